This design comes from an exercise in tuning for small area, a short achievable clock period and few clock cycles on the open sky130 flow, not from production work. In this exercise RTL edits were held to simulation tests only and were not proved equivalent to the original. Order is by start time. A run may have started before the one above it ended, and the first run may already hold edits. Not every run is shown, and edits may drop behaviour that the tests do not exercise.

## flow/design.v

```verilog
package cache_pkg;
	typedef logic [32-1:0] addr_t;
	typedef logic [32-1:0] word_t;
	typedef logic [(32 - 4 - 2 - 2)-1:0] tag_t;
	typedef logic [4-1:0] index_t;
	typedef logic [2-1:0] word_sel_t;
	typedef logic way_t;
	typedef logic [32/8-1:0] byte_en_t;
	typedef enum logic [4:0] {
		LD_B  = 5'b00001,
		LD_H  = 5'b00010,
		LD_W  = 5'b00100,
		LD_BU = 5'b01000,
		LD_HU = 5'b10000
	} load_kind_t;
	typedef enum logic [2:0] {
		ST_B = 3'b001,
		ST_H = 3'b010,
		ST_W = 3'b100
	} store_kind_t;
	typedef enum logic [2:0] {IDLE, LOOKUP, WRITEBACK, REFILL, ACCESS} ctrl_state_t;
endpackage
`timescale 1ns/1ps
module load_store_align (
	input  logic                   [1:0] byte_off,
	input  cache_pkg::load_kind_t  load_kind,
	input  cache_pkg::store_kind_t store_kind,
	input  cache_pkg::word_t       store_data,
	input  cache_pkg::word_t       load_word,
	output cache_pkg::word_t       store_lanes,
	output cache_pkg::byte_en_t    store_en,
	output cache_pkg::word_t       load_data
);
	cache_pkg::word_t shifted;
	always_comb begin
		case (store_kind)
			cache_pkg::ST_B: begin
				store_lanes = {4{store_data[7:0]}};
				store_en = 4'b0001 << byte_off;
			end
			cache_pkg::ST_H: begin
				store_lanes = {2{store_data[15:0]}};
				store_en = 4'b0011 << byte_off;
			end
			cache_pkg::ST_W: begin
				store_lanes = store_data;
				store_en = 4'b1111;
			end
			default: begin
				store_lanes = store_data;
				store_en = 4'b0000;
			end
		endcase
	end
	assign shifted = load_word >> {byte_off, 3'b000};
	always_comb begin
		case (load_kind)
			cache_pkg::LD_B:    load_data = {{24{shifted[7]}}, shifted[7:0]};
			cache_pkg::LD_H:    load_data = {{16{shifted[15]}}, shifted[15:0]};
			cache_pkg::LD_W:    load_data = load_word;
			cache_pkg::LD_BU:   load_data = {24'h0, shifted[7:0]};
			cache_pkg::LD_HU:   load_data = {16'h0, shifted[15:0]};
			default: load_data = '0;
		endcase
	end
endmodule
`timescale 1ns/1ps
module tag_store (
	input  logic              clk,
	input  logic              rst,
	input  cache_pkg::index_t index,
	input  cache_pkg::tag_t   tag,
	input  logic              touch_en,
	input  cache_pkg::way_t   touch_way,
	input  logic              fill_en,
	input  logic              fill_dirty,
	input  logic              dirty_set,
	output logic              hit,
	output cache_pkg::way_t   hit_way,
	output cache_pkg::way_t   victim_way,
	output logic              victim_dirty,
	output cache_pkg::tag_t   victim_tag
);
	cache_pkg::tag_t tags [16][2];
	logic [2-1:0] valid [16];
	logic [2-1:0] dirty [16];
	logic lru [16];
	logic [2-1:0] match;
	always_comb begin
		for (int w = 0; w < 2; w++) begin
			match[w] = valid[index][w] && (tags[index][w] == tag);
		end
	end
	assign hit = |match;
	assign hit_way = match[1];
	always_comb begin
		if (!valid[index][0])
			victim_way = 1'b0;
		else if (!valid[index][1])
			victim_way = 1'b1;
		else
			victim_way = lru[index];
	end
	assign victim_dirty = dirty[index][victim_way];
	assign victim_tag = tags[index][victim_way];
	always_ff @(posedge clk) begin
		if (fill_en)
			tags[index][victim_way] <= tag;
	end
	always_ff @(posedge clk) begin
		if (rst) begin
			for (int s = 0; s < 16; s++) begin
				valid[s] <= '0;
				dirty[s] <= '0;
				lru[s] <= 1'b0;
			end
		end else begin
			if (fill_en) begin
				valid[index][victim_way] <= 1'b1;
				dirty[index][victim_way] <= fill_dirty;
			end
			if (dirty_set)
				dirty[index][touch_way] <= 1'b1;
			if (touch_en)
				lru[index] <= ~touch_way;
		end
	end
endmodule
`timescale 1ns/1ps
module data_store (
	input  logic                 clk,
	input  cache_pkg::way_t      way,
	input  cache_pkg::index_t    index,
	input  cache_pkg::word_sel_t word_sel,
	input  cache_pkg::byte_en_t  byte_en,
	input  cache_pkg::word_t     wdata,
	output cache_pkg::word_t     rdata
);
	cache_pkg::word_t mem [2][16][4];
	always_ff @(posedge clk) begin
		for (int i = 0; i < 32/8; i++) begin
			if (byte_en[i])
				mem[way][index][word_sel][8*i +: 8] <= wdata[8*i +: 8];
		end
		rdata <= mem[way][index][word_sel];
	end
endmodule
`timescale 1ns/1ps
module cache_ctrl (
	input  logic                   clk,
	input  logic                   rst,
	input  logic                   ren,
	input  logic                   wen,
	input  cache_pkg::addr_t       addr,
	input  cache_pkg::word_t       din,
	input  cache_pkg::load_kind_t  load_kind,
	input  cache_pkg::store_kind_t store_kind,
	output logic                   cache_rdy,
	output cache_pkg::word_t       dout,
	output logic                   mem_ren,
	output logic                   mem_wen,
	output cache_pkg::addr_t       mem_addr,
	output cache_pkg::word_t       mem_din,
	input  cache_pkg::word_t       mem_dout,
	output cache_pkg::index_t      index,
	output cache_pkg::tag_t        tag,
	output logic                   touch_en,
	output cache_pkg::way_t        touch_way,
	output logic                   fill_en,
	output logic                   fill_dirty,
	output logic                   dirty_set,
	input  logic                   hit,
	input  cache_pkg::way_t        hit_way,
	input  cache_pkg::way_t        victim_way,
	input  logic                   victim_dirty,
	input  cache_pkg::tag_t        victim_tag,
	output cache_pkg::way_t        way,
	output cache_pkg::word_sel_t   word_sel,
	output cache_pkg::byte_en_t    byte_en,
	output cache_pkg::word_t       wdata,
	input  cache_pkg::word_t       rdata,
	output logic             [1:0] byte_off,
	output cache_pkg::load_kind_t  req_load_kind,
	output cache_pkg::store_kind_t req_store_kind,
	output cache_pkg::word_t       req_data,
	input  cache_pkg::word_t       store_lanes,
	input  cache_pkg::byte_en_t    store_en,
	input  cache_pkg::word_t       load_data
);
	localparam logic [2:0] last_step = 4;
	cache_pkg::ctrl_state_t state;
	logic [2:0] cnt;
	cache_pkg::addr_t req_addr;
	logic req_wen;
	logic req_miss;
	cache_pkg::word_sel_t req_word;
	cache_pkg::word_sel_t cur_word;
	cache_pkg::word_sel_t prev_word;
	cache_pkg::word_t lane_mask;
	logic accept;
	logic acc_issue;
	logic acc_store;
	logic merge;
	assign {tag, index, req_word, byte_off} = req_addr;
	assign accept = (state == cache_pkg::IDLE) && cache_rdy && (ren || wen);
	assign acc_issue = (state == cache_pkg::ACCESS) && (cnt == '0);
	assign acc_store = acc_issue && req_wen && !req_miss;
	assign cur_word = cnt[2-1:0];
	assign prev_word = cur_word - 1'b1;
	assign merge = req_wen && (prev_word == req_word);
	always_comb begin
		for (int i = 0; i < 32/8; i++) begin
			lane_mask[8*i +: 8] = {8{store_en[i]}};
		end
	end
	assign mem_ren = (state == cache_pkg::REFILL) && (cnt != last_step);
	assign mem_wen = (state == cache_pkg::WRITEBACK) && (cnt != '0);
	assign mem_addr = (state == cache_pkg::WRITEBACK) ? {victim_tag, index, prev_word, 2'b00}
		: {tag, index, cur_word, 2'b00};
	assign mem_din = rdata;
	assign touch_en = acc_issue;
	assign touch_way = hit_way;
	assign fill_en = (state == cache_pkg::REFILL) && (cnt == last_step);
	assign fill_dirty = req_wen;
	assign dirty_set = acc_store;
	always_comb begin
		way = (state == cache_pkg::ACCESS) ? hit_way : victim_way;
		word_sel = req_word;
		byte_en = '0;
		wdata = store_lanes;
		case (state)
			cache_pkg::WRITEBACK: word_sel = cur_word;
			cache_pkg::REFILL: begin
				word_sel = prev_word;
				if (cnt != '0)
					byte_en = '1;
				if (merge)
					wdata = (mem_dout & ~lane_mask) | (store_lanes & lane_mask);
				else
					wdata = mem_dout;
			end
			cache_pkg::ACCESS: begin
				if (acc_store)
					byte_en = store_en;
			end
			default: word_sel = req_word;
		endcase
	end
	always_ff @(posedge clk) begin
		if (rst) begin
			state <= cache_pkg::IDLE;
			cnt <= '0;
			cache_rdy <= 1'b0;
			req_wen <= 1'b0;
			req_miss <= 1'b0;
		end else begin
			case (state)
				cache_pkg::IDLE: begin
					if (accept) begin
						state <= cache_pkg::LOOKUP;
						cache_rdy <= 1'b0;
						req_wen <= wen;
					end else begin
						cache_rdy <= 1'b1;
					end
				end
				cache_pkg::LOOKUP: begin
					cnt <= '0;
					req_miss <= !hit;
					if (hit)
						state <= cache_pkg::ACCESS;
					else if (victim_dirty)
						state <= cache_pkg::WRITEBACK;
					else
						state <= cache_pkg::REFILL;
				end
				cache_pkg::WRITEBACK: begin
					if (cnt == last_step) begin
						cnt <= '0;
						state <= cache_pkg::REFILL;
					end else begin
						cnt <= cnt + 1'b1;
					end
				end
				cache_pkg::REFILL: begin
					if (cnt == last_step) begin
						cnt <= '0;
						state <= cache_pkg::ACCESS;
					end else begin
						cnt <= cnt + 1'b1;
					end
				end
				cache_pkg::ACCESS: begin
					if (cnt == '0) begin
						cnt <= cnt + 1'b1;
					end else begin
						state <= cache_pkg::IDLE;
						cache_rdy <= 1'b1;
					end
				end
				default: state <= cache_pkg::IDLE;
			endcase
		end
	end
	always_ff @(posedge clk) begin
		if (accept) begin
			req_addr <= addr;
			req_data <= din;
			req_load_kind <= load_kind;
			req_store_kind <= store_kind;
		end
		if ((state == cache_pkg::ACCESS) && (cnt != '0) && !req_wen)
			dout <= load_data;
	end
endmodule
`timescale 1ns/1ps
module cache_top (
	input  logic                   clk,
	input  logic                   rst,
	input  logic                   ren,
	input  logic                   wen,
	input  cache_pkg::addr_t       addr,
	input  cache_pkg::word_t       din,
	input  cache_pkg::load_kind_t  load_kind,
	input  cache_pkg::store_kind_t store_kind,
	output logic                   cache_rdy,
	output cache_pkg::word_t       dout,
	output logic                   mem_ren,
	output logic                   mem_wen,
	output cache_pkg::addr_t       mem_addr,
	output cache_pkg::word_t       mem_din,
	input  cache_pkg::word_t       mem_dout
);
	cache_pkg::index_t index;
	cache_pkg::tag_t tag;
	logic touch_en;
	cache_pkg::way_t touch_way;
	logic fill_en;
	logic fill_dirty;
	logic dirty_set;
	logic hit;
	cache_pkg::way_t hit_way;
	cache_pkg::way_t victim_way;
	logic victim_dirty;
	cache_pkg::tag_t victim_tag;
	cache_pkg::way_t way;
	cache_pkg::word_sel_t word_sel;
	cache_pkg::byte_en_t byte_en;
	cache_pkg::word_t wdata;
	cache_pkg::word_t rdata;
	logic [1:0] byte_off;
	cache_pkg::load_kind_t req_load_kind;
	cache_pkg::store_kind_t req_store_kind;
	cache_pkg::word_t req_data;
	cache_pkg::word_t store_lanes;
	cache_pkg::byte_en_t store_en;
	cache_pkg::word_t load_data;
	cache_ctrl cache_ctrl_inst (.*);
	tag_store tag_store_inst (.*);
	data_store data_store_inst (.*);
	load_store_align load_store_align_inst (
		.load_kind  (req_load_kind),
		.store_kind (req_store_kind),
		.store_data (req_data),
		.load_word  (rdata),
		.*
	);
endmodule
```

## flow/run.sh

```bash
#!/bin/bash
# synth_recipe.tcl (not shown) runs the flow's synth.tcl, then flattens the netlist and writes it again
# the make line also repeats each setting of config.mk as NAME=value (left out here)
make -C /OpenROAD-flow-scripts/flow DESIGN_CONFIG=/design/flow/config.mk WORK_HOME=/design/flow/orfs CLKGATE_MAP_FILE= SYNTH_SCRIPT=/design/flow/synth_recipe.tcl finish
```

## flow/config.mk

```make
export PLATFORM = sky130hd
export DESIGN_NAME = cache_top
export DESIGN_NICKNAME = cache_top
export VERILOG_FILES = /design/flow/design.v
export SDC_FILE = /design/flow/constraint.sdc
export NUM_CORES = 4
export LEC_CHECK = 0
export CAP_MARGIN = 20
export CORE_MARGIN = 2
export CORE_UTILIZATION = 40
export SLEW_MARGIN = 20
```

## flow/constraint.sdc

```tcl
create_clock -name core_clock -period 10.0 [get_ports {clk}]
set_input_delay 2.0000 -clock core_clock [delete_from_list [all_inputs] [get_ports {clk}]]
set_output_delay 2.0000 -clock core_clock [all_outputs]
set_load 0.01 [all_outputs]
```

==> results by group, run 1 <==
Timing
  • # setup viols final: 0
  • RSZ-0062 raised after global routing: false
  • Achievable Freq: 129 MHz
  • Skew final: 0.0556 ns
  • Setup_tns: 0 ns
  • Fin crit share: 77.4%
  • Worst-Margin Slew: 1.29 ns
  • Worst slew margin: 13.0%
  • Final Slew Violations: 0
  • Final Hold Fails: 0
  • Fin crit period: 7.74 ns

Routing
  • M1 WL: around 270 mm
  • Detailed router's first-iteration violation count: 20.4k
  • Via count: 126k
  • Routed WL per cell: ~36 µm
  • DR WL met2: 311 mm
  • Drt via density: 6.45
  • DR pass1 iterations: 8
  • Final wirelength: 703 mm
  • Post-DRT Antenna Nets: 0
  • Top sig layer: met5
  • Met3 wire len: 94.7 mm
  • DRC errors left: 0

Synth
  • Syn Std Cell Area: 0.205 mm²
  • Yosys reg bits: 5,093
  • Fraction of registers with async set or reset after synthesis: 0%
  • Share of the synthesized area in the top cell type: 74.0%
  • Area contributors post-synth: edfxtp_1 74%, mux4_2 5.2%, a22oi_1 2.8%
  • Post-synthesis sequential area ratio: 74.5%
  • Cell variety after synth: 103
  • Synth area leader: edfxtp_1
  • Syn_area_per_cell: 16.7 µm²
  • Number of synthesized flops with an enable pin: 5,048
  • Top_reg_cell synth: edfxtp_1
  • Yosys warnings: 4
  • Syn Inst Count: 12.3k

Die
  • Core Rows: 262
  • Starting density of the core: 40.2%
  • Core area: 0.509 mm²
  • Die Ht: 719 µm
  • Die Footprint: ~0.52 mm²
  • Die width: 719 µm
  • I/O pins: 207

Place
  • PortBufs: 204
  • Dpl cell area: 0.215 mm²
  • Detailed Place HPWL: 410 mm
  • Routability Congestion: just under 0.9

Setup path
  • Worst Path Required: 8.00 ns
  • FF-to-FF End: data_store_inst.mem[94][28]
  • CP arrival: 5.74 ns
  • Register-to-register path setup slack: 3.11 ns
  • CP Launch Type: flip-flop
  • Kind of critical path: flip-flop to output port
  • Worst r2r path cells: 12
  • Worst setup EP type: output port
  • CP max FO: 30
  • R2r startpoint: cache_ctrl_inst.req_addr[4]

CTS
  • Hold_buf cts: 0
  • CTS root buffer: clkbuf_16
  • CTS tree: done
  • Postcts setup bufs: 0
  • Clock-pin slew on the worst setup and hold paths: 0.06 ns
  • Clock sinks: just over 5k
  • Longest Clk Path Bufs: 4
  • TritonCTS Buffers: 484
  • H-tree depth: 5
  • Clk latency of the worst-skew pair: roughly 1.1 ns
  • Post-CTS sizing: 0

Final layout
  • Most common cell after layout, fill and taps aside: edfxtp_1
  • Register area: between 0.15 and 0.2 mm²
  • Fillers: 43.6k
  • Design area: 0.231 mm²
  • Fraction of layout cells with a size suffix above 1: 15.2%
  • Synth-to-Final Area Change: 12.8%
  • Area of the multi-input gates: approximately 0.049 mm²
  • Layout net count: 12.5k
  • Most frequent cells in the layout: 5,048 x edfxtp_1, 762 x nand2_1, 755 x a22oi_1

Outcome
  • Status: timing/DRC/antenna clean

Hold path
  • Hold crit path type: flip-flop to flip-flop
  • WHS Path Cells: 2
  • Hold endpoint: cache_ctrl_inst.req_miss
  • Hold Path Origin: cache_ctrl_inst.req_miss

Global route
  • Vias in the first global route: between 100k and 150k
  • First-pass GRT wire length: just under 1000 mm
  • Total GRT Usage: 26.2%
  • Initial antenna violation count: 50
  • Largest net degree at the start of global routing: approximately 130
  • GRT overflow: 0

Job
  • Maxcap violations: 0
worst max path at each step:
| stage | startpoint | end | slack [ns] | depth (start not counted) |
|---|---|---|---|---|
| after detailed placement | cache_ctrl_inst.req_addr[4] | data_store_inst.mem[91][16] | 3.25 | 12 |
| after global placement | cache_ctrl_inst.req_addr[4] | data_store_inst.mem[94][1] | 2.80 | 12 |
| final | flip-flop | mem_addr[20] | 2.26 | 11 |
| after CTS | flip-flop | mem_addr[20] | 2.19 | 11 |
| after global routing | flip-flop | mem_addr[20] | 2.04 | 11 |
| after floorplan | cache_ctrl_inst.cnt[0] | data_store_inst.mem[0][22] | 2.06 | 8 |
metrics by stage:
step                setup WS, ns  cells  util, %  hold slack [ns]
global placement            2.80  18600     42.3            0.527
global route                2.04  19500     45.3            0.561
finish                      2.26  19600     45.3            0.539
floorplan                   2.06  12300        -            0.466
detailed placement          3.25  18600     42.3            0.535
CTS                         2.19  19500     45.3            0.545
synthesized netlist by cell type, types with 51 or more instances:
master / n
edfxtp_1: 5048
o22ai_1: 110
mux2_2: 159
buf_1: 69
nand3_1: 248
nor2b_1: 51
nand4_1: 123
a22o_1: 108
buf_2: 429
a21oi_1: 386
o21ai_0: 358
mux4_2: 472
nor2_1: 751
mux2i_1: 473
a22oi_1: 755
a31oi_1: 105
a211oi_1: 74
a311oi_1: 73
clkbuf_1: 391
and3_1: 104
a221oi_1: 269
nand2_1: 796
o211ai_1: 108
area by class of cell:
cell class	count	share of cell area (%)
Sequential cell	5093	66.0
Multi-Input combinational cell	6222	21.1
Clock buffer	608	5.58
Tap cell	6732	3.65
Timing Repair Buffer	575	2.40
Clock inverter	288	1.15
Inverter	25	0.0515
Antenna cell	29	0.0314
cells by family after synthesis:
| group | share of synthesized area (%) |
|---|---|
| other | 0.00183 |
| xor gates and xnor gates | 0.248 |
| AOI/OAI and AO/OA | 9.72 |
| adders and majority gates | 0.0122 |
| DFF | 74.5 |
| and+or+nand+nor | 4.96 |
| muxes | 8.39 |
| buffers and inverters | 2.18 |
routing by layer:
metal	vias up	track usage [%]
met3	1558	7.24
li1	50200	-
met4	32	10.1
met2	9149	39.2
met5	-	0
met1	65400	36.5
state kept, by name, indices dropped and copies added, names as in the netlist, named ones only:
| register | cells |
|---|---|
| cache_ctrl_inst.cache_rdy | 1 |
| cache_ctrl_inst.cnt | 3 |
| cache_ctrl_inst.dout | 32 |
| cache_ctrl_inst.req_addr | 32 |
| cache_ctrl_inst.req_data | 32 |
| cache_ctrl_inst.req_load_kind | 5 |
| cache_ctrl_inst.req_miss | 1 |
| cache_ctrl_inst.req_store_kind | 3 |
| cache_ctrl_inst.req_wen | 1 |
| cache_ctrl_inst.state | 3 |
| data_store_inst.mem | 4096 |
| data_store_inst.rdata | 32 |
| tag_store_inst.dirty | 32 |
| tag_store_inst.lru | 16 |
| tag_store_inst.tags | 768 |
| tag_store_inst.valid | 32 |
critical path, cell delays in order (launching register included):
cell	delay [ns]
dfxtp_4	0.77
mux4_2	0.61
mux2i_1	0.14
mux2_2	0.28
o21a_1	0.66
buf_4	0.44
a211oi_1	0.09
a21oi_1	0.20
o221ai_1	0.14
or4_1	0.44
o21ai_0	0.24
clkdlybuf4s50_1	0.64
Testbench counts, summed over its fixed seeds: cycles 933,061.
Power of run 1 is not shown: the default activity estimate is doubtful for this run.
==> inputs of run 2 (changes only) <==
==> flow/design.v (replaced) <==
package cache_pkg;
	typedef logic [32-1:0] addr_t;
	typedef logic [32-1:0] word_t;
	typedef logic [(32 - 4 - 2 - 2)-1:0] tag_t;
	typedef logic [4-1:0] index_t;
	typedef logic [2-1:0] word_sel_t;
	typedef logic way_t;
	typedef logic [32/8-1:0] byte_en_t;
	typedef enum logic [4:0] {
		LD_B  = 5'b00001,
		LD_H  = 5'b00010,
		LD_W  = 5'b00100,
		LD_BU = 5'b01000,
		LD_HU = 5'b10000
	} load_kind_t;
	typedef enum logic [2:0] {
		ST_B = 3'b001,
		ST_H = 3'b010,
		ST_W = 3'b100
	} store_kind_t;
	typedef enum logic [2:0] {IDLE, LOOKUP, WRITEBACK, REFILL, ACCESS} ctrl_state_t;
endpackage
`timescale 1ns/1ps
module load_store_align (
	input  logic                   [1:0] byte_off,
	input  cache_pkg::load_kind_t  load_kind,
	input  cache_pkg::store_kind_t store_kind,
	input  cache_pkg::word_t       store_data,
	input  cache_pkg::word_t       load_word,
	output cache_pkg::word_t       store_lanes,
	output cache_pkg::byte_en_t    store_en,
	output cache_pkg::word_t       load_data
);
	cache_pkg::word_t shifted;
	always_comb begin
		case (store_kind)
			cache_pkg::ST_B: begin
				store_lanes = {4{store_data[7:0]}};
				store_en = 4'b0001 << byte_off;
			end
			cache_pkg::ST_H: begin
				store_lanes = {2{store_data[15:0]}};
				store_en = 4'b0011 << byte_off;
			end
			cache_pkg::ST_W: begin
				store_lanes = store_data;
				store_en = 4'b1111;
			end
			default: begin
				store_lanes = store_data;
				store_en = 4'b0000;
			end
		endcase
	end
	assign shifted = load_word >> {byte_off, 3'b000};
	always_comb begin
		case (load_kind)
			cache_pkg::LD_B:    load_data = {{24{shifted[7]}}, shifted[7:0]};
			cache_pkg::LD_H:    load_data = {{16{shifted[15]}}, shifted[15:0]};
			cache_pkg::LD_W:    load_data = load_word;
			cache_pkg::LD_BU:   load_data = {24'h0, shifted[7:0]};
			cache_pkg::LD_HU:   load_data = {16'h0, shifted[15:0]};
			default: load_data = '0;
		endcase
	end
endmodule
`timescale 1ns/1ps
module tag_store (
	input  logic              clk,
	input  logic              rst,
	input  cache_pkg::index_t index,
	input  cache_pkg::tag_t   tag,
	output logic              hit,
	output cache_pkg::way_t   hit_way,
	output cache_pkg::way_t   victim_way,
	output logic              victim_dirty,
	output cache_pkg::tag_t   victim_tag,
	input  logic              touch_en,
	input  logic              store_hit,
	input  logic              fill_en,
	input  cache_pkg::index_t fill_index,
	input  cache_pkg::way_t   fill_way,
	input  cache_pkg::tag_t   fill_tag,
	input  logic              fill_dirty
);
	cache_pkg::tag_t tags [16][2];
	logic [2-1:0] valid [16];
	logic [2-1:0] dirty [16];
	logic lru [16];
	logic [2-1:0] match;
	always_comb begin
		for (int w = 0; w < 2; w++) begin
			match[w] = valid[index][w] && (tags[index][w] == tag);
		end
	end
	assign hit = |match;
	assign hit_way = match[1];
	always_comb begin
		if (!valid[index][0])
			victim_way = 1'b0;
		else if (!valid[index][1])
			victim_way = 1'b1;
		else
			victim_way = lru[index];
	end
	assign victim_dirty = dirty[index][victim_way];
	assign victim_tag = tags[index][victim_way];
	always_ff @(posedge clk) begin
		if (fill_en)
			tags[fill_index][fill_way] <= fill_tag;
	end
	always_ff @(posedge clk) begin
		if (rst) begin
			for (int s = 0; s < 16; s++) begin
				valid[s] <= '0;
				dirty[s] <= '0;
				lru[s] <= 1'b0;
			end
		end else begin
			if (fill_en) begin
				valid[fill_index][fill_way] <= 1'b1;
				dirty[fill_index][fill_way] <= fill_dirty;
			end
			if (store_hit)
				dirty[index][hit_way] <= 1'b1;
			if (touch_en)
				lru[index] <= hit ? ~hit_way : ~victim_way;
		end
	end
endmodule
`timescale 1ns/1ps
module data_store (
	input  logic                 clk,
	input  cache_pkg::index_t    rindex,
	output logic [4*32-1:0] line0,
	output logic [4*32-1:0] line1,
	input  logic                 wr_en,
	input  cache_pkg::way_t      wr_way,
	input  cache_pkg::index_t    wr_index,
	input  cache_pkg::word_sel_t wr_word,
	input  cache_pkg::byte_en_t  wr_lanes,
	input  cache_pkg::word_t     wdata
);
	cache_pkg::word_t mem [2][16][4];
	always_comb begin
		for (int k = 0; k < 4; k++) begin
			line0[32*k +: 32] = mem[0][rindex][k];
			line1[32*k +: 32] = mem[1][rindex][k];
		end
	end
	always_ff @(posedge clk) begin
		for (int i = 0; i < 32/8; i++) begin
			if (wr_en && wr_lanes[i])
				mem[wr_way][wr_index][wr_word][8*i +: 8] <= wdata[8*i +: 8];
		end
	end
endmodule
`timescale 1ns/1ps
module cache_ctrl (
	input  logic                   clk,
	input  logic                   rst,
	input  logic                   ren,
	input  logic                   wen,
	input  cache_pkg::addr_t       addr,
	input  cache_pkg::word_t       din,
	output logic                   cache_rdy,
	output logic                   mem_ren,
	output logic                   mem_wen,
	output cache_pkg::addr_t       mem_addr,
	output cache_pkg::word_t       mem_din,
	input  cache_pkg::word_t       mem_dout,
	input  logic                   hit,
	input  cache_pkg::way_t        hit_way,
	input  cache_pkg::way_t        victim_way,
	input  logic                   victim_dirty,
	input  cache_pkg::tag_t        victim_tag,
	output logic                   touch_en,
	output logic                   store_hit,
	output logic                   fill_en,
	output cache_pkg::index_t      fill_index,
	output cache_pkg::way_t        fill_way,
	output cache_pkg::tag_t        fill_tag,
	output logic                   fill_dirty,
	input  logic [4*32-1:0] line0,
	input  logic [4*32-1:0] line1,
	output logic                   wr_en,
	output cache_pkg::way_t        wr_way,
	output cache_pkg::index_t      wr_index,
	output cache_pkg::word_sel_t   wr_word,
	output cache_pkg::byte_en_t    wr_lanes,
	output cache_pkg::word_t       wdata,
	output logic             [1:0] req_off,
	output cache_pkg::word_t       req_data,
	input  cache_pkg::word_t       req_store_lanes,
	input  cache_pkg::byte_en_t    req_store_en,
	input  cache_pkg::word_t       req_load_data,
	output cache_pkg::word_t       way_word0,
	output cache_pkg::word_t       way_word1,
	input  cache_pkg::word_t       way_load0,
	input  cache_pkg::word_t       way_load1,
	output cache_pkg::word_t       dout
);
	logic st_wb;
	logic st_rd;
	logic st_wait;
	logic [1:0] cnt;
	cache_pkg::tag_t mem_tag;
	logic accept;
	cache_pkg::tag_t req_tag;
	cache_pkg::index_t req_index;
	cache_pkg::word_sel_t req_word;
	logic req_wen;
	cache_pkg::way_t req_way;
	logic st_pend;
	logic miss_new;
	logic rf_valid;
	cache_pkg::word_sel_t rf_cnt;
	logic [4*32-1:0] wb_buf;
	cache_pkg::word_t lane_mask;
	cache_pkg::word_t fill_word;
	logic fill_req;
	logic last_fill;
	logic fwd;
	cache_pkg::word_sel_t fwd_word;
	cache_pkg::byte_en_t fwd_lanes;
	assign accept = cache_rdy && (ren || wen) && !rst;
	assign touch_en = accept;
	assign store_hit = accept && wen && hit;
	assign fill_en = miss_new;
	assign fill_index = req_index;
	assign fill_way = req_way;
	assign fill_tag = req_tag;
	assign fill_dirty = req_wen;
	always_comb begin
		for (int i = 0; i < 32/8; i++) begin
			lane_mask[8*i +: 8] = {8{req_store_en[i]}};
		end
	end
	assign fill_req = req_wen && (st_pend || (rf_cnt == req_word));
	assign fill_word = fill_req ? ((mem_dout & ~lane_mask) | (req_store_lanes & lane_mask)) : mem_dout;
	assign last_fill = cache_rdy && rf_valid;
	assign wr_en = rf_valid || st_pend;
	assign wr_way = req_way;
	assign wr_index = req_index;
	assign wr_word = st_pend ? req_word : rf_cnt;
	assign wr_lanes = st_pend ? req_store_en : '1;
	assign wdata = fill_word;
	assign fwd_word = st_pend ? req_word : 2'd3;
	assign fwd = (st_pend || last_fill) && (addr[31:2] == {req_tag, req_index, fwd_word});
	assign fwd_lanes = fwd ? wr_lanes : '0;
	always_comb begin
		for (int i = 0; i < 32/8; i++) begin
			way_word0[8*i +: 8] = fwd_lanes[i] ? fill_word[8*i +: 8]
				: line0[32*addr[3:2] + 8*i +: 8];
			way_word1[8*i +: 8] = fwd_lanes[i] ? fill_word[8*i +: 8]
				: line1[32*addr[3:2] + 8*i +: 8];
		end
	end
	assign mem_wen = st_wb;
	assign mem_ren = st_rd;
	assign mem_addr = {mem_tag, req_index, cnt, 2'b00};
	assign mem_din = wb_buf[32-1:0];
	always_ff @(posedge clk) begin
		if (rst) begin
			cache_rdy <= 1'b1;
			st_wb <= 1'b0;
			st_rd <= 1'b0;
			st_wait <= 1'b0;
			cnt <= '0;
			rf_valid <= 1'b0;
			st_pend <= 1'b0;
			miss_new <= 1'b0;
		end else begin
			rf_valid <= mem_ren;
			st_pend <= store_hit;
			miss_new <= accept && !hit;
			if (cache_rdy) begin
				cnt <= '0;
				if (accept && !hit) begin
					cache_rdy <= 1'b0;
					st_wb <= victim_dirty;
					st_rd <= !victim_dirty;
				end
			end else if (st_wb) begin
				cnt <= cnt + 1'b1;
				if (cnt == 2'd3) begin
					st_wb <= 1'b0;
					st_rd <= 1'b1;
				end
			end else if (st_rd) begin
				cnt <= cnt + 1'b1;
				if (cnt == 2'd3) begin
					st_rd <= 1'b0;
					if (req_wen || (req_word != 2'd3))
						cache_rdy <= 1'b1;
					else
						st_wait <= 1'b1;
				end
			end else begin
				st_wait <= 1'b0;
				cache_rdy <= 1'b1;
			end
		end
	end
	always_ff @(posedge clk) begin
		rf_cnt <= cnt;
		if (cache_rdy) begin
			{req_tag, req_index, req_word, req_off} <= addr;
			req_data <= din;
			req_wen <= wen;
			req_way <= hit ? hit_way : victim_way;
			mem_tag <= victim_dirty ? victim_tag : addr[31:8];
			wb_buf <= victim_way ? line1 : line0;
			dout <= hit_way ? way_load1 : way_load0;
		end else begin
			wb_buf <= {{32{1'b0}}, wb_buf[4*32-1:32]};
			if (st_wb && (cnt == 2'd3))
				mem_tag <= req_tag;
			if (rf_valid && (rf_cnt == req_word))
				dout <= req_load_data;
		end
	end
endmodule
`timescale 1ns/1ps
module cache_top (
	input  logic                   clk,
	input  logic                   rst,
	input  logic                   ren,
	input  logic                   wen,
	input  cache_pkg::addr_t       addr,
	input  cache_pkg::word_t       din,
	input  cache_pkg::load_kind_t  load_kind,
	input  cache_pkg::store_kind_t store_kind,
	output logic                   cache_rdy,
	output cache_pkg::word_t       dout,
	output logic                   mem_ren,
	output logic                   mem_wen,
	output cache_pkg::addr_t       mem_addr,
	output cache_pkg::word_t       mem_din,
	input  cache_pkg::word_t       mem_dout
);
	logic hit;
	cache_pkg::way_t hit_way;
	cache_pkg::way_t victim_way;
	logic victim_dirty;
	cache_pkg::tag_t victim_tag;
	logic touch_en;
	logic store_hit;
	logic fill_en;
	cache_pkg::index_t fill_index;
	cache_pkg::way_t fill_way;
	cache_pkg::tag_t fill_tag;
	logic fill_dirty;
	logic [4*32-1:0] line0;
	logic [4*32-1:0] line1;
	logic wr_en;
	cache_pkg::way_t wr_way;
	cache_pkg::index_t wr_index;
	cache_pkg::word_sel_t wr_word;
	cache_pkg::byte_en_t wr_lanes;
	cache_pkg::word_t wdata;
	logic [1:0] req_off;
	cache_pkg::load_kind_t req_load_kind;
	cache_pkg::store_kind_t req_store_kind;
	cache_pkg::word_t req_data;
	cache_pkg::word_t req_store_lanes;
	cache_pkg::byte_en_t req_store_en;
	cache_pkg::word_t req_load_data;
	cache_pkg::word_t way_word0;
	cache_pkg::word_t way_word1;
	cache_pkg::word_t way_load0;
	cache_pkg::word_t way_load1;
	cache_pkg::byte_en_t unused_en0;
	cache_pkg::byte_en_t unused_en1;
	cache_pkg::word_t unused_lanes0;
	cache_pkg::word_t unused_lanes1;
	always_ff @(posedge clk) begin
		if (cache_rdy) begin
			req_load_kind <= load_kind;
			req_store_kind <= store_kind;
		end
	end
	cache_ctrl cache_ctrl_inst (.*);
	tag_store tag_store_inst (
		.index (addr[7:4]),
		.tag   (addr[31:8]),
		.*
	);
	data_store data_store_inst (
		.rindex (addr[7:4]),
		.*
	);
	load_store_align req_align_inst (
		.byte_off    (req_off),
		.load_kind   (req_load_kind),
		.store_kind  (req_store_kind),
		.store_data  (req_data),
		.load_word   (mem_dout),
		.store_lanes (req_store_lanes),
		.store_en    (req_store_en),
		.load_data   (req_load_data)
	);
	load_store_align way0_align_inst (
		.byte_off    (addr[1:0]),
		.load_kind   (load_kind),
		.store_kind  (store_kind),
		.store_data  (din),
		.load_word   (way_word0),
		.store_lanes (unused_lanes0),
		.store_en    (unused_en0),
		.load_data   (way_load0)
	);
	load_store_align way1_align_inst (
		.byte_off    (addr[1:0]),
		.load_kind   (load_kind),
		.store_kind  (store_kind),
		.store_data  (din),
		.load_word   (way_word1),
		.store_lanes (unused_lanes1),
		.store_en    (unused_en1),
		.load_data   (way_load1)
	);
endmodule
--- a/flow/config.mk
+++ b/flow/config.mk
@@ -8,4 +8,7 @@
 export CAP_MARGIN = 20
 export CORE_MARGIN = 2
 export CORE_UTILIZATION = 40
+export CTS_CLUSTER_DIAMETER = 100
+export CTS_CLUSTER_SIZE = 24
+export SETUP_SLACK_MARGIN = 5
 export SLEW_MARGIN = 20
==> results by group, run 2 <==
Global route
  • Vias in the first global route: 109k (-9.0%)
  • Total GRT Usage: 23.8% (-2.4 points)
  • First-pass GRT wire length: 889 mm (-8.0%)
  • Initial antenna violation count: 90 (+80%)
  • Largest net degree at the start of global routing: 159 (+23%)
  • GRT overflow: 0 (unchanged)

Setup path
  • Worst setup EP type: flip-flop
  • Kind of critical path: input pin to flip-flop
  • Worst path max stage delay: 0.48 ns (-0.29 ns)
  • Worst r2r path cells: 9 (-3)
  • Cell mode on critical path: buf_4
  • CP Launch Type: input pin
  • CP max stage cell: xor2_1
  • Cells along the critical path: buf_16, buf_4, nor2_4, buf_4, a22oi_1, nand2_1, xor2_1, o211ai_1, a2111oi_4, buf_4, and2_4, o21ai_1, o32a_1, o2bb2a_1
  • Register-to-register path setup slack: 5.12 ns (+2.01 ns)
  • CP arrival: 5.84 ns (+0.10 ns)
  • Worst Path Required: 10.71 ns (+2.71 ns)
  • CP max FO: 13 (-57%)

Routing
  • Routed WL per cell: 36.6 µm (+1.8%)
  • Final wirelength: 650 mm (-7.6%)
  • Via count: 111k (-12%)
  • Drt via density: 6.27 (-2.9%)
  • DR pass1 iterations: 8 (unchanged)
  • Post-DRT Antenna Nets: 0 (unchanged)
  • Detailed router's first-iteration violation count: 17.0k (-17%)
  • DRC errors left: 0 (unchanged)

Synth
  • Area contributors post-synth: edfxtp_1 72%, mux4_2 17%, dfxtp_1 1.3%
  • Fraction of registers with async set or reset after synthesis: 0% (unchanged)
  • Top_reg_cell synth: edfxtp_1
  • Synth top cells by count: 5,074 x edfxtp_1, 1,559 x mux4_2, 547 x nor3_1, 436 x nand2_1, 366 x clkbuf_1
  • Share of the synthesized area in the top cell type: 72.3% (-1.8 points)
  • Yosys warnings: 5 (+1)
  • Synth area leader: edfxtp_1
  • Syn Std Cell Area: 0.211 mm² (+3.0%)
  • Yosys reg bits: 5,212 (+2.3%)
  • Syn Inst Count: 10.3k (-16%)
  • Cell variety after synth: 83 (-19%)
  • Top-count cell post-synth: edfxtp_1
  • Number of synthesized flops with an enable pin: 5,074 (+0.52%)
  • Post-synthesis sequential area ratio: 73.6% (-0.91 points)
  • Syn_area_per_cell: 20.5 µm² (+23%)

Place
  • Setup slack at placement: 1.92 ns (-1.32 ns)
  • PortBufs: 204 (unchanged)
  • Detailed Place HPWL: 399 mm (-2.7%)
  • Routability Congestion: 0.965 (+9.5%)

CTS
  • Clock sinks: 5,212 (+2.3%)
  • CTS tree: done
  • Longest Clk Path Bufs: 4 (unchanged)
  • CTS root buffer: clkbuf_16
  • TritonCTS Buffers: 266 (-45%)
  • Clk latency of the worst-skew pair: 1.02 ns (-0.05 ns)
  • Clock-pin slew on the worst setup and hold paths: 0.10 ns (+0.04 ns)
  • H-tree depth: 5 (unchanged)

Final layout
  • Layout net count: 10.7k (-14%)
  • Largest register FFs: 4,096 (unchanged)
  • Synth-to-Final Area Change: 11.7%
  • Most common cell after layout, fill and taps aside: edfxtp_1
  • Largest registers: data_store_inst.mem (4096), tag_store_inst.tags (768), cache_ctrl_inst.wb_buf (128)
  • Fraction of layout cells with a size suffix above 1: 29.4% (+14 points)
  • Most frequent cells in the layout: 5,074 x edfxtp_1, 1,560 x mux4_2, 462 x buf_4
  • Largest reg by FF count: data_store_inst.mem
  • Fin util: 44.9% (-0.46 points)
  • Fillers: 43.6k (+0.069%)

Outcome
  • Status: timing/DRC/antenna clean

Die
  • I/O pins: 207 (unchanged)
  • Core Rows: 266 (+1.5%)
  • Core area: 0.525 mm² (+3.0%)
  • Die width: 730 µm (+1.5%)
  • Starting density of the core: 40.2% (about the same)
  • Die Footprint: 0.533 mm² (+3.0%)
  • Die Ht: 730 µm (+1.5%)

Timing
  • Final Slew Violations: 0 (unchanged)
  • Final WS setup: 4.87 ns (+2.61 ns)
  • RSZ-0062 raised after global routing: true
  • Fin crit period: 5.13 ns (-2.61 ns)
  • Skew final: 0.101 ns (+0.0453 ns)
  • # setup viols final: 0 (unchanged)
  • Worst slew margin: 15.1% (+2.1 points)
  • Worst hold margin: 0.452 ns (-0.0872 ns)
  • Final Hold Fails: 0 (unchanged)
  • Achievable Freq: 195 MHz (+51%)
  • Setup_tns: 0 ns (unchanged)
  • Fin crit share: 51.3% (-26 points)
  • Worst-Margin Slew: 1.27 ns (-0.0241 ns)

Job
  • Maxcap violations: 0 (unchanged)

Hold path
  • Hold crit path type: flip-flop to flip-flop
  • WHS Path Cells: 2 (unchanged)
[run 2: path summary, 6_finish.rpt]
check	from	to
hold / removal	cache_ctrl_inst.wb_buf[113]	cache_ctrl_inst.wb_buf[81]
setup reg to reg	cache_ctrl_inst.req_off[0]	data_store_inst.mem[0][22]
hold reg to reg	cache_ctrl_inst.wb_buf[113]	cache_ctrl_inst.wb_buf[81]
setup / recovery	addr[4]	cache_ctrl_inst.dout[8]
[run 2: what timing repair did]
item | 4_1_cts | 5_1_grt
pin swaps | 14 | 14
setup buffers | 44 | 68
gates cloned | 39 | 13
hold buffers | 0 | 0
endpoints found under the setup margin | 223 | 216
gates resized for setup | 221 | 112
[run 2: logic make-up (layout without fill, tap and decap cells)]
family	Yosys count	after routing	synth area share [%]
simple gates	1567	1570	3.46
other cells	1	50	0.00178
buf+inv	825	1283	2.12
fa+ha+maj	1	1	0.00593
mux	1848	1848	18.1
compound gates	736	736	2.30
xor+xnor	96	96	0.399
flops	5212	5212	73.6
[run 2: layout make-up]
cell class	instances	area (µm²)	share of cell area, %
repair buffers	845	9410	3.99
well taps	6968	8720	3.70
clock inverters	43	644	0.274
clock buffers	352	7110	3.02
flip-flops and latches	5212	155000	65.9
diodes	48	120	0.0510
multi-input cells	4253	54300	23.0
inverters	43	196	0.0834
[run 2: worst max-delay path, delay by kind of cell]
kind | cells | cell delay [ns]
and+or+nand+nor | 3 | 0.83
xor gates and xnor gates | 1 | 0.48
AOI/OAI and AO/OA | 6 | 1.47
buffers and inverters | 4 | 0.99
[run 2: through the flow]
stage	area, µm²	std cells
3_5_place_dp	223000	17100
5_1_grt	235000	17700
3_3_place_gp	222000	17100
4_1_cts	234000	17600
6_report	236000	17800
2_1_floorplan	212000	10300
[run 2: routing by layer]
layer  GRT usage [%]  vias to the layer above  share of wire (%)
li1                -                    43400                  -
met1            33.2                    60300                 39
met2            36.5                     6608                 46
met3            5.79                     1037                 11
met4            8.57                       48                4.2
met5               0                        -              0.060
Testbench counts for the RTL of run 2, summed over its fixed seeds: cycles 398,879.
Power of run 2 is not shown: the default activity estimate is doubtful for this run.
==> inputs of run 3 (changes only) <==
--- a/flow/design.v
+++ b/flow/design.v
@@ -78,8 +78,8 @@
 	input  logic              touch_en,
 	input  logic              store_hit,
 	input  logic              fill_en,
-	input  cache_pkg::index_t fill_index,
-	input  cache_pkg::way_t   fill_way,
+	input  cache_pkg::index_t upd_index,
+	input  cache_pkg::way_t   upd_way,
 	input  cache_pkg::tag_t   fill_tag,
 	input  logic              fill_dirty
 );
@@ -88,26 +88,30 @@
 	logic [2-1:0] dirty [16];
 	logic lru [16];
 	logic [2-1:0] match;
+	logic lru_way;
+	logic [2-1:0] set_match [16];
 	always_comb begin
-		for (int w = 0; w < 2; w++) begin
-			match[w] = valid[index][w] && (tags[index][w] == tag);
-		end
+		for (int s = 0; s < 16; s++)
+			for (int w = 0; w < 2; w++)
+				set_match[s][w] = valid[s][w] && (tags[s][w] == tag);
+		match = set_match[index];
 	end
 	assign hit = |match;
 	assign hit_way = match[1];
+	assign lru_way = (touch_en && (upd_index == index)) ? ~upd_way : lru[index];
 	always_comb begin
 		if (!valid[index][0])
 			victim_way = 1'b0;
 		else if (!valid[index][1])
 			victim_way = 1'b1;
 		else
-			victim_way = lru[index];
+			victim_way = lru_way;
 	end
 	assign victim_dirty = dirty[index][victim_way];
 	assign victim_tag = tags[index][victim_way];
 	always_ff @(posedge clk) begin
 		if (fill_en)
-			tags[fill_index][fill_way] <= fill_tag;
+			tags[upd_index][upd_way] <= fill_tag;
 	end
 	always_ff @(posedge clk) begin
 		if (rst) begin
@@ -118,13 +122,13 @@
 			end
 		end else begin
 			if (fill_en) begin
-				valid[fill_index][fill_way] <= 1'b1;
-				dirty[fill_index][fill_way] <= fill_dirty;
+				valid[upd_index][upd_way] <= 1'b1;
+				dirty[upd_index][upd_way] <= fill_dirty;
 			end
 			if (store_hit)
-				dirty[index][hit_way] <= 1'b1;
+				dirty[upd_index][upd_way] <= 1'b1;
 			if (touch_en)
-				lru[index] <= hit ? ~hit_way : ~victim_way;
+				lru[upd_index] <= ~upd_way;
 		end
 	end
 endmodule
@@ -177,8 +181,8 @@
 	output logic                   touch_en,
 	output logic                   store_hit,
 	output logic                   fill_en,
-	output cache_pkg::index_t      fill_index,
-	output cache_pkg::way_t        fill_way,
+	output cache_pkg::index_t      upd_index,
+	output cache_pkg::way_t        upd_way,
 	output cache_pkg::tag_t        fill_tag,
 	output logic                   fill_dirty,
 	input  logic [4*32-1:0] line0,
@@ -213,6 +217,10 @@
 	cache_pkg::way_t req_way;
 	logic st_pend;
 	logic miss_new;
+	logic touched;
+	cache_pkg::word_t dout0;
+	cache_pkg::word_t dout1;
+	logic dout_sel;
 	logic rf_valid;
 	cache_pkg::word_sel_t rf_cnt;
 	logic [4*32-1:0] wb_buf;
@@ -224,11 +232,11 @@
 	cache_pkg::word_sel_t fwd_word;
 	cache_pkg::byte_en_t fwd_lanes;
 	assign accept = cache_rdy && (ren || wen) && !rst;
-	assign touch_en = accept;
-	assign store_hit = accept && wen && hit;
+	assign touch_en = touched;
+	assign store_hit = st_pend;
 	assign fill_en = miss_new;
-	assign fill_index = req_index;
-	assign fill_way = req_way;
+	assign upd_index = req_index;
+	assign upd_way = req_way;
 	assign fill_tag = req_tag;
 	assign fill_dirty = req_wen;
 	always_comb begin
@@ -260,6 +268,7 @@
 	assign mem_ren = st_rd;
 	assign mem_addr = {mem_tag, req_index, cnt, 2'b00};
 	assign mem_din = wb_buf[32-1:0];
+	assign dout = dout_sel ? dout1 : dout0;
 	always_ff @(posedge clk) begin
 		if (rst) begin
 			cache_rdy <= 1'b1;
@@ -270,10 +279,12 @@
 			rf_valid <= 1'b0;
 			st_pend <= 1'b0;
 			miss_new <= 1'b0;
+			touched <= 1'b0;
 		end else begin
 			rf_valid <= mem_ren;
-			st_pend <= store_hit;
+			st_pend <= accept && wen && hit;
 			miss_new <= accept && !hit;
+			touched <= accept;
 			if (cache_rdy) begin
 				cnt <= '0;
 				if (accept && !hit) begin
@@ -311,13 +322,17 @@
 			req_way <= hit ? hit_way : victim_way;
 			mem_tag <= victim_dirty ? victim_tag : addr[31:8];
 			wb_buf <= victim_way ? line1 : line0;
-			dout <= hit_way ? way_load1 : way_load0;
+			dout0 <= way_load0;
+			dout1 <= way_load1;
+			dout_sel <= hit_way;
 		end else begin
 			wb_buf <= {{32{1'b0}}, wb_buf[4*32-1:32]};
 			if (st_wb && (cnt == 2'd3))
 				mem_tag <= req_tag;
-			if (rf_valid && (rf_cnt == req_word))
-				dout <= req_load_data;
+			if (rf_valid && (rf_cnt == req_word)) begin
+				dout0 <= req_load_data;
+				dout_sel <= 1'b0;
+			end
 		end
 	end
 endmodule
@@ -347,8 +362,8 @@
 	logic touch_en;
 	logic store_hit;
 	logic fill_en;
-	cache_pkg::index_t fill_index;
-	cache_pkg::way_t fill_way;
+	cache_pkg::index_t upd_index;
+	cache_pkg::way_t upd_way;
 	cache_pkg::tag_t fill_tag;
 	logic fill_dirty;
 	logic [4*32-1:0] line0;
==> flow/flow/run.sh (new file) <==
#!/bin/bash
set -euo pipefail
bash standard.sh SETUP_SLACK_MARGIN=6.5 finish > standard_flow.log 2>&1
==> flow/standard.sh (new file) <==
#!/bin/bash
# synth_recipe.tcl (not shown) runs the flow's synth.tcl, then flattens the netlist and writes it again
# the make line also repeats each setting of config.mk as NAME=value (left out here)
make -C /OpenROAD-flow-scripts/flow DESIGN_CONFIG=/design/flow/config.mk WORK_HOME=/design/flow/orfs CLKGATE_MAP_FILE= SYNTH_SCRIPT=/design/flow/synth_recipe.tcl "${@:-finish}"
--- a/flow/config.mk
+++ b/flow/config.mk
@@ -10,5 +10,4 @@
 export CORE_UTILIZATION = 40
 export CTS_CLUSTER_DIAMETER = 100
 export CTS_CLUSTER_SIZE = 24
-export SETUP_SLACK_MARGIN = 5
 export SLEW_MARGIN = 20
removed: flow/run.sh
==> results by group, run 3 <==
Global route
  • First-pass GRT wire length: 1060 mm (+19%)
  • Total GRT Usage: 26.7% (+2.9 points)
  • Vias in the first global route: 128k (+17%)
  • Initial antenna violation count: 67 (-26%)
  • Largest net degree at the start of global routing: 147 (-7.5%)
  • GRT overflow: 0 (unchanged)

Routing
  • DR pass1 iterations: 9 (+1)
  • Via count: 134k (+21%)
  • Routed WL per cell: 36.9 µm (+0.89%)
  • DRC errors left: 0 (unchanged)
  • Post-DRT Antenna Nets: 0 (unchanged)
  • Final wirelength: 780 mm (+20%)
  • Detailed router's first-iteration violation count: 22.1k (+30%)
  • Drt via density: 6.35 (+1.3%)

Final layout
  • Fraction of layout cells with a size suffix above 1: 31.9% (+2.5 points)
  • Largest register FFs: 4,096 (unchanged)
  • Largest registers: data_store_inst.mem (4096), tag_store_inst.tags (768), cache_ctrl_inst.wb_buf (128)
  • Synth-to-Final Area Change: 17.0%
  • Most common cell after layout, fill and taps aside: edfxtp_1
  • Fillers: 46.6k (+6.8%)
  • Most frequent cells in the layout: 5,107 x edfxtp_1, 1,330 x mux4_2, 869 x buf_4
  • Largest reg by FF count: data_store_inst.mem
  • Layout net count: 13.7k (+27%)
  • Fin util: 47.0% (+2.1 points)

Synth
  • Post-synthesis sequential area ratio: 69.8% (-3.8 points)
  • Yosys warnings: 6 (+1)
  • Adder-Cell Fraction of Synth Area: 0.00559% (-0.00034 points)
  • Synth top cells by count: 5,107 x edfxtp_1, 1,329 x mux4_2, 731 x nand2_1, 682 x xnor2_1, 608 x nor3_1
  • Share of the synthesized area in the top cell type: 68.6% (-3.7 points)
  • Syn Std Cell Area: 0.224 mm² (+6.1%)
  • Syn Inst Count: 12.7k (+23%)
  • Fraction of registers with async set or reset after synthesis: 0% (unchanged)
  • Number of synthesized flops with an enable pin: 5,107 (+0.65%)
  • Top-count cell post-synth: edfxtp_1
  • Yosys reg bits: 5,246 (+0.65%)
  • Top_reg_cell synth: edfxtp_1
  • Post-synthesis simple-gate area fraction: 5.23% (+1.8 points)
  • Post-synthesis mux area share: 15.4% (-2.7 points)
  • Cell variety after synth: 88 (+6.0%)
  • XOR/XNOR share of the synthesized area: 3.16% (+2.8 points)
  • Complex-gate fraction of the synthesized area: 4.16% (+1.9 points)
  • Largest family of logic cells by synthesized area: multiplexers
  • Area contributors post-synth: edfxtp_1 69%, mux4_2 13%, xnor2_1 2.7%
  • Synth area leader: edfxtp_1
  • Syn_area_per_cell: 17.6 µm² (-14%)

Place
  • Setup slack at placement: 2.38 ns (+0.455 ns)
  • Routability Congestion: 0.988 (+2.4%)
  • PortBufs: 204 (unchanged)
  • Detailed Place HPWL: 463 mm (+16%)

CTS
  • Clk latency of the worst-skew pair: 1.03 ns (about the same)
  • Clock-pin slew on the worst setup and hold paths: 0.10 ns (about the same)
  • Clock sinks: 5,246 (+0.65%)
  • H-tree depth: 5 (unchanged)
  • Longest Clk Path Bufs: 4 (unchanged)
  • CTS root buffer: clkbuf_16
  • CTS tree: done
  • TritonCTS Buffers: 262 (-1.5%)

Setup path
  • Kind of critical path: input pin to flip-flop
  • CP arrival: 5.37 ns (-0.47 ns)
  • Worst path max stage delay: 0.63 ns (+0.15 ns)
  • Worst Path Required: 10.77 ns (+0.06 ns)
  • Crit path from: addr[4]
  • FF-to-FF End: cache_ctrl_inst.dout0[8]
  • Cells along the critical path: buf_16, buf_12, buf_16, buf_16, clkbuf_16, buf_4, mux4_2, mux4_2, a22oi_2, nand2_4, nand2_4, a211oi_4, o21ai_4, clkbuf_16, o211ai_1
  • Worst setup EP type: flip-flop
  • CP max stage cell: mux4_2
  • R2r startpoint: cache_ctrl_inst.rf_valid
  • Worst r2r path cells: 10 (+1)
  • Register-to-register path setup slack: 5.66 ns (+0.54 ns)
  • CP max FO: 7 (-6)
  • Critical path endpoint: cache_ctrl_inst.dout1[18]
  • Cell mode on critical path: buf_16
  • CP Launch Type: input pin

Die
  • I/O pins: 207 (unchanged)
  • Starting density of the core: 40.2% (about the same)
  • Core Rows: 274 (+3.0%)
  • Core area: 0.557 mm² (+6.1%)
  • Die width: 752 µm (+3.0%)
  • Die Footprint: 0.565 mm² (+6.1%)
  • Die Ht: 752 µm (+3.0%)

Hold path
  • Hold crit path type: flip-flop to flip-flop

Timing
  • RSZ-0062 raised after global routing: true
  • Skew final: 0.0929 ns (-0.00792 ns)
  • Final Hold Fails: 0 (unchanged)
  • Worst-Margin Slew: 1.24 ns (-0.0332 ns)
  • # setup viols final: 0 (unchanged)
  • Achievable Freq: 217 MHz (+12%)
  • Fin crit share: 46.0% (-5.3 points)
  • Final Slew Violations: 0 (unchanged)
  • Fin crit period: 4.60 ns (-0.530 ns)
  • Setup_tns: 0 ns (unchanged)
  • Worst slew margin: 17.0% (+1.9 points)
  • Final WS setup: 5.40 ns (+0.530 ns)

Outcome
  • Status: timing/DRC/antenna clean

Job
  • Maxcap violations: 0 (unchanged)
==> run 3: cell types whose count changed in the layout (fill, tap and decap cells not counted), moves of 87 or more <==
cell | previous run | this run
nor3_2 | 318 | 122
o21ai_0 | 54 | 278
clkdlybuf4s50_1 | 181 | 76
mux2_2 | 39 | 131
nor3_1 | 226 | 413
mux4_2 | 1560 | 1330
a21oi_2 | 5 | 110
nand2_1 | 413 | 623
buf_16 | 47 | 134
xnor2_1 | 51 | 682
buf_4 | 462 | 869
nand4_1 | 26 | 168
buf_6 | 26 | 203
==> run 3: cells by family after synthesis <==
logic type                 count (synthesis)
AOI/OAI and AO/OA                       1393
muxes                                   1762
buffers and inverters                   1040
adders and majority gates                  1
and+or+nand+nor                         2442
xor gates and xnor gates                 806
other                                      1
DFF                                     5246
==> run 3: routing by layer <==
metal  share of wire, %  GRT usage (%)  wire length, µm
met1                 38           36.8           295000
met2                 44           40.0           347000
met3                 12           6.76            94400
met4                5.7           12.5            44300
met5              0.031              0              242
==> run 3: worst min path at each step <==
| stage | from | end | slack [ns] | depth (start not counted) |
|---|---|---|---|---|
| 2_1_floorplan | cache_ctrl_inst.cnt[1] | cache_ctrl_inst.rf_cnt[1] | 0.41 | 0 |
| 4_1_cts | cache_ctrl_inst.wb_buf[119] | cache_ctrl_inst.wb_buf[87] | 0.41 | 2 |
| 3_3_place_gp | cache_ctrl_inst.wb_buf[85] | cache_ctrl_inst.wb_buf[53] | 0.44 | 2 |
| 3_5_place_dp | cache_ctrl_inst.wb_buf[107] | cache_ctrl_inst.wb_buf[75] | 0.45 | 2 |
| 6_report | cache_ctrl_inst.wb_buf[119] | cache_ctrl_inst.wb_buf[87] | 0.43 | 2 |
| 5_1_grt | cache_ctrl_inst.wb_buf[119] | cache_ctrl_inst.wb_buf[87] | 0.44 | 2 |
==> run 3: final cells by class <==
type | count | area, µm² | share of cell area [%]
timing repair buffer | 1533 | 18400 | 7.02
antenna | 29 | 72.6 | 0.0277
inverter | 61 | 365 | 0.140
tap | 7452 | 9320 | 3.56
clock buffer | 349 | 7020 | 2.68
sequential | 5246 | 156000 | 59.7
clock inverter | 34 | 440 | 0.168
timing repair inverter | 16 | 108 | 0.0411
multi-input combinational | 6426 | 69800 | 26.7
==> run 3: repair_timing <==
item                                    4_1_cts  5_1_grt
setup buffers                               252      162
endpoints found under the hold margin         0        0
gates resized for setup                    1880      366
cloned                                      157       25
pin swaps                                   216      186
hold buffers                                  0        0
endpoints found under the setup margin     6389     3682
==> run 3: worst max-delay path, delay by kind of cell <==
kind	cells	cell delay, ns
AND/OR/NAND/NOR	2	0.24
AO/OA/AOI/OAI	4	0.75
buffers and inverters	7	1.18
multiplexers	2	1.13
==> run 3: metrics by stage <==
step / hold slack, ns / std cells / area (µm²)
2_1_floorplan: 0.408 / 12700 / 226000
3_3_place_gp: 0.444 / 20100 / 238000
3_5_place_dp: 0.447 / 20100 / 238000
4_1_cts: 0.412 / 20900 / 258000
5_1_grt: 0.445 / 21100 / 262000
6_report: 0.430 / 21100 / 262000
Testbench counts for the RTL of run 3, summed over its fixed seeds: cycles 398,879.
Power of run 3 is not shown: the default activity estimate is doubtful for this run.
==> inputs of run 4 (changes only) <==
==> flow/design.v: back to that of run 2 <==
==> flow/flow/run.sh (replaced) <==
#!/bin/bash
# The standard layout (standard synthesis, placement, CTS, routing). The
# resizer aims for 5 ns of setup slack up to CTS, and for a little more in the
# repair after global routing, to leave room for the detailed routing's
# parasitics. Constraints and clock are unchanged.
set -euo pipefail
bash standard.sh SETUP_SLACK_MARGIN=5 cts > standard_flow_cts.log 2>&1
bash standard.sh SETUP_SLACK_MARGIN=5.4 finish > standard_flow_finish.log 2>&1
==> results by group, run 4 <==
Outcome
  • Status: timing/DRC/antenna clean

Timing
  • Skew final: 0.111 ns (+0.0182 ns)
  • Final Hold Fails: 0 (unchanged)
  • Worst hold margin: 0.458 ns (+0.0281 ns)
  • Setup_tns: 0 ns (unchanged)
  • Achievable Freq: 195 MHz (-10%)
  • Worst-Margin Slew: 1.12 ns (-0.121 ns)
  • Worst slew margin: 25.6% (+8.7 points)
  • Final Slew Violations: 0 (unchanged)
  • # setup viols final: 0 (unchanged)
  • Fin crit share: 51.4% (+5.4 points)
  • RSZ-0062 raised after global routing: true
  • Fin crit period: 5.14 ns (+0.539 ns)

Place
  • Detailed Place HPWL: 399 mm (-14%)
  • PortBufs: 204 (unchanged)
  • Dpl cell area: 0.223 mm² (-6.2%)
  • Routability Congestion: 0.965 (-2.3%)

Global route
  • Largest net degree at the start of global routing: 159 (+8.2%)
  • First-pass GRT wire length: 889 mm (-16%)
  • Initial antenna violation count: 91 (+36%)
  • Total GRT Usage: 23.8% (-2.9 points)
  • Vias in the first global route: 109k (-15%)
  • GRT overflow: 0 (unchanged)

Setup path
  • CP max FO: 23 (+16)
  • CP arrival: 5.86 ns (+0.49 ns)
  • Worst setup EP type: flip-flop
  • Worst Path Required: 10.72 ns (-0.05 ns)
  • CP Launch Type: input pin
  • Kind of critical path: input pin to flip-flop

Die
  • Die Ht: 730 µm (-2.9%)
  • Die width: 730 µm (-2.9%)
  • I/O pins: 207 (unchanged)
  • Core Rows: 266 (-2.9%)
  • Core area: 0.525 mm² (-5.8%)
  • Die Footprint: 0.533 mm² (-5.7%)
  • Starting density of the core: 40.2% (about the same)

Synth
  • Top-count cell post-synth: edfxtp_1
  • Synth top cells by count: 5,074 x edfxtp_1, 1,559 x mux4_2, 547 x nor3_1, 436 x nand2_1, 366 x clkbuf_1
  • Yosys warnings: 5 (-1)
  • Yosys reg bits: 5,212 (-0.65%)
  • Syn Std Cell Area: 0.211 mm² (-5.8%)
  • Share of the synthesized area in the top cell type: 72.3% (+3.7 points)
  • Syn_area_per_cell: 20.5 µm² (+16%)
  • Post-synthesis sequential area ratio: 73.6% (+3.8 points)
  • Fraction of registers with async set or reset after synthesis: 0% (unchanged)
  • Syn Inst Count: 10.3k (-19%)
  • Synth area leader: edfxtp_1
  • Area contributors post-synth: edfxtp_1 72%, mux4_2 17%, dfxtp_1 1.3%
  • Top_reg_cell synth: edfxtp_1
  • Number of synthesized flops with an enable pin: 5,074 (-0.65%)
  • Cell variety after synth: 83 (-5.7%)

CTS
  • CTS root buffer: clkbuf_16
  • Clk latency of the worst-skew pair: 1.04 ns (about the same)
  • Clock-pin slew on the worst setup and hold paths: 0.10 ns (about the same)
  • H-tree depth: 5 (unchanged)
  • CTS tree: done
  • TritonCTS Buffers: 266 (+1.5%)
  • Longest Clk Path Bufs: 4 (unchanged)
  • Clock sinks: 5,212 (-0.65%)

Final layout
  • Largest register FFs: 4,096 (unchanged)
  • Most frequent cells in the layout: 5,074 x edfxtp_1, 1,560 x mux4_2, 564 x buf_4
  • Fraction of layout cells with a size suffix above 1: 31.8% (-0.17 points)
  • Largest registers: data_store_inst.mem (4096), tag_store_inst.tags (768), cache_ctrl_inst.wb_buf (128)
  • Synth-to-Final Area Change: 13.4%
  • Most common cell after layout, fill and taps aside: edfxtp_1
  • Design area: 0.239 mm² (-8.7%)
  • Largest reg by FF count: data_store_inst.mem
  • Layout net count: 10.9k (-20%)

Routing
  • Drt via density: 6.29 (-1.0%)
  • Post-DRT Antenna Nets: 0 (unchanged)
  • Via count: 113k (-16%)
  • Routed WL per cell: 36.9 µm (about the same)
  • DR pass1 iterations: 7 (-2)
  • DRC errors left: 0 (unchanged)
  • Final wirelength: 664 mm (-15%)
  • Detailed router's first-iteration violation count: 17.5k (-21%)

Job
  • Maxcap violations: 0 (unchanged)

Hold path
  • Hold crit path type: flip-flop to flip-flop
## run 4: changes by cell type after synthesis, sizes merged, moves of 88 or more
cell,delta
nand4,-141
nand3,-127
nand2,-295
o21ai,-213
xnor2,-626
clkbuf,-162
nor2,-88
a22oi,-122
a21oi,-120
mux2,-127
mux4,+239
## run 4: cell families (layout without fill, tap and decap cells)
kind of cell,count (synthesis),count (layout),share of synthesized area [%]
mux,1848,1848,18.1
compound gates,736,736,2.30
fa+ha+maj,1,1,0.00593
other cells,1,71,0.00178
xor+xnor,96,96,0.399
simple gates,1567,1576,3.46
flops,5212,5212,73.6
buf+inv,825,1476,2.12
## run 4: routing by layer
layer / wire length [µm] / part of all wire (%) / GRT usage [%]
met3: 77200 / 12 / 5.79
met4: 27700 / 4.2 / 8.57
met1: 255000 / 38 / 33.2
met5: 586 / 0.088 / 0
met2: 304000 / 46 / 36.5
## run 4: final cells by class
class,count,area [µm²]
inverter,43,196
tap,6968,8720
timing repair buffer,1038,11900
sequential,5212,155000
clock buffer,352,7110
clock inverter,43,644
fill,43300,286000
multi-input combinational,4259,55200
antenna,69,173
## run 4: critical path: stages
cell and delay (ns):
clkbuf_16 0.23, buf_8 0.29, mux4_2 0.59, and3_1 0.21, nor4_1 0.46, nand3_1 0.28, nand4_1 0.22, nor3_4 0.06
buf_12 0.15, nand3_1 0.09, buf_6 0.28, nand3_2 0.24, o32a_1 0.39, o2bb2a_1 0.30
## run 4: through the flow
stage | utilization [%] | setup WS (ns) | std cells
global route | 45.5 | 4.97 | 17900
finish | 45.6 | 4.86 | 18000
detailed placement | 42.5 | 1.92 | 17100
CTS | 44.5 | 4.92 | 17600
floorplan | - | 4.63 | 10300
global placement | 42.3 | 1.85 | 17100
## run 4: worst paths after layout
check                                   start                          to  slack, ns  depth (start not counted)
setup / recovery                      addr[4]     cache_ctrl_inst.dout[8]       4.86                         14
hold / removal    cache_ctrl_inst.wb_buf[113]  cache_ctrl_inst.wb_buf[81]       0.46                          2
setup reg to reg            req_store_kind[0]     cache_ctrl_inst.dout[8]       5.17                         11
hold reg to reg   cache_ctrl_inst.wb_buf[113]  cache_ctrl_inst.wb_buf[81]       0.46                          2
## run 4: timing repair
action	in CTS	in global routing
setup endpoints to repair	223	1337
pin swaps	14	63
hold buffers	0	0
resized for setup	221	394
cloned	39	52
setup buffers	44	228
Testbench counts for the RTL of run 4, summed over its fixed seeds: cycles 398,879.
Power of run 4 is not shown: the default activity estimate is doubtful for this run.
==> inputs of run 5 (changes only) <==
==> flow/design.v: back to that of run 3 <==
==> flow/flow/run.sh (replaced) <==
#!/bin/bash
set -euo pipefail
bash standard.sh SETUP_SLACK_MARGIN=6 cts > standard_flow_cts.log 2>&1
bash standard.sh SETUP_SLACK_MARGIN=6.6 finish > standard_flow_finish.log 2>&1
==> results by group, run 5 <==
Outcome
  • Status: timing/DRC/antenna clean

Die
  • Die width: 752 µm (+3.0%)
  • Starting density of the core: 40.2% (about the same)
  • Die Footprint: 0.565 mm² (+6.1%)
  • I/O pins: 207 (unchanged)
  • Core area: 0.557 mm² (+6.1%)
  • Die Ht: 752 µm (+3.0%)
  • Core Rows: 274 (+3.0%)

CTS
  • H-tree depth: 4 (-1)
  • CTS root buffer: clkbuf_16
  • Clk latency of the worst-skew pair: 1.08 ns (+0.04 ns)
  • Clock sinks: 5,246 (+0.65%)
  • Longest Clk Path Bufs: 4 (unchanged)
  • CTS tree: done
  • TritonCTS Buffers: 245 (-7.9%)
  • Clock-pin slew on the worst setup and hold paths: 0.12 ns (+0.02 ns)

Setup path
  • Worst Path Required: 10.80 ns (+0.08 ns)
  • FF-to-FF End: cache_ctrl_inst.dout0[15]
  • Worst r2r path cells: 8 (-3)
  • Cell mode on critical path: buf_16
  • R2r startpoint: cache_ctrl_inst.cache_rdy
  • Worst setup EP type: flip-flop
  • Crit path from: addr[5]
  • CP Launch Type: input pin
  • Kind of critical path: input pin to flip-flop
  • Register-to-register path setup slack: 5.92 ns (+0.75 ns)
  • Cells along the critical path: buf_16, buf_12, buf_16, buf_12, buf_16, mux4_2, a22o_1, a221oi_4, o22ai_2, a211o_4, and2_4, a2111oi_2, a21oi_1
  • CP arrival: 5.33 ns (-0.53 ns)
  • CP max FO: 31 (+35%)
  • Worst path max stage delay: 0.45 ns (-0.14 ns)
  • Critical path endpoint: cache_ctrl_inst.dout0[16]
  • CP max stage cell: a221oi_4

Place
  • Detailed Place HPWL: 462 mm (+16%)
  • Routability Congestion: 0.968 (+0.34%)
  • Setup slack at placement: 2.66 ns (+0.734 ns)
  • PortBufs: 204 (unchanged)
  • Dpl cell area: 0.238 mm² (+6.6%)

Timing
  • Achievable Freq: 221 MHz (+13%)
  • Skew final: 0.125 ns (+0.0137 ns)
  • Setup_tns: 0 ns (unchanged)
  • Final WS setup: 5.47 ns (+0.610 ns)
  • Fin crit share: 45.3% (-6.1 points)
  • Worst slew margin: 12.3% (-13 points)
  • Final Slew Violations: 0 (unchanged)
  • Worst-Margin Slew: 1.32 ns (+0.200 ns)
  • Final Hold Fails: 0 (unchanged)
  • # setup viols final: 0 (unchanged)
  • RSZ-0062 raised after global routing: true
  • Fin crit period: 4.53 ns (-0.610 ns)

Routing
  • Via count: 134k (+19%)
  • Drt via density: 6.35 (+1.0%)
  • DR pass1 iterations: 9 (+2)
  • Routed WL per cell: 37.0 µm (+0.10%)
  • Detailed router's first-iteration violation count: 22.1k (+26%)
  • DRC errors left: 0 (unchanged)
  • Final wirelength: 782 mm (+18%)
  • Post-DRT Antenna Nets: 0 (unchanged)

Hold path
  • WHS Path Cells: 2 (unchanged)
  • Hold crit path type: flip-flop to flip-flop

Synth
  • Syn Inst Count: 12.7k (+23%)
  • Yosys reg bits: 5,246 (+0.65%)
  • Cell variety after synth: 88 (+6.0%)
  • Area contributors post-synth: edfxtp_1 69%, mux4_2 13%, xnor2_1 2.7%
  • Post-synthesis sequential area ratio: 69.8% (-3.8 points)
  • Syn Std Cell Area: 0.224 mm² (+6.1%)
  • Share of the synthesized area in the top cell type: 68.6% (-3.7 points)
  • XOR/XNOR share of the synthesized area: 3.16% (+2.8 points)
  • Synth area leader: edfxtp_1
  • Synth top cells by count: 5,107 x edfxtp_1, 1,329 x mux4_2, 731 x nand2_1, 682 x xnor2_1, 608 x nor3_1
  • Complex-gate fraction of the synthesized area: 4.16% (+1.9 points)
  • Top-count cell post-synth: edfxtp_1
  • Post-synthesis mux area share: 15.4% (-2.7 points)
  • Yosys warnings: 6 (+1)
  • Number of synthesized flops with an enable pin: 5,107 (+0.65%)
  • Adder-Cell Fraction of Synth Area: 0.00559% (-0.00034 points)
  • Syn_area_per_cell: 17.6 µm² (-14%)
  • Top_reg_cell synth: edfxtp_1
  • Post-synthesis simple-gate area fraction: 5.23% (+1.8 points)
  • Largest family of logic cells by synthesized area: multiplexers
  • Fraction of registers with async set or reset after synthesis: 0% (unchanged)

Final layout
  • Largest register FFs: 4,096 (unchanged)
  • Fin util: 47.0% (+1.4 points)
  • Most frequent cells in the layout: 5,107 x edfxtp_1, 1,331 x mux4_2, 899 x buf_4
  • Most common cell after layout, fill and taps aside: edfxtp_1
  • Design area: 0.262 mm² (+9.5%)
  • Fillers: 46.8k (+8.0%)
  • Fraction of layout cells with a size suffix above 1: 32.5% (+0.78 points)
  • Synth-to-Final Area Change: 17.0%
  • Largest registers: data_store_inst.mem (4096), tag_store_inst.tags (768), cache_ctrl_inst.wb_buf (128)
  • Largest reg by FF count: data_store_inst.mem
  • Layout net count: 13.7k (+25%)

Job
  • Maxcap violations: 0 (unchanged)

Global route
  • GRT overflow: 0 (unchanged)
  • Vias in the first global route: 126k (+16%)
  • Largest net degree at the start of global routing: 202 (+27%)
  • Total GRT Usage: 26.3% (+2.6 points)
  • First-pass GRT wire length: 1040 mm (+17%)
  • Initial antenna violation count: 33 (-64%)
run 5: cells by family after synthesis:
kind of cell    Yosys count
mux                    1762
compound gates         1393
buf+inv                1040
xor+xnor                806
fa+ha+maj                 1
flops                  5246
simple gates           2442
other cells               1
run 5: how the worst min path moves through the flow:
stage / startpoint / end / slack [ns]
3_5_place_dp: cache_ctrl_inst.wb_buf[89] / cache_ctrl_inst.wb_buf[57] / 0.45
2_1_floorplan: cache_ctrl_inst.cnt[1] / cache_ctrl_inst.rf_cnt[1] / 0.41
4_1_cts: cache_ctrl_inst.wb_buf[51] / cache_ctrl_inst.wb_buf[19] / 0.46
3_3_place_gp: cache_ctrl_inst.wb_buf[119] / cache_ctrl_inst.wb_buf[87] / 0.44
5_1_grt: cache_ctrl_inst.wb_buf[37] / cache_ctrl_inst.wb_buf[5] / 0.47
6_report: cache_ctrl_inst.wb_buf[37] / cache_ctrl_inst.wb_buf[5] / 0.46
run 5: what timing repair did:
action / CTS / global route
setup buffers: 224 / 198
hold buffers: 0 / 0
endpoints found under the setup margin: 1919 / 6725
resized for setup: 1092 / 1332
pin swaps: 110 / 282
cloned: 121 / 51
run 5: metrics by stage:
step	hold WS, ns	std cells
after floorplan	0.408	12700
after global placement	0.439	20200
after detailed placement	0.448	20200
after CTS	0.456	20900
after global routing	0.474	21100
final	0.457	21200
run 5: critical path, delay by kind of cell:
kind	cells	cell delay [ns]
compound gates	6	1.75
buf+inv	5	0.82
mux	1	0.42
simple gates	1	0.21
run 5: cell type report:
class                      instances  area [µm²]  share of cell area [%]
timing repair buffer            1589       18800                    7.19
clock buffer                     329        6520                    2.49
sequential                      5246      156000                    59.7
clock inverter                    28         312                   0.119
antenna                           12        30.0                  0.0115
timing repair inverter             8        57.6                  0.0220
tap                             7452        9320                    3.56
inverter                          61         344                   0.131
multi-input combinational       6427       70000                    26.8
run 5: layer usage:
metal | global-route usage [%] | up-vias | wire (µm)
li1 | - | 52800 | -
met1 | 36.9 | 71100 | 301000
met2 | 39.8 | 8755 | 347000
met3 | 5.79 | 1678 | 90900
met4 | 11.5 | 16 | 42600
met5 | 0 | - | 98
Testbench counts for the RTL of run 5, summed over its fixed seeds: cycles 398,879.
Power of run 5 is not shown: the default activity estimate is doubtful for this run.
==> inputs of run 6 (changes only) <==
==> flow/flow/run.sh (replaced) <==
#!/bin/bash
set -euo pipefail
bash standard.sh SETUP_SLACK_MARGIN=6.5 finish > standard_flow.log 2>&1
--- a/flow/config.mk
+++ b/flow/config.mk
@@ -7,7 +7,7 @@
 export LEC_CHECK = 0
 export CAP_MARGIN = 20
 export CORE_MARGIN = 2
-export CORE_UTILIZATION = 40
-export CTS_CLUSTER_DIAMETER = 100
+export CORE_UTILIZATION = 50
+export CTS_CLUSTER_DIAMETER = 80
 export CTS_CLUSTER_SIZE = 24
 export SLEW_MARGIN = 20
==> results by group, run 6 <==
Synth
  • Syn_area_per_cell: 17.6 µm² (unchanged)
  • Syn Std Cell Area: 0.224 mm² (unchanged)
  • Post-synthesis simple-gate area fraction: 5.23% (unchanged)
  • Post-synthesis sequential area ratio: 69.8% (unchanged)
  • Number of synthesized flops with an enable pin: 5,107 (unchanged)
  • Yosys reg bits: 5,246 (unchanged)
  • Fraction of registers with async set or reset after synthesis: 0% (unchanged)
  • Share of the synthesized area in the top cell type: 68.6% (unchanged)
  • Top-count cell post-synth: edfxtp_1
  • Top_reg_cell synth: edfxtp_1
  • Area contributors post-synth: edfxtp_1 69%, mux4_2 13%, xnor2_1 2.7%
  • Synth area leader: edfxtp_1
  • Syn Inst Count: 12.7k (unchanged)
  • Post-synthesis mux area share: 15.4% (unchanged)
  • Yosys warnings: 6 (unchanged)
  • Complex-gate fraction of the synthesized area: 4.16% (unchanged)
  • Cell variety after synth: 88 (unchanged)
  • Adder-Cell Fraction of Synth Area: 0.00559% (unchanged)
  • Synth top cells by count: 5,107 x edfxtp_1, 1,329 x mux4_2, 731 x nand2_1, 682 x xnor2_1, 608 x nor3_1
  • XOR/XNOR share of the synthesized area: 3.16% (unchanged)
  • Largest family of logic cells by synthesized area: multiplexers

Routing
  • Post-DRT Antenna Nets: 0 (unchanged)
  • Routed WL per cell: 41.4 µm (+12%)
  • DRC errors left: 0 (unchanged)
  • DR pass1 iterations: 8 (-1)
  • Final wirelength: 808 mm (+3.3%)
  • Drt via density: 6.94 (+9.3%)
  • Detailed router's first-iteration violation count: 22.6k (+2.3%)
  • Via count: 136k (+0.89%)

Final layout
  • Largest registers: data_store_inst.mem (4096), tag_store_inst.tags (768), cache_ctrl_inst.wb_buf (128)
  • Largest register FFs: 4,096 (unchanged)
  • Layout net count: 13.5k (-1.2%)
  • Most frequent cells in the layout: 5,107 x edfxtp_1, 1,329 x mux4_2, 681 x xnor2_1
  • Most common cell after layout, fill and taps aside: edfxtp_1
  • Largest reg by FF count: data_store_inst.mem
  • Fraction of layout cells with a size suffix above 1: 33.5% (+0.99 points)
  • Synth-to-Final Area Change: 17.9%

Timing
  • Fin crit share: 46.6% (+1.3 points)
  • RSZ-0062 raised after global routing: true
  • Final Slew Violations: 0 (unchanged)
  • Final WS setup: 5.34 ns (-0.129 ns)
  • Setup_tns: 0 ns (unchanged)
  • Achievable Freq: 215 MHz (-2.8%)
  • Worst-Margin Slew: 1.32 ns (+0.00161 ns)
  • Fin crit period: 4.66 ns (+0.129 ns)
  • Worst slew margin: 11.5% (-0.78 points)
  • # setup viols final: 0 (unchanged)
  • Skew final: 0.0599 ns (-0.0650 ns)
  • Final Hold Fails: 0 (unchanged)

CTS
  • Longest Clk Path Bufs: 4 (unchanged)
  • Clock sinks: 5,246 (unchanged)
  • Hold_buf cts: 0 (unchanged)
  • CTS root buffer: clkbuf_16
  • CTS tree: done
  • H-tree depth: 5 (+1)
  • Clk latency of the worst-skew pair: 1.00 ns (-0.08 ns)
  • TritonCTS Buffers: 277 (+13%)
  • Clock-pin slew on the worst setup and hold paths: 0.09 ns (-0.03 ns)

Setup path
  • Kind of critical path: input pin to flip-flop
  • Worst setup EP type: flip-flop
  • CP arrival: 5.36 ns (+0.03 ns)
  • CP max FO: 7 (-77%)
  • CP Launch Type: input pin
  • Worst r2r path cells: 9 (+1)
  • Worst Path Required: 10.70 ns (-0.10 ns)

Global route
  • Met3 usage: 9.42% (+3.6 points)
  • Initial antenna violation count: 38 (+15%)
  • GRT overflow: 0 (unchanged)
  • Largest net degree at the start of global routing: 129 (-36%)
  • Gr busiest metal: met2
  • GR Util met1: 50.2% (+13 points)
  • Met2 Use GR: 50.9% (+11 points)
  • Vias in the first global route: 129k (+2.7%)
  • First-pass GRT wire length: 1090 mm (+4.9%)
  • Total GRT Usage: 35.1% (+8.8 points)

Place
  • Setup slack at placement: 2.22 ns (-0.442 ns)
  • Routability Congestion: 0.993 (+2.6%)
  • Detailed Place HPWL: 464 mm (+0.30%)
  • PortBufs: 204 (unchanged)

Outcome
  • Status: timing/DRC/antenna clean

Die
  • Core area: 0.445 mm² (-20%)
  • Die Ht: 673 µm (-11%)
  • Die width: 673 µm (-11%)
  • Die Footprint: 0.453 mm² (-20%)
  • I/O pins: 207 (unchanged)
  • Core Rows: 245 (-11%)
  • Starting density of the core: 50.2% (+10 points)

Job
  • Maxcap violations: 0 (unchanged)

Hold path
  • Hold crit path type: flip-flop to flip-flop
  • WHS Path Cells: 2 (unchanged)
==> run 6: changes by cell type in the layout (fill, tap and decap cells not counted), sizes merged, moves of 2 or more <==
| cell | change |
|---|---|
| and2 | -2 |
| buf | -179 |
| bufbuf | +17 |
| bufinv | -4 |
| clkbuf | +8 |
| clkinv | +7 |
| clkinvlp | +21 |
| diode | +4 |
| inv | +29 |
| nor2 | -2 |
==> run 6: cells by family (layout without fill, tap and decap cells) <==
family,after synthesis,after routing
mux,1762,1766
xor+xnor,806,806
compound gates,1393,1396
buf+inv,1040,1914
other cells,1,18
simple gates,2442,2450
fa+ha+maj,1,1
flops,5246,5246
==> run 6: path summary, 6_finish.rpt <==
kind / slack [ns] / to / start
setup / recovery: 5.34 / cache_ctrl_inst.dout1[26] / addr[4]
hold / removal: 0.46 / cache_ctrl_inst.wb_buf[74] / cache_ctrl_inst.wb_buf[106]
setup reg to reg: 5.86 / cache_ctrl_inst.dout0[8] / cache_ctrl_inst.req_tag[7]
hold reg to reg: 0.46 / cache_ctrl_inst.wb_buf[74] / cache_ctrl_inst.wb_buf[106]
==> run 6: final cells by class <==
cell class	count	area (µm²)
multi-input combinational	6421	72200
clock buffer	371	7560
timing repair inverter	18	125
tap	5928	7420
fill	32300	182000
antenna	16	40.0
clock inverter	71	838
inverter	61	352
timing repair buffer	1393	19000
sequential	5246	156000
==> run 6: worst max-delay path, stage by stage <==
cell and delay (ns):
buf_16 0.15, buf_16 0.18, buf_12 0.13, buf_16 0.13
mux4_2 0.51, mux4_2 0.57, a22oi_2 0.44, nand2_4 0.17
mux2i_4 0.29, a221o_1 0.26, buf_6 0.13, o211a_4 0.22
o211ai_1 0.10
==> run 6: repair_timing <==
| action | CTS | global route |
|---|---|---|
| setup endpoints to repair | 6975 | 4136 |
| pin swaps | 284 | 209 |
| gates resized for setup | 2097 | 498 |
| cloned | 202 | 12 |
| setup buffers | 358 | 107 |
==> run 6: stage by stage <==
step	hold WS (ns)	cell area [µm²]	util, %	cells
2_1_floorplan	0.408	226000	-	12700
3_3_place_gp	0.402	234000	52.5	18400
3_5_place_dp	0.412	235000	52.9	18400
4_1_cts	0.461	260000	58.4	19400
5_1_grt	0.471	264000	59.2	19500
6_report	0.462	264000	59.2	19500
==> run 6: layer usage <==
metal,wire length (µm),share of wire [%]
met2,350000,43
met1,306000,38
met3,106000,13
met5,92,0.011
met4,46900,5.8
Power of run 6 is not shown: the default activity estimate is doubtful for this run.
==> inputs of run 7 (changes only) <==
==> flow/flow/run.sh (replaced) <==
#!/bin/bash
set -euo pipefail
bash standard.sh SETUP_SLACK_MARGIN=6 cts > standard_flow_cts.log 2>&1
bash standard.sh SETUP_SLACK_MARGIN=7.2 finish > standard_flow_finish.log 2>&1
--- a/flow/config.mk
+++ b/flow/config.mk
@@ -7,7 +7,7 @@
 export LEC_CHECK = 0
 export CAP_MARGIN = 20
 export CORE_MARGIN = 2
-export CORE_UTILIZATION = 50
-export CTS_CLUSTER_DIAMETER = 80
+export CORE_UTILIZATION = 40
+export CTS_CLUSTER_DIAMETER = 100
 export CTS_CLUSTER_SIZE = 24
 export SLEW_MARGIN = 20
==> results by group, run 7 <==
Final layout
  • Design area: 0.273 mm² (+3.6%)
  • Most common cell after layout, fill and taps aside: edfxtp_1
  • Largest registers: data_store_inst.mem (4096), tag_store_inst.tags (768), cache_ctrl_inst.wb_buf (128)
  • Largest register FFs: 4,096 (unchanged)
  • Layout net count: 14.2k (+5.0%)
  • Fraction of layout cells with a size suffix above 1: 36.4% (+2.8 points)
  • Synth-to-Final Area Change: 22.1%
  • Largest reg by FF count: data_store_inst.mem
  • Most frequent cells in the layout: 5,107 x edfxtp_1, 1,331 x mux4_2, 989 x buf_4

Routing
  • Detailed router's first-iteration violation count: 24.6k (+8.9%)
  • Met3 wire len: 113 mm (+6.6%)
  • Via count: 140k (+3.3%)
  • DR WL met2: 372 mm (+6.4%)
  • Routed WL per cell: 39.0 µm (-5.7%)
  • Drt via density: 6.46 (-7.0%)
  • Final wirelength: 846 mm (+4.8%)
  • Post-DRT Antenna Nets: 0 (unchanged)
  • DR pass1 iterations: 8 (unchanged)
  • Top sig layer: met5
  • M1 WL: 310 mm (+1.5%)
  • DRC errors left: 0 (unchanged)

Setup path
  • Kind of critical path: input pin to flip-flop
  • CP Launch Type: input pin
  • FF-to-FF End: cache_ctrl_inst.dout0[15]
  • Worst Path Required: 10.77 ns (+0.07 ns)
  • Worst r2r path cells: 8 (-1)
  • Register-to-register path setup slack: 5.95 ns (+0.09 ns)
  • CP max FO: 7 (unchanged)
  • Critical path endpoint: cache_ctrl_inst.dout1[4]
  • Crit path from: addr[4]
  • R2r startpoint: cache_ctrl_inst.cache_rdy
  • CP arrival: 5.29 ns (-0.07 ns)
  • Worst setup EP type: flip-flop

Die
  • Die Ht: 752 µm (+12%)
  • Die Footprint: 0.565 mm² (+25%)
  • Core area: 0.557 mm² (+25%)
  • Die width: 752 µm (+12%)
  • I/O pins: 207 (unchanged)
  • Starting density of the core: 40.2% (-10 points)
  • Core Rows: 274 (+12%)

Synth
  • Syn Inst Count: 12.7k (unchanged)
  • Post-synthesis sequential area ratio: 69.8% (unchanged)
  • Syn Std Cell Area: 0.224 mm² (unchanged)
  • Synth top cells by count: 5,107 x edfxtp_1, 1,329 x mux4_2, 731 x nand2_1, 682 x xnor2_1, 608 x nor3_1
  • Syn_area_per_cell: 17.6 µm² (unchanged)
  • Yosys warnings: 6 (unchanged)
  • Top_reg_cell synth: edfxtp_1
  • Yosys reg bits: 5,246 (unchanged)
  • Number of synthesized flops with an enable pin: 5,107 (unchanged)
  • Fraction of registers with async set or reset after synthesis: 0% (unchanged)
  • Synth area leader: edfxtp_1
  • Cell variety after synth: 88 (unchanged)
  • Share of the synthesized area in the top cell type: 68.6% (unchanged)
  • Area contributors post-synth: edfxtp_1 69%, mux4_2 13%, xnor2_1 2.7%
  • Top-count cell post-synth: edfxtp_1

CTS
  • Longest Clk Path Bufs: 4 (unchanged)
  • CTS tree: done
  • Clock sinks: 5,246 (unchanged)
  • CTS root buffer: clkbuf_16
  • Clock-pin slew on the worst setup and hold paths: 0.12 ns (+0.03 ns)
  • Clk latency of the worst-skew pair: 1.08 ns (+0.08 ns)
  • H-tree depth: 4 (-1)
  • Hold_buf cts: 0 (unchanged)
  • TritonCTS Buffers: 245 (-12%)

Hold path
  • Hold crit path type: flip-flop to flip-flop

Global route
  • Initial antenna violation count: 43 (+13%)
  • GRT overflow: 0 (unchanged)
  • Largest net degree at the start of global routing: 202 (+57%)
  • First-pass GRT wire length: 1040 mm (-4.7%)
  • Vias in the first global route: 126k (-2.6%)
  • Total GRT Usage: 26.3% (-8.8 points)

Place
  • Setup slack at placement: 2.66 ns (+0.442 ns)
  • PortBufs: 204 (unchanged)
  • Routability Congestion: 0.968 (-2.5%)
  • Dpl cell area: 0.238 mm² (+1.1%)
  • Detailed Place HPWL: 462 mm (-0.30%)

Timing
  • Final Hold Fails: 0 (unchanged)
  • # setup viols final: 0 (unchanged)
  • Fin crit share: 45.2% (-1.4 points)
  • Setup_tns: 0 ns (unchanged)
  • Fin crit period: 4.52 ns (-0.140 ns)
  • Worst slew margin: 4.93% (-6.6 points)
  • Achievable Freq: 221 MHz (+3.1%)
  • Final WS setup: 5.48 ns (+0.140 ns)
  • Skew final: 0.107 ns (+0.0476 ns)
  • Worst hold margin: 0.458 ns (-0.00365 ns)
  • RSZ-0062 raised after global routing: true
  • Final Slew Violations: 0 (unchanged)
  • Worst-Margin Slew: 1.43 ns (+0.109 ns)

Outcome
  • Status: timing/DRC/antenna clean

Job
  • Maxcap violations: 0 (unchanged)
-- run 7: cell types whose count changed in the layout (fill, tap and decap cells not counted), sizes merged, moves of 11 or more --
| cell | delta |
|---|---|
| diode | +15 |
| clkbuf | +96 |
| clkinvlp | -18 |
| bufbuf | -17 |
| buf | +573 |
| inv | -22 |
| mux2 | +11 |
-- run 7: cell families (layout without fill, tap and decap cells) --
logic type      after synthesis  after routing  synth area share (%)
fa+ha+maj                     1              1               0.00559
compound gates             1393           1399                  4.16
mux                        1762           1777                  15.4
buf+inv                    1040           2520                  2.22
flops                      5246           5246                  69.8
other cells                   1             33               0.00168
simple gates               2442           2460                  5.23
xor+xnor                    806            806                  3.16
-- run 7: per-stage QoR --
| stage | cells | utilization (%) |
|---|---|---|
| 3_3_place_gp | 20200 | 42.7 |
| 4_1_cts | 20900 | 45.6 |
| 2_1_floorplan | 12700 | - |
| 6_report | 21700 | 49.0 |
| 5_1_grt | 21700 | 49.0 |
| 3_5_place_dp | 20200 | 42.7 |
-- run 7: how the worst min path moves through the flow --
stage | from | to | depth (start not counted)
2_1_floorplan | cache_ctrl_inst.cnt[1] | cache_ctrl_inst.rf_cnt[1] | 0
6_report | cache_ctrl_inst.wb_buf[37] | cache_ctrl_inst.wb_buf[5] | 2
5_1_grt | cache_ctrl_inst.wb_buf[37] | cache_ctrl_inst.wb_buf[5] | 2
3_5_place_dp | cache_ctrl_inst.wb_buf[89] | cache_ctrl_inst.wb_buf[57] | 2
3_3_place_gp | cache_ctrl_inst.wb_buf[119] | cache_ctrl_inst.wb_buf[87] | 2
4_1_cts | cache_ctrl_inst.wb_buf[51] | cache_ctrl_inst.wb_buf[19] | 2
-- run 7: repair_timing --
action / CTS / global route
gates cloned: 121 / 231
pin swaps: 110 / 510
gates resized for setup: 1092 / 2400
setup buffers: 224 / 541
endpoints found under the setup margin: 1919 / 8607
-- run 7: area by class of cell --
class / instances / area [µm²]
repair inverters: 19 / 158
well taps: 7452 / 9320
diodes: 31 / 77.6
multi-input cells: 6445 / 73300
flip-flops and latches: 5246 / 156000
repair buffers: 2083 / 26900
inverters: 61 / 394
clock buffers: 329 / 6520
clock inverters: 28 / 312
fillers: 45500 / 284000
-- run 7: worst max-delay path: stages --
cell,delay (ns)
buf_16,0.15
buf_8,0.14
buf_12,0.14
buf_6,0.11
buf_12,0.09
buf_16,0.14
mux4_2,0.57
mux4_2,0.64
mux4_2,0.58
a21oi_1,0.47
o221ai_1,0.19
-- run 7: per-layer routing --
metal,up-vias,track usage (%)
li1,54100,-
met1,73600,36.9
met2,10400,39.8
met3,1935,5.79
met4,36,11.5
met5,-,0
Power of run 7 is not shown: the default activity estimate is doubtful for this run.

==> what the ideal ports hide <==
Ports are ideal in the flow. The routed layouts listed here were re-timed in OpenROAD. Step 1, drivers: a clkbuf_16 drives clk and a buf_2 each remaining input, both assumed. Step 2 adds t to the input delays and takes it off the output delays; t is the mean of the earliest and latest rising clock arrival at the registers after step 1. Input paths then give back, and output paths get back, about the clock's delay inside the block. Slacks: no drivers / after step 1 / after step 2; pairs: no drivers / after step 1.
| run | t, ns | slack for setup (ns) | worst setup path after step 2 | clock arrival spread, ns | pins driven straight from the clock port |
|---|---|---|---|---|---|
| run 1 | 1.154 | 2.262 / 2.150 / 3.113 | register to register | 0.058 / 0.058 | 1 |
| run 2 | 1.094 | 4.871 / 4.422 / 3.328 | input to register | 0.114 / 0.114 | 1 |
| run 3 | 1.111 | 5.402 / 5.091 / 3.979 | input to register | 0.103 / 0.103 | 1 |
| run 4 | 1.102 | 4.862 / 4.345 / 3.243 | input to register | 0.120 / 0.120 | 1 |
| run 5 | 1.143 | 5.472 / 5.030 / 3.888 | input to register | 0.126 / 0.127 | 1 |
| run 6 | 1.093 | 5.343 / 4.870 / 3.777 | input to register | 0.074 / 0.074 | 1 |
| run 7 | 1.147 | 5.482 / 5.050 / 3.903 | input to register | 0.109 / 0.109 | 1 |
After both steps setup and hold are still met in every run listed. For run 4, which loses most, drivers alone change the setup slack by -0.517 ns; drivers and shift together by -1.619 ns.
